What follows belongs to an exercise in optimizing a design on an open flow for small area; a production flow would make more cautious choices. Where RTL was checked, it was by simulation tests only, not by an equivalence proof against the original. Runs are listed by start time; runs that overlapped did not see each other's results, and the first one shown may already differ from the original design. Some runs may be left out. An edit can pass the tests and still lose a function that they never use. Only the layout flow was run in run 2; the RTL was not checked for function there. Power and IR drop assume default switching activity.

**run.sh**
```bash
#!/bin/bash
# synth_recipe.tcl (not shown) runs the flow's synth.tcl, then flattens the netlist and writes it again
# the make line also repeats each setting of config.mk as NAME=value (left out here)
make -C /OpenROAD-flow-scripts/flow DESIGN_CONFIG=/design/flow/config.mk WORK_HOME=/design/flow/orfs CLKGATE_MAP_FILE= SYNTH_SCRIPT=/design/flow/synth_recipe.tcl finish
```
**config.mk**
```make
export PLATFORM = sky130hd
export DESIGN_NAME = la_capture_core
export DESIGN_NICKNAME = la_capture_core
export VERILOG_FILES = /design/flow/design.v
export SDC_FILE = /design/flow/constraint.sdc
export NUM_CORES = 4
export LEC_CHECK = 0
export CAP_MARGIN = 20
export CORE_MARGIN = 2
export CORE_UTILIZATION = 40
export SLEW_MARGIN = 20
```
**constraint.sdc**
```tcl
create_clock -name core_clock -period 8.0 [get_ports {gclk}]
set_input_delay 1.6000 -clock core_clock [delete_from_list [all_inputs] [get_ports {gclk}]]
set_output_delay 1.6000 -clock core_clock [all_outputs]
set_load 0.01 [all_outputs]
```
**design.v**
```verilog
module la_capture_core #(
  parameter int WIDTH = 8,
  parameter int DEPTH = 256,
  parameter int AW    = $clog2(DEPTH)
) (
  input  logic             gclk,
  input  logic             gresetn,
  input  logic             arm,
  input  logic             abort,
  input  logic [WIDTH-1:0] probe_i,
  input  logic [WIDTH-1:0] trig_mask,
  input  logic [WIDTH-1:0] trig_value,
  input  logic [1:0]       trig_mode,
  input  logic [AW-1:0]    pre_count,
  output logic             busy,
  output logic             triggered,
  output logic             done,
  input  logic             rd_en,
  input  logic [AW-1:0]    rd_addr,
  output logic [WIDTH-1:0] rd_data,
  output logic             rd_valid
);
  typedef enum logic [2:0] {
    S_IDLE,
    S_PRE,
    S_WAIT,
    S_POST,
    S_DONE
  } state_t;
  state_t           state;
  logic [WIDTH-1:0] mem [DEPTH];
  logic [AW-1:0]    wr_ptr;
  logic [AW-1:0]    cnt;
  logic [AW-1:0]    post_left;
  logic [AW-1:0]    trig_ptr;
  logic [AW-1:0]    pre_q;
  logic [WIDTH-1:0] mask_q;
  logic [WIDTH-1:0] value_q;
  logic [1:0]       mode_q;
  logic [WIDTH-1:0] prev_probe;
  logic             prev_match;
  logic             have_prev;    
  logic             writing;
  logic             match;
  logic             change;
  logic             hit;
  logic [AW-1:0]    post_init;
  logic [AW-1:0]    rd_phys;
  always_comb begin
    writing   = (state == S_PRE) || (state == S_WAIT) || (state == S_POST);
    match     = ((probe_i ^ value_q) & mask_q) == '0;
    change    = ((probe_i ^ prev_probe) & mask_q) != '0;
    post_init = AW'(DEPTH - 1) - pre_q;
    rd_phys   = trig_ptr - pre_q + rd_addr;
    hit       = 1'b0;
    case (mode_q)
      2'b00:   hit = match;
      2'b01:   hit = have_prev && match && !prev_match;
      2'b10:   hit = have_prev && !match && prev_match;
      default: hit = have_prev && change;
    endcase
  end
  always_ff @(posedge gclk) begin
    if (writing) mem[wr_ptr] <= probe_i;
  end
  always_ff @(posedge gclk or negedge gresetn) begin
    if (!gresetn) begin
      state      <= S_IDLE;
      wr_ptr     <= '0;
      cnt        <= '0;
      post_left  <= '0;
      trig_ptr   <= '0;
      pre_q      <= '0;
      mask_q     <= '0;
      value_q    <= '0;
      mode_q     <= '0;
      prev_probe <= '0;
      prev_match <= 1'b0;
      have_prev  <= 1'b0;
      busy       <= 1'b0;
      triggered  <= 1'b0;
      done       <= 1'b0;
      rd_data    <= '0;
      rd_valid   <= 1'b0;
    end else begin
      rd_valid <= 1'b0;
      if (state == S_DONE && rd_en) begin
        rd_data  <= mem[rd_phys];
        rd_valid <= 1'b1;
      end
      if (writing) begin
        wr_ptr     <= wr_ptr + AW'(1);
        prev_probe <= probe_i;
        prev_match <= match;
        have_prev  <= 1'b1;
      end
      if (abort) begin
        state     <= S_IDLE;
        busy      <= 1'b0;
        triggered <= 1'b0;
        done      <= 1'b0;
      end else begin
        case (state)
          S_IDLE, S_DONE: begin
            if (arm) begin
              mask_q    <= trig_mask;
              value_q   <= trig_value;
              mode_q    <= trig_mode;
              pre_q     <= pre_count;
              wr_ptr    <= '0;
              cnt       <= '0;
              have_prev <= 1'b0;
              triggered <= 1'b0;
              done      <= 1'b0;
              busy      <= 1'b1;
              state     <= (pre_count != '0) ? S_PRE : S_WAIT;
            end
          end
          S_PRE: begin
            cnt <= cnt + AW'(1);
            if (cnt + AW'(1) == pre_q) state <= S_WAIT;
          end
          S_WAIT: begin
            if (hit) begin
              trig_ptr  <= wr_ptr;
              triggered <= 1'b1;
              post_left <= post_init;
              if (post_init == '0) begin
                state <= S_DONE;
                done  <= 1'b1;
                busy  <= 1'b0;
              end else begin
                state <= S_POST;
              end
            end
          end
          S_POST: begin
            post_left <= post_left - AW'(1);
            if (post_left == AW'(1)) begin
              state <= S_DONE;
              done  <= 1'b1;
              busy  <= 1'b0;
            end
          end
          default: state <= S_IDLE;
        endcase
      end
    end
  end
endmodule
```
==> impl_metrics.py, run 1 <==
metrics = {
    "clock_tree": {
        "worstSkewPairLatency_ns": 0.84,
        "cts_tree": "built",
        "post_cts.repair.setup_buffers": 0,
        "cts_num_sinks": 2131,
        "htree_depth": 4,
        "post_cts_hold_buffer_count": 0,
        "max-clock-path-buffers": 3,
        "ctsRootBufferMaster": "sky130_fd_sc_hd__clkbuf_16",
        "cts_repair_resize_count": 0,
        "cts_buffers": 210,
        "cts_clock_pin_slew_for_the_worst_setup_and_hold_paths_ns": 0.07,
    },
    "setup_path": {
        "cp_top_family": "compound AO/OA/AOI/OAI gates",
        "crit_top_cell": "sky130_fd_sc_hd__inv_1",
        "crit_path_top_delay_cell": "sky130_fd_sc_hd__a2111oi_0",
        "timing.critical_path.cells": "clkdlybuf4s50_1 -> inv_1 -> fa_1 -> inv_1 -> ha_1 -> a21oi_1 -> nand3_1 -> nand2_4 -> buf_4 -> mux2i_1 -> a221o_1 -> o21ai_0 -> a2111oi_0 -> o211ai_1",
        "cp.buffers_inverters": 4,
        "critical_path.max_stage_delay_ns": 1.08,
        "setup.worst_path.start": "rd_addr[2]",
        "critical_path.endpoint_type": "flip-flop",
        "critical_path.max_fanout": 38,
        "regToRegSetupSlack_ns": 2.54,
        "worst-endpoint-arrival_ns": 7.09,
        "worst_path_required_ns": 8.66,
        "critPathKind": "input port to flip-flop",
        "regToRegStartpoint": "pre_q[2]",
        "crit_path_start_kind": "input port",
    },
    "placement": {
        "dp_hpwl_mm": 126,
        "gpl.final_weighted_congestion": 0.837,
        "port-buffer-count": 58,
    },
    "final_layout": {
        "area_growth_syn_to_layout_pct": 12.7,
        "filler_cell_count": 17700,
        "finish.net_count": 4395,
        "core_utilization_of_the_finished_layout_pct": 45.3,
        "layout_cell_share_with_drive_strength_beyond_1_pct": 22.6,
        "diodes": 0,
    },
    "route": {
        "route.antenna.remaining_nets": 0,
        "dr.pass1.iters": 6,
        "detail_route.wl_per_cell_um": 28.8,
        "vias_per_cell": 5.71,
        "drt_iter0_markers": 5065,
        "total_via_count_after_detailed_routing": 41700,
        "routed_wl_mm": 210,
        "detail_route.drc_violations": 0,
    },
    "logic_synthesis": {
        "netlist_top_cells_count": "2048 x sky130_fd_sc_hd__edfxtp_1, 544 x sky130_fd_sc_hd__mux4_2, 297 x sky130_fd_sc_hd__nor2_1",
        "synthMostInstantiatedCell": "sky130_fd_sc_hd__edfxtp_1",
        "synthDominantAreaCellType": "sky130_fd_sc_hd__edfxtp_1",
        "synth_seq_cells": 2131,
        "synth.distinct_cells": 72,
        "syn_area_per_cell_um2": 20.1,
        "synth_fp_nets": 4258,
        "postSynthCellCount": 4189,
        "post_synth_instance_area_um2": 84300,
        "post_synth_edffs": 2048,
        "yosysSeqAreaShare_pct": 75.4,
        "synth_top_area_share_pct": 73.0,
        "synth_area_leaders": "sky130_fd_sc_hd__edfxtp_1 73%, sky130_fd_sc_hd__mux4_2 15%, sky130_fd_sc_hd__dfrtp_1 2.5%",
        "synthesis.yosys.warnings": 1,
        "synthArstFlopShare_pct": 3.89,
        "ys_dominant_reg_cell": "sky130_fd_sc_hd__edfxtp_1",
    },
    "floorplanning": {
        "row_count": 168,
        "die-area_um2": 214000,
        "floorplan.initialDensity_pct": 40.2,
        "core_area_um2": 210000,
        "ios": 59,
        "die_x_um": 463,
        "floorplan.die.height_um": 463,
    },
    "sta": {
        "timing.final.max_slew_violations": 0,
        "final_hold_viol_count": 0,
        "setup_repair_after_global_routing_missed_its_margin": "false",
        "final.setup.tns_ns": 0,
        "fin_crit_sh_pct": 80.3,
        "period_needed_ns": 6.43,
        "final.setup_skew_ns": 0.0278,
        "timing.slew.headroom_pct": 16.2,
        "achievable-frequency_mhz": 156,
        "setup_violations": 0,
        "worst-slew-pin-transition_ns": 1.22,
    },
    "global_route": {
        "globalRouteOverflowTotal": 0,
        "grt_start_max_net_pins": 202,
        "grt_pass1_wl_mm": 304,
        "antenna_found_initial": 8,
        "grt_pass1_vias": 42000,
        "grt_use_total_pct": 19.4,
    },
    "min_path": {
        "hold_path.class": "flip-flop to flip-flop",
        "min_from": "prev_probe[6]",
    },
    "outcome": {
        "run_status": "no timing/DRC/antenna violations",
    },
    "job": {
        "maxCapViolations": 0,
    },
}
-- cell families after synthesis --
| logic type | Yosys count | share of synthesized area, % |
|---|---|---|
| xor+xnor | 45 | 0.486 |
| mux | 668 | 16.1 |
| simple gates | 789 | 3.97 |
| buf+inv | 285 | 1.54 |
| compound gates | 249 | 2.10 |
| flops | 2131 | 75.4 |
| fa+ha+maj | 22 | 0.389 |
-- placed cells by master (no fill, tap or decap), types with 9 or more instances in the layout --
master	n
sky130_fd_sc_hd__clkinv_2	38
sky130_fd_sc_hd__buf_4	87
sky130_fd_sc_hd__o21ai_0	51
sky130_fd_sc_hd__clkbuf_1	53
sky130_fd_sc_hd__a221o_1	14
sky130_fd_sc_hd__a31oi_1	18
sky130_fd_sc_hd__clkbuf_16	214
sky130_fd_sc_hd__nand2_1	275
sky130_fd_sc_hd__nor2b_1	21
sky130_fd_sc_hd__xor2_1	25
sky130_fd_sc_hd__o2111ai_1	11
sky130_fd_sc_hd__o211ai_1	13
sky130_fd_sc_hd__a21oi_1	33
sky130_fd_sc_hd__xnor2_1	14
sky130_fd_sc_hd__mux4_2	544
sky130_fd_sc_hd__buf_12	22
sky130_fd_sc_hd__nor2_1	295
sky130_fd_sc_hd__edfxtp_1	2048
sky130_fd_sc_hd__nand3_1	102
sky130_fd_sc_hd__mux2_2	40
sky130_fd_sc_hd__bufinv_16	11
sky130_fd_sc_hd__a211oi_1	9
sky130_fd_sc_hd__clkdlybuf4s50_1	49
sky130_fd_sc_hd__inv_1	44
sky130_fd_sc_hd__nor3_1	11
sky130_fd_sc_hd__clkinv_1	49
sky130_fd_sc_hd__ha_1	14
sky130_fd_sc_hd__a311oi_1	13
sky130_fd_sc_hd__mux2i_1	84
sky130_fd_sc_hd__dfrtp_1	83
sky130_fd_sc_hd__o22ai_1	18
sky130_fd_sc_hd__nand2_2	16
sky130_fd_sc_hd__nand4_1	18
sky130_fd_sc_hd__and3_1	14
-- tightest hold or removal path, stage by stage, from the launching register on --
cell                      delay (ns)
sky130_fd_sc_hd__dfrtp_1        0.36
sky130_fd_sc_hd__nand2_1        0.05
sky130_fd_sc_hd__nand2_1        0.06
-- through the flow --
step	cell area, um^2	setup WS [ns]	std cells	hold WS (ns)
6_report	95000	1.57	7300	0.501
3_5_place_dp	88500	0.819	6919	0.483
2_1_floorplan	84300	3.09	4189	0.465
3_3_place_gp	88500	0.762	6919	0.478
5_1_grt	95000	1.45	7300	0.534
4_1_cts	95000	1.71	7300	0.499
-- final cells by class --
class                           instances  area, um^2  share of cell area [%]
Multi-Input combinational cell       1773       19600                    20.6
Timing Repair Buffer                  166        1700                    1.79
Clock inverter                        114         897                   0.945
Sequential cell                      2131       63600                    66.9
Tap cell                             2805        3510                    3.70
Clock buffer                          267        5550                    5.85
Inverter                               44         165                   0.174
-- registers in the layout, indices dropped and copies added (netlist names) --
register    count
mode_q          2
value_q         8
done            1
mem          2048
triggered       1
rd_data         8
busy            1
cnt             8
mask_q          8
pre_q           8
wr_ptr          8
state           3
prev_match      1
have_prev       1
prev_probe      8
rd_valid        1
post_left       8
trig_ptr        8
-- worst paths after layout --
path,endpoint,cells after the start
setup / recovery,rd_data[7],14
hold / removal,prev_probe[6],2
setup reg to reg,rd_data[7],12
hold reg to reg,prev_probe[6],2
max in group asynchronous,rd_data[5],2
min in group asynchronous,done,1
-- routing by layer --
layer	track usage, %	vias to the layer above	wire [um]
li1	-	17400	-
met1	27.9	22200	88100
met2	30.5	1772	99800
met3	3.56	283	17100
met4	5.19	2	5320
met5	0	-	13
Power of run 1 is not shown: default switching activity piles up to over one toggle a cycle in this logic, so the estimate is an artifact.
==> run 2: changes to the inputs <==
==> design.v (replaced) <==
module la_capture_core #(
  parameter int WIDTH = 8,
  parameter int DEPTH = 256,
  parameter int AW    = $clog2(DEPTH)
) (
  input  logic             gclk,
  input  logic             gresetn,
  input  logic             arm,
  input  logic             abort,
  input  logic [WIDTH-1:0] probe_i,
  input  logic [WIDTH-1:0] trig_mask,
  input  logic [WIDTH-1:0] trig_value,
  input  logic [1:0]       trig_mode,
  input  logic [AW-1:0]    pre_count,
  output logic             busy,
  output logic             triggered,
  output logic             done,
  input  logic             rd_en,
  input  logic [AW-1:0]    rd_addr,
  output logic [WIDTH-1:0] rd_data,
  output logic             rd_valid
);
  logic                        in_pre;
  logic [DEPTH-1:0][WIDTH-1:0] sr;
  logic [AW-1:0]    cnt;
  logic [AW-1:0]    pre_q;
  logic [WIDTH-1:0] mask_q;
  logic [WIDTH-1:0] value_q;
  logic [1:0]       mode_q;
  logic             prev_match;
  logic             have_prev;    
  logic             wait_st;
  logic             start;
  logic             match;
  logic             change;
  logic             hit;
  logic             adv;
  logic             last;
  logic [AW-1:0]    cnt_inc;
  logic [AW-1:0]    rd_phys;
  logic [DEPTH-1:0] rd_sel;
  logic [WIDTH-1:0] rd_mux;
  always_comb begin
    wait_st = busy && !in_pre && !triggered;
    start   = arm && !busy;
    match   = ((probe_i ^ value_q) & mask_q) == '0;
    change  = ((probe_i ^ sr[0]) & mask_q) != '0;
    cnt_inc = cnt + AW'(1);
    rd_phys = cnt + ~rd_addr;
    hit     = 1'b0;
    case (mode_q)
      2'b00:   hit = match;
      2'b01:   hit = have_prev && match && !prev_match;
      2'b10:   hit = have_prev && !match && prev_match;
      default: hit = have_prev && change;
    endcase
    adv  = (wait_st && hit) || (busy && triggered);
    last = adv && (cnt == AW'(DEPTH - 1));
  end
  localparam int NL = (DEPTH + 2) / 3;
  la_capture_dec #(.AW(AW), .N(DEPTH)) u_dec (.a(rd_phys), .sel(rd_sel));
  for (genvar b = 0; b < WIDTH; b++) begin : g_rd
    logic [NL-1:0] leaf_n;
    for (genvar l = 0; l < NL; l++) begin : g_leaf
      localparam int K = (DEPTH - 3 * l) < 3 ? (DEPTH - 3 * l) : 3;
      logic [K-1:0] s, d;
      for (genvar k = 0; k < K; k++) begin : g_k
        assign s[k] = rd_sel[3 * l + k];
        assign d[k] = sr[3 * l + k][b];
      end
      la_capture_aoi #(.N(K)) u_aoi (.sel(s), .d(d), .y_n(leaf_n[l]));
    end
    assign rd_mux[b] = ~&leaf_n;
  end
  always_ff @(posedge gclk) begin
    sr <= {sr[DEPTH-2:0], done ? sr[DEPTH-1] : probe_i};
  end
  always_ff @(posedge gclk) begin
    prev_match <= match;
    have_prev  <= busy;
    if (start) begin
      mask_q  <= trig_mask;
      value_q <= trig_value;
      mode_q  <= trig_mode;
      pre_q   <= pre_count;
      cnt     <= '0;
    end else if (!wait_st || hit) begin
      cnt <= cnt_inc;
    end
  end
  always_ff @(posedge gclk or negedge gresetn) begin
    if (!gresetn) begin
      in_pre    <= 1'b0;
      busy      <= 1'b0;
      triggered <= 1'b0;
      done      <= 1'b0;
      rd_data   <= '0;
      rd_valid  <= 1'b0;
    end else begin
      rd_valid <= done && rd_en;
      if (done && rd_en) rd_data <= rd_mux;
      if (abort) begin
        in_pre    <= 1'b0;
        busy      <= 1'b0;
        triggered <= 1'b0;
        done      <= 1'b0;
      end else if (start) begin
        in_pre    <= pre_count != '0;
        busy      <= 1'b1;
        triggered <= 1'b0;
        done      <= 1'b0;
      end else begin
        if (in_pre && cnt_inc == pre_q) in_pre <= 1'b0;
        if (wait_st && hit) triggered <= 1'b1;
        if (last) begin
          busy <= 1'b0;
          done <= 1'b1;
        end
      end
    end
  end
endmodule
module la_capture_dec #(
  parameter int AW = 8,
  parameter int N  = 256
) (
  input  logic [AW-1:0] a,
  output logic [N-1:0]  sel
);
  always_comb
    for (int i = 0; i < N; i++) sel[i] = a == AW'(i);
endmodule
module la_capture_aoi #(
  parameter int N = 3
) (
  input  logic [N-1:0] sel,
  input  logic [N-1:0] d,
  output logic         y_n
);
  assign y_n = ~|(sel & d);
endmodule
--- a/config.mk
+++ b/config.mk
@@ -8,4 +8,6 @@
 export CAP_MARGIN = 20
 export CORE_MARGIN = 2
-export CORE_UTILIZATION = 40
+export CORE_UTILIZATION = 70
 export SLEW_MARGIN = 20
+export SYNTH_HIERARCHICAL = 1
+export SYNTH_MINIMUM_KEEP_SIZE = 0
==> run 2 against run 1 <==
  * Synthesized cell count decreased by 15%
  * Critical path depth increased by 5
  * Still clean on timing, DRC and antenna
  * Critical path type unchanged
  * Global-route usage increased by 20 points
==> impl_metrics.py, run 2 <==
metrics = {
    "outcome": {
        "run_status": "no timing/DRC/antenna violations",
    },
    "setup_path": {
        "cp.buffers_inverters": 4,
        "timing.critical_path.cells": "clkdlybuf4s50_1 -> inv_1 -> ha_1 -> a21o_1 -> a21oi_1 -> o21bai_1 -> a21oi_1 -> o21ai_0 -> xnor2_1 -> nand4bb_1 -> nor2_1 -> a222oi_1 -> buf_4 -> nand4_1 -> nor4_1 -> buf_4 -> nand4_1 -> nor4_1 -> nor2_1",
        "setup.worst_path.start": "rd_addr[1]",
        "critical_path.max_fanout": 13,
        "critPathKind": "input port to flip-flop",
        "cp_top_family": "simple AND/OR/NAND/NOR gates",
        "crit_path_top_delay_cell": "sky130_fd_sc_hd__a222oi_1",
        "worst_path_required_ns": 8.67,
        "worst-endpoint-arrival_ns": 8.01,
        "regToRegStartpoint": "cnt[1]",
        "crit_path_start_kind": "input port",
        "critical_path.endpoint_type": "flip-flop",
        "critical_path.max_stage_delay_ns": 1.03,
    },
    "placement": {
        "port-buffer-count": 58,
        "post-place-ws_ns": 0.210,
        "gpl.final_weighted_congestion": 1.04,
        "dp_hpwl_mm": 105,
        "dp_cells": 4585,
        "placed_cell_area_um2": 55500,
    },
    "final_layout": {
        "largest_register_ffs": 2048,
        "area_growth_syn_to_layout_pct": 16.1,
        "layout_cell_share_with_drive_strength_beyond_1_pct": 10.4,
        "fin_cells": 4926,
        "core_utilization_of_the_finished_layout_pct": 81.9,
        "layout_commonest_cell": "sky130_fd_sc_hd__dfxtp_1",
        "largest_register": "sr",
        "commonest_cells_after_routing_fill_and_taps_aside": "2058 x sky130_fd_sc_hd__dfxtp_1, 681 x sky130_fd_sc_hd__a222oi_1, 270 x sky130_fd_sc_hd__nor2_1",
        "finish.net_count": 3846,
        "final_area_um2": 62100,
    },
    "clock_tree": {
        "worstSkewPairLatency_ns": 0.78,
        "max-clock-path-buffers": 3,
        "cts_buffers": 181,
        "cts_num_sinks": 2097,
        "cts_clock_pin_slew_for_the_worst_setup_and_hold_paths_ns": 0.07,
        "cts_tree": "built",
        "ctsRootBufferMaster": "sky130_fd_sc_hd__clkbuf_16",
        "post_cts.repair.setup_buffers": 0,
        "post_cts_hold_buffer_count": 0,
        "htree_depth": 4,
        "cts_repair_resize_count": 0,
    },
    "power_and_ir_drop": {
        "p_leak_nw": 23.2,
        "peak_supply_drop_v": 0.000268,
        "power.total_mw": 21.0,
        "cellPowerDensity_nw_per_um2": 339,
    },
    "logic_synthesis": {
        "synthDominantAreaCellType": "sky130_fd_sc_hd__dfxtp_1",
        "synthArstFlopShare_pct": 0.620,
        "synth_seq_cells": 2097,
        "synthMostInstantiatedCell": "sky130_fd_sc_hd__dfxtp_1",
        "synth.distinct_cells": 59,
        "post_synth_edffs": 26,
        "post_synth_instance_area_um2": 53500,
        "synth_top_area_share_pct": 77.1,
        "syn_area_per_cell_um2": 15.1,
        "yosysSeqAreaShare_pct": 79.1,
        "synth_fp_nets": 3596,
        "postSynthCellCount": 3540,
        "ys_dominant_reg_cell": "sky130_fd_sc_hd__dfxtp_1",
        "netlist_top_cells_count": "2058 x sky130_fd_sc_hd__dfxtp_1, 681 x sky130_fd_sc_hd__a222oi_1, 270 x sky130_fd_sc_hd__nor2_1",
        "synth_area_leaders": "sky130_fd_sc_hd__dfxtp_1 77%, sky130_fd_sc_hd__a222oi_1 13%, sky130_fd_sc_hd__nand4_1 2.1%",
        "synthesis.yosys.warnings": 8,
    },
    "sta": {
        "setup_violations": 0,
        "worst-slew-pin-transition_ns": 1.28,
        "hold_slack_ns": 0.322,
        "setup_repair_after_global_routing_missed_its_margin": "false",
        "achievable-frequency_mhz": 136,
        "final.setup.tns_ns": 0,
        "period_needed_ns": 7.34,
        "fin_crit_sh_pct": 91.8,
        "final.setup_skew_ns": 0.0429,
        "timing.final.max_slew_violations": 0,
        "timing.slew.headroom_pct": 14.4,
        "worst_setup_slack_final_ns": 0.657,
        "final_hold_viol_count": 0,
    },
    "route": {
        "route.antenna.remaining_nets": 0,
        "dr.pass1.iters": 17,
        "vias_per_cell": 7.17,
        "routed_wl_mm": 157,
        "detail_route.wl_per_cell_um": 32.0,
        "total_via_count_after_detailed_routing": 35300,
        "drt_iter0_markers": 8616,
        "detail_route.drc_violations": 0,
    },
    "floorplanning": {
        "die-area_um2": 78600,
        "die_x_um": 280,
        "row_count": 101,
        "ios": 59,
        "floorplan.die.height_um": 280,
        "core_area_um2": 75800,
        "floorplan.initialDensity_pct": 70.5,
    },
    "global_route": {
        "grt_pass1_vias": 34400,
        "grt_start_max_net_pins": 37,
        "globalRouteOverflowTotal": 0,
        "grt_use_total_pct": 39.6,
        "grt_pass1_wl_mm": 230,
        "antenna_found_initial": 5,
    },
    "min_path": {
        "hold_path.class": "flip-flop to flip-flop",
        "min_from": "sr[293]",
    },
    "job": {
        "maxCapViolations": 0,
    },
}
==> run 2: layout make-up <==
cell class / instances / area [um^2]
Antenna cell: 3 / 7.51
Clock buffer: 270 / 5450
Clock inverter: 68 / 1110
Fill cell: 3972 / 13700
Inverter: 12 / 45.0
Multi-Input combinational cell: 1365 / 10800
Sequential cell: 2097 / 42300
Tap cell: 978 / 1220
Timing Repair Buffer: 133 / 1170
==> run 2: routing by layer <==
layer | vias to the layer above | GRT usage (%) | wire [um]
met5 | - | 0 | 48
met4 | 8 | 18.9 | 7960
met3 | 501 | 9.00 | 18700
met2 | 2627 | 60.0 | 70000
met1 | 17400 | 54.3 | 60800
li1 | 14800 | - | -
==> run 2: report_power, final <==
part	internal (mW)	switching (mW)
sequential	10.6	0.0915
combinational	0.250	0.808
clock	5.40	3.91
==> run 2: path summary, 6_finish.rpt <==
check                             end  slack, ns  cells past startpoint
setup / recovery           rd_data[2]       0.66                     19
hold / removal                sr[301]       0.32                      0
max in group asynchronous  rd_data[5]       6.06                      1
min in group asynchronous  rd_data[2]       1.35                      1
setup reg to reg           rd_data[2]       1.62                     17
hold reg to reg               sr[301]       0.32                      0
==> run 2: logic make-up (layout without fill, tap and decap cells) <==
| logic type | count (synthesis) | in the layout | share of synthesized area [%] |
|---|---|---|---|
| AOI/OAI and AO/OA | 721 | 721 | 13.3 |
| muxes | 11 | 11 | 0.248 |
| xor gates and xnor gates | 35 | 35 | 0.573 |
| and+or+nand+nor | 589 | 589 | 5.80 |
| other | 0 | 3 | 0 |
| DFF | 2097 | 2097 | 79.1 |
| buffers and inverters | 78 | 483 | 0.758 |
| adders and majority gates | 9 | 9 | 0.225 |
==> run 3: changes to the inputs <==
--- a/design.v
+++ b/design.v
@@ -59,5 +59,10 @@
   end
   localparam int NL = (DEPTH + 2) / 3;
-  la_capture_dec #(.AW(AW), .N(DEPTH)) u_dec (.a(rd_phys), .sel(rd_sel));
+  logic [15:0] lo_n, hi_n;
+  la_capture_pdec #(.AW(4), .N(16)) u_lo (.a(rd_phys[3:0]), .y_n(lo_n));
+  la_capture_pdec #(.AW(4), .N(16)) u_hi (.a(rd_phys[7:4]), .y_n(hi_n));
+  for (genvar i = 0; i < DEPTH; i++) begin : g_dec
+    la_capture_nor2 u_nor (.a_n(lo_n[i % 16]), .b_n(hi_n[i / 16]), .y(rd_sel[i]));
+  end
   for (genvar b = 0; b < WIDTH; b++) begin : g_rd
     logic [NL-1:0] leaf_n;
@@ -121,13 +126,20 @@
   end
 endmodule
-module la_capture_dec #(
-  parameter int AW = 8,
-  parameter int N  = 256
+module la_capture_pdec #(
+  parameter int AW = 4,
+  parameter int N  = 16
 ) (
   input  logic [AW-1:0] a,
-  output logic [N-1:0]  sel
+  output logic [N-1:0]  y_n
 );
   always_comb
-    for (int i = 0; i < N; i++) sel[i] = a == AW'(i);
+    for (int i = 0; i < N; i++) y_n[i] = a != AW'(i);
+endmodule
+module la_capture_nor2 (
+  input  logic a_n,
+  input  logic b_n,
+  output logic y
+);
+  assign y = ~(a_n | b_n);
 endmodule
 module la_capture_aoi #(
--- a/config.mk
+++ b/config.mk
@@ -9,4 +9,7 @@
 export CORE_MARGIN = 2
 export CORE_UTILIZATION = 70
+export CTS_BUF_LIST = sky130_fd_sc_hd__clkbuf_16
+export CTS_CLUSTER_DIAMETER = 60
+export CTS_CLUSTER_SIZE = 25
 export SLEW_MARGIN = 20
 export SYNTH_HIERARCHICAL = 1
==> run 3 against run 2 <==
  * Critical endpoint is now rd_data[1]
  * Sequential cell count unchanged
  * Highest routed layer unchanged
  * Wire length decreased by 7.7%
  * Global-route usage decreased by 3.3 points
  * Utilization decreased by 4.2 points
  * Final area decreased by 5.5%
  * First-iteration DRC count decreased by 15%
  * Hold slack improved by 0.015 ns
  * Total power decreased by 15%
  * Synthesized area decreased by 0.54%
  * Clock skew decreased by 0.021 ns
  * Combinational power increased by 19%
==> impl_metrics.py, run 3 <==
metrics = {
    "outcome": {
        "run_status": "no timing/DRC/antenna violations",
    },
    "sta": {
        "final.setup.tns_ns": 0,
        "final.setup_skew_ns": 0.0217,
        "period_needed_ns": 7.16,
        "setup_repair_after_global_routing_missed_its_margin": "false",
        "fin_crit_sh_pct": 89.5,
        "achievable-frequency_mhz": 140,
        "worst_setup_slack_final_ns": 0.842,
        "final_hold_viol_count": 0,
        "timing.final.max_slew_violations": 0,
        "worst-slew-pin-transition_ns": 1.38,
        "setup_violations": 0,
        "timing.slew.headroom_pct": 7.43,
    },
    "route": {
        "drt_iter0_markers": 7343,
        "route.antenna.remaining_nets": 0,
        "routed_wl_mm": 145,
        "detail_route.drc_violations": 0,
        "dr.pass1.iters": 10,
        "detail_route.wl_per_cell_um": 30.6,
        "total_via_count_after_detailed_routing": 33800,
        "vias_per_cell": 7.12,
    },
    "floorplanning": {
        "die-area_um2": 78200,
        "ios": 59,
        "die_x_um": 280,
        "row_count": 101,
        "floorplan.die.height_um": 280,
        "core_area_um2": 75600,
        "floorplan.initialDensity_pct": 70.4,
    },
    "final_layout": {
        "area_growth_syn_to_layout_pct": 10.4,
        "layout_commonest_cell": "sky130_fd_sc_hd__dfxtp_1",
        "largest_register_ffs": 2048,
        "largest_register": "sr",
        "fin_cells": 4745,
        "finish.net_count": 3773,
        "layout_cell_share_with_drive_strength_beyond_1_pct": 6.53,
        "core_utilization_of_the_finished_layout_pct": 77.7,
        "commonest_cells_after_routing_fill_and_taps_aside": "2058 x sky130_fd_sc_hd__dfxtp_1, 680 x sky130_fd_sc_hd__a222oi_1, 282 x sky130_fd_sc_hd__nor2_1",
        "filler_cell_count": 4485,
    },
    "global_route": {
        "globalRouteOverflowTotal": 0,
        "grt_start_max_net_pins": 30,
        "grt_use_total_pct": 36.3,
        "antenna_found_initial": 3,
        "grt_pass1_wl_mm": 212,
        "grt_pass1_vias": 32800,
    },
    "setup_path": {
        "crit_path_top_delay_cell": "sky130_fd_sc_hd__nor4_1",
        "critical_path.endpoint_type": "flip-flop",
        "regToRegSetupSlack_ns": 1.83,
        "critical_path.max_stage_delay_ns": 1.21,
        "worst_path_required_ns": 8.59,
        "worst-endpoint-arrival_ns": 7.75,
        "critical_path.max_fanout": 16,
        "worst_reg2reg_path_depth": 16,
        "timing.critical_path.cells": "clkdlybuf4s50_1 -> inv_1 -> ha_1 -> fa_1 -> a21o_1 -> a21oi_1 -> o21bai_1 -> a21oi_1 -> xnor2_2 -> buf_4 -> nand4b_1 -> nor2_1 -> a222oi_1 -> nand4_1 -> nor4_1 -> nand4_1 -> nor4_1 -> nor2_1",
        "critical_path.reg2reg.endpoint": "rd_data[1]",
        "cp.buffers_inverters": 3,
        "cp_top_family": "simple AND/OR/NAND/NOR gates",
        "critPathKind": "input port to flip-flop",
        "regToRegStartpoint": "cnt[0]",
        "crit_path_start_kind": "input port",
    },
    "logic_synthesis": {
        "netlist_top_cells_count": "2058 x sky130_fd_sc_hd__dfxtp_1, 680 x sky130_fd_sc_hd__a222oi_1, 282 x sky130_fd_sc_hd__nor2_1",
        "post_synth_edffs": 26,
        "syn_area_per_cell_um2": 15.2,
        "synthesis.yosys.warnings": 8,
        "synth.distinct_cells": 51,
        "synth_seq_cells": 2097,
        "synth_top_area_share_pct": 77.5,
        "yosysSeqAreaShare_pct": 79.6,
        "synth_fp_nets": 3549,
        "synthArstFlopShare_pct": 0.620,
        "postSynthCellCount": 3493,
        "synthMostInstantiatedCell": "sky130_fd_sc_hd__dfxtp_1",
        "ys_dominant_reg_cell": "sky130_fd_sc_hd__dfxtp_1",
        "synthDominantAreaCellType": "sky130_fd_sc_hd__dfxtp_1",
        "synth_area_leaders": "sky130_fd_sc_hd__dfxtp_1 77%, sky130_fd_sc_hd__a222oi_1 13%, sky130_fd_sc_hd__nand4_1 2.1%",
        "post_synth_instance_area_um2": 53200,
    },
    "clock_tree": {
        "cts_buffers": 102,
        "ctsRootBufferMaster": "sky130_fd_sc_hd__clkbuf_16",
        "worstSkewPairLatency_ns": 0.70,
        "cts_clock_pin_slew_for_the_worst_setup_and_hold_paths_ns": 0.09,
        "htree_depth": 3,
        "cts_tree": "built",
        "cts_repair_resize_count": 0,
        "post_cts_hold_buffer_count": 0,
        "cts_num_sinks": 2097,
        "max-clock-path-buffers": 3,
        "post_cts.repair.setup_buffers": 0,
    },
    "job": {
        "maxCapViolations": 0,
    },
    "min_path": {
        "hold-path-cell-count": 0,
        "min_from": "sr[1496]",
        "holdPathEnd": "sr[1504]",
        "hold_path.class": "flip-flop to flip-flop",
    },
    "power_and_ir_drop": {
        "p_leak_nw": 21.6,
        "peak_supply_drop_v": 0.000201,
        "cellPowerDensity_nw_per_um2": 304,
    },
    "placement": {
        "port-buffer-count": 58,
        "post-place-ws_ns": 0.531,
        "dp_hpwl_mm": 103,
        "dp_cells": 4591,
        "gpl.final_weighted_congestion": 1.01,
    },
}
[run 3: where the power goes]
group	total [mW]	leakage, nW	switching [mW]	internal [mW]
Clock	5.88	1.58	3.23	2.66
Sequential	10.7	17.1	0.100	10.6
Combinational	1.26	2.87	0.949	0.308
Total	17.8	21.6	4.28	13.6
[run 3: through the flow]
| stage | power (mW) | hold slack, ns | area (um^2) |
|---|---|---|---|
| 2_1_floorplan | 11.4 | 0.330 | 53200 |
| 3_3_place_gp | 12.1 | 0.332 | 55500 |
| 3_5_place_dp | 12.1 | 0.335 | 55500 |
| 4_1_cts | 17.8 | 0.339 | 58700 |
| 5_1_grt | 18.2 | 0.350 | 58700 |
| 6_report | 17.8 | 0.337 | 58700 |
[run 3: worst register-to-register path: stages, from the launching register on]
cell,delay (ns)
sky130_fd_sc_hd__dfxtp_1,0.39
sky130_fd_sc_hd__ha_1,0.25
sky130_fd_sc_hd__fa_1,0.41
sky130_fd_sc_hd__a21o_1,0.19
sky130_fd_sc_hd__a21oi_1,0.28
sky130_fd_sc_hd__o21bai_1,0.11
sky130_fd_sc_hd__a21oi_1,0.24
sky130_fd_sc_hd__xnor2_2,0.26
sky130_fd_sc_hd__buf_4,0.27
sky130_fd_sc_hd__nand4b_1,0.57
sky130_fd_sc_hd__nor2_1,0.38
sky130_fd_sc_hd__a222oi_1,0.43
sky130_fd_sc_hd__nand4_1,0.30
sky130_fd_sc_hd__nor4_1,1.21
sky130_fd_sc_hd__nand4_1,0.42
sky130_fd_sc_hd__nor4_1,0.31
sky130_fd_sc_hd__nor2_1,0.06
[run 3: final cells by class]
cell class / instances / area [um^2] / area share, %
Antenna cell: 2 / 5.00 / 0.00853
Clock buffer: 105 / 2630 / 4.48
Clock inverter: 47 / 527 / 0.897
Inverter: 17 / 63.8 / 0.109
Multi-Input combinational cell: 1365 / 10800 / 18.4
Sequential cell: 2097 / 42300 / 72.1
Tap cell: 978 / 1220 / 2.08
Timing Repair Buffer: 134 / 1160 / 1.97
[run 3: worst max-delay path by stage]
| stage | from | to | slack [ns] | cells after the start |
|---|---|---|---|---|
| global placement | rd_addr[0] | rd_data[5] | 0.07 | 18 |
| global route | rd_addr[0] | rd_data[1] | 0.75 | 18 |
| CTS | rd_addr[0] | rd_data[1] | 1.25 | 16 |
| floorplan | rd_addr[1] | rd_data[0] | 2.78 | 16 |
| finish | rd_addr[0] | rd_data[1] | 0.84 | 18 |
| detailed placement | rd_addr[0] | rd_data[1] | 0.53 | 16 |
[run 3: per-module statistics from Yosys (local to each module, per instance), excerpt]
module,area [um^2],copies in the design,cells
la_capture_core,45000,1,2509
la_capture_nor2,3.75,256,1
[run 3: logic make-up (layout without fill, tap and decap cells)]
family | count (synthesis) | after routing | synth area share [%]
flip-flops | 2097 | 2097 | 79.6
adder cells (fa/ha/maj) | 9 | 9 | 0.226
other | 0 | 2 | 0
buffers and inverters | 31 | 303 | 0.273
AO/OA/AOI/OAI | 721 | 721 | 13.3
multiplexers | 12 | 12 | 0.256
XOR/XNOR | 35 | 35 | 0.576
AND/OR/NAND/NOR | 588 | 588 | 5.79
[run 3: per-layer routing]
metal | wire length [um] | track usage [%] | part of all wire (%) | vias up
met5 | 13 | 0 | 0.0089 | -
met4 | 6510 | 14.4 | 4.5 | 2
met3 | 16200 | 6.87 | 11 | 320
met2 | 64400 | 55.5 | 44 | 2232
met1 | 58100 | 51.7 | 40 | 16700
li1 | - | - | - | 14500
==> run 4: changes to the inputs <==
==> flow/run.sh (new file) <==
#!/bin/bash
# Standard ORFS layout (standard.sh), with two changes:
#  - port buffers use the smallest buffer, sky130_fd_sc_hd__buf_1;
#  - clock tree: clkbuf_8 sink clusters of at most 18 flops, no dummy loads.
set -euo pipefail
export BUFFER_PORTS_ARGS="-buffer_cell sky130_fd_sc_hd__buf_1"
export CTS_ARGS="-sink_clustering_enable -repair_clock_nets -dont_use_dummy_load -buf_list sky130_fd_sc_hd__clkbuf_8 -sink_clustering_size 18 -sink_clustering_max_diameter 40"
bash standard.sh > standard.log 2>&1
==> standard.sh (new file) <==
#!/bin/bash
# synth_recipe.tcl (not shown) runs the flow's synth.tcl, then flattens the netlist and writes it again
# the make line also repeats each setting of config.mk as NAME=value (left out here)
make -C /OpenROAD-flow-scripts/flow DESIGN_CONFIG=/design/flow/config.mk WORK_HOME=/design/flow/orfs CLKGATE_MAP_FILE= SYNTH_SCRIPT=/design/flow/synth_recipe.tcl "${@:-finish}"
--- a/config.mk
+++ b/config.mk
@@ -8,8 +8,5 @@
 export CAP_MARGIN = 20
 export CORE_MARGIN = 2
-export CORE_UTILIZATION = 70
-export CTS_BUF_LIST = sky130_fd_sc_hd__clkbuf_16
-export CTS_CLUSTER_DIAMETER = 60
-export CTS_CLUSTER_SIZE = 25
+export CORE_UTILIZATION = 75
 export SLEW_MARGIN = 20
 export SYNTH_HIERARCHICAL = 1
removed: run.sh
==> run 4 against run 3 <==
  * Worst setup slack improved by 0.36 ns
  * Final area fell by 3.0%
  * Utilization rose by 3.5 points
  * Clock power fell by 19%
  * Global-route usage rose by 4.8 points
  * Total power fell by 6.7%
  * Cell count fell by 1.6%
  * Count of clock-buffer cells in the layout rose by 50
  * First-iteration DRC count rose by 8.4%
  * Via count rose by 3.7%
  * Highest routed layer unchanged
==> impl_metrics.py, run 4 <==
metrics = {
    "final_layout": {
        "largest_register": "sr",
        "finish.net_count": 3786,
        "area_growth_syn_to_layout_pct": 7.06,
        "layout_commonest_cell": "sky130_fd_sc_hd__dfxtp_1",
        "largest_register_ffs": 2048,
        "fin_cells": 4671,
        "commonest_cells_after_routing_fill_and_taps_aside": "2058 x sky130_fd_sc_hd__dfxtp_1, 680 x sky130_fd_sc_hd__a222oi_1, 282 x sky130_fd_sc_hd__nor2_1",
        "layout_cell_share_with_drive_strength_beyond_1_pct": 5.74,
        "core_utilization_of_the_finished_layout_pct": 81.2,
    },
    "logic_synthesis": {
        "post_synth_instance_area_um2": 53200,
        "synthMostInstantiatedCell": "sky130_fd_sc_hd__dfxtp_1",
        "synthArstFlopShare_pct": 0.620,
        "synth_area_leaders": "sky130_fd_sc_hd__dfxtp_1 77%, sky130_fd_sc_hd__a222oi_1 13%, sky130_fd_sc_hd__nand4_1 2.1%",
        "synth_fp_nets": 3549,
        "postSynthCellCount": 3493,
        "synth.distinct_cells": 51,
        "post_synth_edffs": 26,
        "yosysSeqAreaShare_pct": 79.6,
        "ys_dominant_reg_cell": "sky130_fd_sc_hd__dfxtp_1",
        "synth_seq_cells": 2097,
        "syn_area_per_cell_um2": 15.2,
        "synthesis.yosys.warnings": 8,
        "synthDominantAreaCellType": "sky130_fd_sc_hd__dfxtp_1",
        "netlist_top_cells_count": "2058 x sky130_fd_sc_hd__dfxtp_1, 680 x sky130_fd_sc_hd__a222oi_1, 282 x sky130_fd_sc_hd__nor2_1",
        "synth_top_area_share_pct": 77.5,
    },
    "sta": {
        "final.setup.tns_ns": 0,
        "timing.slew.headroom_pct": 14.5,
        "worst-slew-pin-transition_ns": 1.28,
        "final.setup_skew_ns": 0.0653,
        "setup_violations": 0,
        "timing.final.max_slew_violations": 0,
        "final_hold_viol_count": 0,
        "worst_setup_slack_final_ns": 1.21,
        "period_needed_ns": 6.79,
        "fin_crit_sh_pct": 84.9,
        "setup_repair_after_global_routing_missed_its_margin": "false",
        "achievable-frequency_mhz": 147,
    },
    "clock_tree": {
        "cts_num_sinks": 2097,
        "post_cts.repair.setup_buffers": 0,
        "max-clock-path-buffers": 3,
        "cts_buffers": 155,
        "cts_tree": "built",
        "htree_depth": 4,
        "ctsRootBufferMaster": "sky130_fd_sc_hd__clkbuf_8",
        "post_cts_hold_buffer_count": 0,
        "cts_repair_resize_count": 0,
        "cts_clock_pin_slew_for_the_worst_setup_and_hold_paths_ns": 0.11,
        "worstSkewPairLatency_ns": 0.83,
    },
    "global_route": {
        "grt_pass1_vias": 34400,
        "grt_use_total_pct": 41.1,
        "grt_start_max_net_pins": 30,
        "grt_pass1_wl_mm": 224,
        "globalRouteOverflowTotal": 0,
        "antenna_found_initial": 12,
    },
    "route": {
        "routed_wl_mm": 153,
        "detail_route.wl_per_cell_um": 32.8,
        "dr.pass1.iters": 13,
        "total_via_count_after_detailed_routing": 35000,
        "vias_per_cell": 7.50,
        "detail_route.drc_violations": 0,
        "drt_iter0_markers": 7958,
        "route.antenna.remaining_nets": 0,
    },
    "setup_path": {
        "critical_path.endpoint_type": "flip-flop",
        "crit_path_start_kind": "input port",
        "critical_path.max_stage_delay_ns": 1.05,
        "critPathKind": "input port to flip-flop",
        "worst-endpoint-arrival_ns": 7.46,
        "critical_path.max_fanout": 16,
        "worst_path_required_ns": 8.66,
        "timing.critical_path.cells": "buf_1 -> inv_1 -> ha_1 -> a21o_1 -> a21oi_1 -> nor2b_1 -> o21a_1 -> o41ai_1 -> xnor2_1 -> buf_4 -> nand4bb_1 -> nor2_1 -> a222oi_1 -> nand4_1 -> nor4_1 -> nand4_1 -> nor4_1 -> nor2_1",
        "crit_path_top_delay_cell": "sky130_fd_sc_hd__nor4_1",
    },
    "floorplanning": {
        "row_count": 97,
        "floorplan.initialDensity_pct": 75.8,
        "die_x_um": 270,
        "ios": 59,
        "die-area_um2": 73100,
        "core_area_um2": 70100,
        "floorplan.die.height_um": 270,
    },
    "placement": {
        "gpl.final_weighted_congestion": 0.970,
        "dp_hpwl_mm": 107,
        "post-place-ws_ns": 0.477,
        "dp_cells": 4512,
        "port-buffer-count": 58,
    },
    "job": {
        "maxCapViolations": 0,
    },
    "power_and_ir_drop": {
        "peak_supply_drop_v": 0.000270,
        "cellPowerDensity_nw_per_um2": 292,
        "power.total_mw": 16.6,
        "p_leak_nw": 20.8,
    },
    "outcome": {
        "run_status": "no timing/DRC/antenna violations",
    },
    "min_path": {
        "hold_path.class": "flip-flop to flip-flop",
    },
}
run 4: path summary, 6_finish.rpt:
path	slack [ns]	depth (start not counted)	start	end
max in group asynchronous	6.96	2	gresetn	busy
worst min register to register	0.30	0	sr[445]	sr[453]
min in group asynchronous	0.75	2	gresetn	rd_valid
worst max register to register	1.67	16	cnt[1]	rd_data[5]
worst min-delay path	0.30	0	sr[445]	sr[453]
worst max-delay path	1.21	18	rd_addr[1]	rd_data[5]
run 4: cell families (layout without fill, tap and decap cells):
family / after synthesis / count (layout) / synth area share, %
AOI/OAI and AO/OA: 721 / 721 / 13.3
xor gates and xnor gates: 35 / 35 / 0.576
buffers and inverters: 31 / 266 / 0.273
other: 0 / 3 / 0
muxes: 12 / 12 / 0.256
DFF: 2097 / 2097 / 79.6
adders and majority gates: 9 / 9 / 0.226
and+or+nand+nor: 588 / 588 / 5.79
run 4: worst max-delay path: cells and delay by family:
family / cells / cell delay (ns)
AND/OR/NAND/NOR: 8 / 3.23
AO/OA/AOI/OAI: 5 / 1.64
buffers and inverters: 3 / 0.52
adder cells (fa/ha/maj): 1 / 0.29
XOR/XNOR: 1 / 0.17
run 4: stage by stage:
stage                     hold WS (ns)  instance area, um^2
after global routing             0.290                56900
after detailed placement         0.335                54800
after floorplan                  0.330                53200
after global placement           0.331                54700
final                            0.295                56900
after CTS                        0.300                56900
run 4: routing by layer:
layer / up-vias / global-route usage, % / routed length, um
met5: - / 0 / 105
met4: 16 / 20.0 / 9020
met3: 625 / 10.9 / 19400
met2: 2801 / 63.3 / 67700
met1: 17100 / 54.6 / 56800
li1: 14500 / - / -
run 4: area by class of cell:
type / instances / area (um^2)
fill: 3720 / 13200
tap: 940 / 1180
inverter: 17 / 63.8
multi-input combinational: 1365 / 10800
sequential: 2097 / 42300
clock buffer: 155 / 2130
timing repair buffer: 94 / 494
antenna: 3 / 7.51
run 4: power by group:
group / switching (mW) / leakage (nW) / internal, mW
logic: 0.927 / 2.53 / 0.261
registers: 0.108 / 17.1 / 10.6
clock network: 3.00 / 1.11 / 1.74
total: 4.04 / 20.8 / 12.6
run 4: per-module statistics from Yosys, one instance, submodules excluded, a selection:
module / copies in the design / flops+latches / cells inside
la_capture_core: 1 / 2097 / 2509
la_capture_nor2: 256 / 0 / 1
==> run 5: changes to the inputs <==
--- a/design.v
+++ b/design.v
@@ -60,6 +60,6 @@
   localparam int NL = (DEPTH + 2) / 3;
   logic [15:0] lo_n, hi_n;
-  la_capture_pdec #(.AW(4), .N(16)) u_lo (.a(rd_phys[3:0]), .y_n(lo_n));
-  la_capture_pdec #(.AW(4), .N(16)) u_hi (.a(rd_phys[7:4]), .y_n(hi_n));
+  la_capture_pdec u_lo (.a(rd_phys[3:0]), .y_n(lo_n));
+  la_capture_pdec u_hi (.a(rd_phys[7:4]), .y_n(hi_n));
   for (genvar i = 0; i < DEPTH; i++) begin : g_dec
     la_capture_nor2 u_nor (.a_n(lo_n[i % 16]), .b_n(hi_n[i / 16]), .y(rd_sel[i]));
@@ -126,13 +126,36 @@
   end
 endmodule
-module la_capture_pdec #(
-  parameter int AW = 4,
-  parameter int N  = 16
-) (
-  input  logic [AW-1:0] a,
-  output logic [N-1:0]  y_n
+module la_capture_pdec (
+  input  logic [3:0]  a,
+  output logic [15:0] y_n
 );
-  always_comb
-    for (int i = 0; i < N; i++) y_n[i] = a != AW'(i);
+  logic [3:0] a_n;
+  for (genvar j = 0; j < 4; j++) begin : g_inv
+    la_capture_inv u_inv (.a(a[j]), .y(a_n[j]));
+  end
+  for (genvar i = 0; i < 16; i++) begin : g_nand
+    la_capture_nand4 u_nand (
+      .a(i[0] ? a[0] : a_n[0]),
+      .b(i[1] ? a[1] : a_n[1]),
+      .c(i[2] ? a[2] : a_n[2]),
+      .d(i[3] ? a[3] : a_n[3]),
+      .y(y_n[i])
+    );
+  end
+endmodule
+module la_capture_inv (
+  input  logic a,
+  output logic y
+);
+  assign y = ~a;
+endmodule
+module la_capture_nand4 (
+  input  logic a,
+  input  logic b,
+  input  logic c,
+  input  logic d,
+  output logic y
+);
+  assign y = ~(a & b & c & d);
 endmodule
 module la_capture_nor2 (
==> run 5 against run 4 <==
  * Sequential power hardly changed
  * Critical endpoint is now rd_data[0]
  * Count of clock-buffer cells in the layout grew 1
  * Worst setup slack worse by 0.23 ns
  * Wire length decreased by 1.6%
  * Still clean
  * Clock skew increased by 0.032 ns
  * Synthesized cell count unchanged
  * First-iteration DRC count fell by 0.70%
  * Cell count grew 0.54%
  * Non-clock buffer count increased by 17
==> impl_metrics.py, run 5 <==
metrics = {
    "clock_tree": {
        "cts_repair_resize_count": 0,
        "worstSkewPairLatency_ns": 0.87,
        "cts_tree": "built",
        "cts_buffers": 156,
        "cts_num_sinks": 2097,
        "cts_clock_pin_slew_for_the_worst_setup_and_hold_paths_ns": 0.10,
        "post_cts.repair.setup_buffers": 0,
        "max-clock-path-buffers": 3,
        "htree_depth": 4,
        "ctsRootBufferMaster": "sky130_fd_sc_hd__clkbuf_8",
        "post_cts_hold_buffer_count": 0,
    },
    "route": {
        "dr.pass1.iters": 14,
        "route.antenna.remaining_nets": 0,
        "detail_route.wl_per_cell_um": 32.1,
        "drt_iter0_markers": 7902,
        "routed_wl_mm": 151,
        "total_via_count_after_detailed_routing": 34600,
        "detail_route.drc_violations": 0,
        "vias_per_cell": 7.38,
    },
    "placement": {
        "dp_hpwl_mm": 105,
        "placed_cell_area_um2": 54900,
        "port-buffer-count": 58,
        "dp_cells": 4536,
        "gpl.final_weighted_congestion": 1.02,
    },
    "floorplanning": {
        "ios": 59,
        "floorplan.initialDensity_pct": 75.7,
        "floorplan.die.height_um": 270,
        "die-area_um2": 72900,
        "die_x_um": 270,
        "core_area_um2": 70000,
        "row_count": 97,
    },
    "setup_path": {
        "crit_path_start_kind": "input port",
        "setup.worst_path.start": "rd_addr[1]",
        "regToRegStartpoint": "cnt[1]",
        "critical_path.max_fanout": 16,
        "critPathKind": "input port to flip-flop",
        "critical_path.endpoint_type": "flip-flop",
        "critical_path.reg2reg.endpoint": "rd_data[0]",
        "worst_reg2reg_path_depth": 17,
        "regToRegSetupSlack_ns": 1.44,
        "worst-endpoint-arrival_ns": 7.76,
        "worst_path_required_ns": 8.74,
    },
    "min_path": {
        "hold_path.class": "flip-flop to flip-flop",
        "holdPathEnd": "sr[430]",
        "hold-path-cell-count": 0,
        "min_from": "sr[422]",
    },
    "final_layout": {
        "largest_register": "sr",
        "layout_cell_share_with_drive_strength_beyond_1_pct": 6.13,
        "largest_register_ffs": 2048,
        "commonest_cells_after_routing_fill_and_taps_aside": "2058 x sky130_fd_sc_hd__dfxtp_1, 680 x sky130_fd_sc_hd__a222oi_1, 282 x sky130_fd_sc_hd__nor2_1",
        "area_growth_syn_to_layout_pct": 7.51,
        "final_area_um2": 57000,
        "layout_commonest_cell": "sky130_fd_sc_hd__dfxtp_1",
        "finish.net_count": 3812,
        "fin_cells": 4696,
    },
    "job": {
        "maxCapViolations": 0,
    },
    "sta": {
        "worst-slew-pin-transition_ns": 1.12,
        "hold_slack_ns": 0.283,
        "period_needed_ns": 7.03,
        "timing.final.max_slew_violations": 0,
        "final_hold_viol_count": 0,
        "fin_crit_sh_pct": 87.9,
        "setup_violations": 0,
        "final.setup_skew_ns": 0.0972,
        "achievable-frequency_mhz": 142,
        "timing.slew.headroom_pct": 24.5,
        "setup_repair_after_global_routing_missed_its_margin": "false",
    },
    "global_route": {
        "antenna_found_initial": 3,
        "grt_start_max_net_pins": 30,
        "grt_use_total_pct": 40.6,
        "globalRouteOverflowTotal": 0,
        "grt_pass1_wl_mm": 221,
        "grt_pass1_vias": 34000,
    },
    "logic_synthesis": {
        "synthDominantAreaCellType": "sky130_fd_sc_hd__dfxtp_1",
        "ys_dominant_reg_cell": "sky130_fd_sc_hd__dfxtp_1",
        "postSynthCellCount": 3493,
        "synth_top_area_share_pct": 77.7,
        "post_synth_edffs": 26,
        "synth_area_leaders": "sky130_fd_sc_hd__dfxtp_1 78%, sky130_fd_sc_hd__a222oi_1 13%, sky130_fd_sc_hd__nand4_1 2.5%",
        "synthesis.yosys.warnings": 7,
        "syn_area_per_cell_um2": 15.2,
        "synth_seq_cells": 2097,
        "synthArstFlopShare_pct": 0.620,
        "post_synth_instance_area_um2": 53000,
        "synthMostInstantiatedCell": "sky130_fd_sc_hd__dfxtp_1",
        "synth.distinct_cells": 46,
        "netlist_top_cells_count": "2058 x sky130_fd_sc_hd__dfxtp_1, 680 x sky130_fd_sc_hd__a222oi_1, 282 x sky130_fd_sc_hd__nor2_1",
        "synth_fp_nets": 3549,
        "yosysSeqAreaShare_pct": 79.8,
    },
    "outcome": {
        "run_status": "no timing/DRC/antenna violations",
    },
    "power_and_ir_drop": {
        "peak_supply_drop_v": 0.000253,
        "cellPowerDensity_nw_per_um2": 293,
        "p_leak_nw": 20.9,
    },
}
[run 5: per-stage QoR]
step           TNS, ns  total power, mW  util, %  setup WS (ns)
6_report             0             16.7     81.4          0.971
5_1_grt              0             17.0     81.4          0.888
4_1_cts              0             16.6     81.4          0.799
3_5_place_dp    -0.123             12.1     78.3         -0.113
3_3_place_gp    -0.425             12.0     78.2         -0.226
2_1_floorplan        0             11.4        -           2.65
[run 5: routing by layer]
layer	vias up	part of all wire, %	global-route usage, %
met3	472	12	9.09
met5	-	0.024	0
met4	4	5.3	19.6
met1	17000	38	55.7
li1	14500	-	-
met2	2626	44	61.8
[run 5: worst max-delay path, cell delays in order]
cell,delay (ns)
sky130_fd_sc_hd__buf_1,0.07
sky130_fd_sc_hd__inv_1,0.07
sky130_fd_sc_hd__ha_1,0.31
sky130_fd_sc_hd__a21o_1,0.19
sky130_fd_sc_hd__a21oi_1,0.23
sky130_fd_sc_hd__nor2b_1,0.08
sky130_fd_sc_hd__o21a_1,0.18
sky130_fd_sc_hd__o41ai_1,0.32
sky130_fd_sc_hd__xnor2_1,0.26
sky130_fd_sc_hd__clkbuf_4,0.31
sky130_fd_sc_hd__inv_1,0.16
sky130_fd_sc_hd__nand4_1,0.65
sky130_fd_sc_hd__nor2_1,0.33
sky130_fd_sc_hd__a222oi_1,0.85
sky130_fd_sc_hd__nand4_1,0.32
sky130_fd_sc_hd__nor4_1,1.01
sky130_fd_sc_hd__nand4_1,0.38
sky130_fd_sc_hd__nor4_1,0.35
sky130_fd_sc_hd__nor2_1,0.07
[run 5: area by class of cell]
cell class	instances	area, um^2
well taps	940	1180
clock buffers	156	2150
diodes	2	5.00
multi-input cells	1365	10600
flip-flops and latches	2097	42300
fillers	3655	13000
inverters	25	93.8
repair buffers	111	656
[run 5: power breakdown]
group / total [mW] / switching [mW] / internal [mW]
Sequential: 10.7 / 0.103 / 10.6
Combinational: 1.21 / 0.952 / 0.262
Clock: 4.79 / 3.04 / 1.75
Total: 16.7 / 4.10 / 12.6
[run 5: modules after synthesis (local to each module, per instance), excerpt]
module,cell area [um^2],times used,flops+latches
la_capture_nand4,6.26,32,0
la_capture_nor2,3.75,256,0
la_capture_core,45000,1,2097
la_capture_inv,3.75,8,0
[run 5: kinds of logic (layout without fill, tap and decap cells)]
group           count (synthesis)  count (layout)  synth area share, %
mux                            12              12                0.257
simple gates                  588             588                 5.56
compound gates                721             721                 13.4
xor+xnor                       35              35                0.578
fa+ha+maj                       9               9                0.226
buf+inv                        31             292                0.245
other cells                     0               2                    0
flops                        2097            2097                 79.8
[run 5: worst max-delay path by stage]
stage	to	slack, ns	cells after the start
2_1_floorplan	rd_data[0]	2.65	16
3_3_place_gp	rd_data[3]	-0.23	18
3_5_place_dp	rd_data[2]	-0.11	18
4_1_cts	rd_data[2]	0.80	18
5_1_grt	rd_data[0]	0.89	19
6_report	rd_data[0]	0.97	19
==> run 6: changes to the inputs <==
--- a/design.v
+++ b/design.v
@@ -60,6 +60,6 @@
   localparam int NL = (DEPTH + 2) / 3;
   logic [15:0] lo_n, hi_n;
-  la_capture_pdec u_lo (.a(rd_phys[3:0]), .y_n(lo_n));
-  la_capture_pdec u_hi (.a(rd_phys[7:4]), .y_n(hi_n));
+  la_capture_pdec #(.AW(4), .N(16)) u_lo (.a(rd_phys[3:0]), .y_n(lo_n));
+  la_capture_pdec #(.AW(4), .N(16)) u_hi (.a(rd_phys[7:4]), .y_n(hi_n));
   for (genvar i = 0; i < DEPTH; i++) begin : g_dec
     la_capture_nor2 u_nor (.a_n(lo_n[i % 16]), .b_n(hi_n[i / 16]), .y(rd_sel[i]));
@@ -126,36 +126,13 @@
   end
 endmodule
-module la_capture_pdec (
-  input  logic [3:0]  a,
-  output logic [15:0] y_n
+module la_capture_pdec #(
+  parameter int AW = 4,
+  parameter int N  = 16
+) (
+  input  logic [AW-1:0] a,
+  output logic [N-1:0]  y_n
 );
-  logic [3:0] a_n;
-  for (genvar j = 0; j < 4; j++) begin : g_inv
-    la_capture_inv u_inv (.a(a[j]), .y(a_n[j]));
-  end
-  for (genvar i = 0; i < 16; i++) begin : g_nand
-    la_capture_nand4 u_nand (
-      .a(i[0] ? a[0] : a_n[0]),
-      .b(i[1] ? a[1] : a_n[1]),
-      .c(i[2] ? a[2] : a_n[2]),
-      .d(i[3] ? a[3] : a_n[3]),
-      .y(y_n[i])
-    );
-  end
-endmodule
-module la_capture_inv (
-  input  logic a,
-  output logic y
-);
-  assign y = ~a;
-endmodule
-module la_capture_nand4 (
-  input  logic a,
-  input  logic b,
-  input  logic c,
-  input  logic d,
-  output logic y
-);
-  assign y = ~(a & b & c & d);
+  always_comb
+    for (int i = 0; i < N; i++) y_n[i] = a != AW'(i);
 endmodule
 module la_capture_nor2 (
--- a/config.mk
+++ b/config.mk
@@ -8,5 +8,5 @@
 export CAP_MARGIN = 20
 export CORE_MARGIN = 2
-export CORE_UTILIZATION = 75
+export CORE_UTILIZATION = 82
 export SLEW_MARGIN = 20
 export SYNTH_HIERARCHICAL = 1
==> run 6 against run 5 <==
  * Critical path depth shrank 1
  * Largest power group unchanged
  * Synthesized area grew 0.27%
  * Wire length grew 14%
  * Global-route usage grew 9.5 points
  * First-iteration DRC count grew 21%
  * Final area shrank 0.29%
==> impl_metrics.py, run 6 <==
metrics = {
    "route": {
        "routed_wl_mm": 171,
        "total_via_count_after_detailed_routing": 37100,
        "drt_iter0_markers": 9568,
        "detail_route.drc_violations": 0,
        "detail_route.wl_per_cell_um": 37.3,
        "dr.pass1.iters": 14,
        "vias_per_cell": 8.09,
        "route.antenna.remaining_nets": 0,
    },
    "placement": {
        "gpl.final_weighted_congestion": 1.06,
        "port-buffer-count": 58,
        "dp_hpwl_mm": 112,
    },
    "floorplanning": {
        "floorplan.die.height_um": 259,
        "die_x_um": 259,
        "ios": 59,
        "die-area_um2": 66900,
        "row_count": 93,
        "core_area_um2": 64200,
        "floorplan.initialDensity_pct": 82.8,
    },
    "logic_synthesis": {
        "post_synth_instance_area_um2": 53200,
        "synth_seq_cells": 2097,
        "muxShareOfSynthArea_pct": 0.256,
        "netlist_top_cells_count": "2058 x sky130_fd_sc_hd__dfxtp_1, 680 x sky130_fd_sc_hd__a222oi_1, 282 x sky130_fd_sc_hd__nor2_1",
        "synth_fp_nets": 3549,
        "synthesis.yosys.warnings": 8,
        "synthDominantAreaCellType": "sky130_fd_sc_hd__dfxtp_1",
        "postSynthCellCount": 3493,
        "synth.distinct_cells": 51,
        "synthMostInstantiatedCell": "sky130_fd_sc_hd__dfxtp_1",
        "syn_area_per_cell_um2": 15.2,
        "post_synth_edffs": 26,
        "synthArstFlopShare_pct": 0.620,
        "main_combinational_cell_family_by_area_after_synthesis": "compound AO/OA/AOI/OAI gates",
        "synthSimpleGateAreaFrac_pct": 5.79,
        "yosysSeqAreaShare_pct": 79.6,
        "yosys.area_share.adder_pct": 0.226,
        "synth_compound_area_share_pct": 13.3,
        "synth-xor-area-share_pct": 0.576,
        "synth_top_area_share_pct": 77.5,
        "ys_dominant_reg_cell": "sky130_fd_sc_hd__dfxtp_1",
        "synth_area_leaders": "sky130_fd_sc_hd__dfxtp_1 77%, sky130_fd_sc_hd__a222oi_1 13%, sky130_fd_sc_hd__nand4_1 2.1%",
    },
    "clock_tree": {
        "cts_tree": "built",
        "post_cts_hold_buffer_count": 0,
        "ctsRootBufferMaster": "sky130_fd_sc_hd__clkbuf_8",
        "cts_num_sinks": 2097,
        "max-clock-path-buffers": 3,
        "cts_buffers": 152,
        "cts_clock_pin_slew_for_the_worst_setup_and_hold_paths_ns": 0.12,
        "worstSkewPairLatency_ns": 0.86,
        "htree_depth": 4,
        "cts_repair_resize_count": 0,
        "post_cts.repair.setup_buffers": 0,
    },
    "power_and_ir_drop": {
        "pwr-share-comb_pct": 7.8,
        "cellPowerDensity_nw_per_um2": 296,
        "netSwitchingPower_mw": 4.26,
        "power_report.internal_total_mw": 12.6,
        "peak_supply_drop_v": 0.000320,
        "power_switching_share_pct": 25.3,
        "sequentialPowerShare_pct": 63.7,
        "clock_power_share_pct": 28.6,
        "p_leak_nw": 20.8,
    },
    "final_layout": {
        "layout_cell_share_with_drive_strength_beyond_1_pct": 5.90,
        "finish.net_count": 3786,
        "area_growth_syn_to_layout_pct": 6.92,
        "largest_register": "sr",
        "layout_commonest_cell": "sky130_fd_sc_hd__dfxtp_1",
        "largest_register_ffs": 2048,
        "commonest_cells_after_routing_fill_and_taps_aside": "2058 x sky130_fd_sc_hd__dfxtp_1, 680 x sky130_fd_sc_hd__a222oi_1, 282 x sky130_fd_sc_hd__nor2_1",
    },
    "setup_path": {
        "crit_path_start_kind": "input port",
        "critPathKind": "input port to flip-flop",
        "critical_path.max_fanout": 16,
        "worst_path_required_ns": 8.67,
        "worst-endpoint-arrival_ns": 8.08,
        "regToRegSetupSlack_ns": 1.08,
        "critical_path.endpoint_type": "flip-flop",
        "worst_reg2reg_path_depth": 16,
    },
    "global_route": {
        "grt_start_max_net_pins": 25,
        "grt_pass1_wl_mm": 244,
        "globalRouteOverflowTotal": 0,
        "grt_pass1_vias": 36100,
        "grt_use_total_pct": 50.1,
        "antenna_found_initial": 12,
    },
    "sta": {
        "hold_slack_ns": 0.298,
        "final_hold_viol_count": 0,
        "timing.slew.headroom_pct": 11.2,
        "worst-slew-pin-transition_ns": 1.32,
        "setup_violations": 0,
        "fin_crit_sh_pct": 92.6,
        "timing.final.max_slew_violations": 0,
        "achievable-frequency_mhz": 135,
        "final.setup.tns_ns": 0,
        "setup_repair_after_global_routing_missed_its_margin": "false",
        "final.setup_skew_ns": 0.0814,
        "period_needed_ns": 7.41,
    },
    "min_path": {
        "hold_path.class": "flip-flop to flip-flop",
        "hold-path-cell-count": 0,
    },
    "outcome": {
        "run_status": "no timing/DRC/antenna violations",
    },
    "job": {
        "maxCapViolations": 0,
    },
}
-- run 6: cell types whose count changed in the layout (fill, tap and decap cells not counted), sizes merged, moves of 6 or more --
cell,previous run,this run
inv,25,17
nand4,210,180
buf,109,97
nand4b,0,8
or4b,0,8
nand4bb,0,12
clkbuf,158,152
-- run 6: worst max-delay path, cell delays in order --
cell and delay, ns:
sky130_fd_sc_hd__buf_1 0.07, sky130_fd_sc_hd__inv_1 0.04, sky130_fd_sc_hd__ha_1 0.22, sky130_fd_sc_hd__fa_1 0.45
sky130_fd_sc_hd__a21o_1 0.22, sky130_fd_sc_hd__a21oi_1 0.26, sky130_fd_sc_hd__o21bai_1 0.10, sky130_fd_sc_hd__a21oi_1 0.28
sky130_fd_sc_hd__xnor2_2 0.39, sky130_fd_sc_hd__buf_4 0.33, sky130_fd_sc_hd__nand4_1 0.64, sky130_fd_sc_hd__nor2_1 0.42
sky130_fd_sc_hd__a222oi_1 0.96, sky130_fd_sc_hd__nand4_1 0.22, sky130_fd_sc_hd__nor4_1 1.01, sky130_fd_sc_hd__nand4_1 0.36
sky130_fd_sc_hd__nor4_1 0.32, sky130_fd_sc_hd__nor2_1 0.14
-- run 6: path summary, 6_finish.rpt --
| check | from | end |
|---|---|---|
| max | rd_addr[0] | rd_data[3] |
| min | sr[1396] | sr[1404] |
| max reg2reg | cnt[0] | rd_data[3] |
| min reg2reg | sr[1396] | sr[1404] |
| max in group asynchronous | gresetn | rd_data[4] |
| min in group asynchronous | gresetn | rd_data[6] |
-- run 6: per-module statistics from Yosys (local to each module, per instance), a selection --
| module | cell area, um^2 | cells |
|---|---|---|
| la_capture_core | 45000 | 2509 |
| la_capture_nor2 | 3.75 | 1 |
-- run 6: logic make-up after synthesis --
kind of cell             after synthesis
XOR/XNOR                              35
adder cells (fa/ha/maj)                9
flip-flops                          2097
multiplexers                          12
AND/OR/NAND/NOR                      588
AO/OA/AOI/OAI                        721
buffers and inverters                 31
-- run 6: routing by layer --
metal | vias up | routed length [um] | global-route usage, %
met2 | 3806 | 72900 | 73.6
met1 | 17700 | 56700 | 62.8
met3 | 1110 | 26100 | 17.4
met5 | - | 147 | 0
met4 | 20 | 15100 | 34.5
li1 | 14500 | - | -
-- run 6: through the flow --
stage                     setup slack (ns)  std cells  total power [mW]  util [%]  area [um^2]
after global placement               0.107       4429              12.0      85.1        54700
after detailed placement             0.687       4431              12.1      85.2        54700
final                                0.594       4587              16.8      88.5        56900
after global routing                 0.777       4584              17.1      88.5        56900
after floorplan                       2.78       3493              11.4         -        53200
after CTS                             1.24       4583              16.6      88.5        56800
-- run 6: final cells by class --
type | count | area (um^2)
Multi-Input combinational cell | 1365 | 10800
Timing Repair Buffer | 97 | 527
Fill cell | 2432 | 7370
Sequential cell | 2097 | 42300
Antenna cell | 4 | 10.0
Inverter | 17 | 63.8
Clock buffer | 152 | 2090
Tap cell | 855 | 1070
-- run 6: power by group through the flow --
stage | clock [mW] | sequential [mW] | combinational [mW]
2_1_floorplan | 0 | 10.9 | 0.508
3_3_place_gp | 0 | 10.9 | 1.09
3_5_place_dp | 0 | 10.9 | 1.13
4_1_cts | 4.73 | 10.7 | 1.16
5_1_grt | 5.09 | 10.7 | 1.25
6_report | 4.81 | 10.7 | 1.31
==> run 7: changes to the inputs <==
--- a/config.mk
+++ b/config.mk
@@ -8,5 +8,5 @@
 export CAP_MARGIN = 20
 export CORE_MARGIN = 2
-export CORE_UTILIZATION = 82
+export CORE_UTILIZATION = 88
 export SLEW_MARGIN = 20
 export SYNTH_HIERARCHICAL = 1
==> run 7 against run 6 <==
  * The run now fails in 5_1_grt
  * Synthesized area is the same
  * Synthesized cell count unchanged
==> impl_metrics.py, run 7 <==
metrics = {
    "outcome": {
        "run_status": "stopped before the end",
        "last-stage-reached": "5_1_grt",
        "error": "[ERROR GRT-0232] Routing congestion too high. Check the congestion heatmap in the GUI.",
    },
    "logic_synthesis": {
        "synth_area_leaders": "sky130_fd_sc_hd__dfxtp_1 77%, sky130_fd_sc_hd__a222oi_1 13%, sky130_fd_sc_hd__nand4_1 2.1%",
        "netlist_top_cells_count": "2058 x sky130_fd_sc_hd__dfxtp_1, 680 x sky130_fd_sc_hd__a222oi_1, 282 x sky130_fd_sc_hd__nor2_1",
        "post_synth_edffs": 26,
        "synth_seq_cells": 2097,
        "synthDominantAreaCellType": "sky130_fd_sc_hd__dfxtp_1",
        "synth_fp_nets": 3549,
        "syn_area_per_cell_um2": 15.2,
        "ys_dominant_reg_cell": "sky130_fd_sc_hd__dfxtp_1",
        "yosysSeqAreaShare_pct": 79.6,
        "post_synth_instance_area_um2": 53200,
        "synth_top_area_share_pct": 77.5,
        "synthMostInstantiatedCell": "sky130_fd_sc_hd__dfxtp_1",
        "synthesis.yosys.warnings": 8,
        "postSynthCellCount": 3493,
        "synthArstFlopShare_pct": 0.620,
        "synth.distinct_cells": 51,
    },
    "floorplanning": {
        "die_x_um": 250,
        "floorplan.initialDensity_pct": 88.6,
        "row_count": 90,
        "ios": 59,
        "floorplan.die.height_um": 250,
    },
    "clock_tree": {
        "post_cts_hold_buffer_count": 0,
        "cts_buffers": 147,
        "htree_depth": 4,
        "max-clock-path-buffers": 3,
        "ctsRootBufferMaster": "sky130_fd_sc_hd__clkbuf_8",
        "cts_repair_resize_count": 0,
        "cts_num_sinks": 2097,
        "post_cts.repair.setup_buffers": 0,
    },
    "global_route": {
        "antenna_found_initial": 41,
        "grt_use_total_pct": 80.8,
        "grt_start_max_net_pins": 37,
        "globalRouteOverflowTotal": 39,
    },
    "sta": {
        "worst_endpoint_kind": "register input",
        "crit_endpoint": "rd_data[2]$_DFFE_PN0P_/D",
    },
    "placement": {
        "port-buffer-count": 58,
        "gpl.final_weighted_congestion": 1.05,
        "dp_hpwl_mm": 114,
    },
}
-- run 7: cells by family after synthesis --
logic type	synth area share, %
flops	79.6
mux	0.256
buf+inv	0.273
fa+ha+maj	0.226
simple gates	5.79
xor+xnor	0.576
compound gates	13.3
-- run 7: metal layers --
| layer | track usage (%) | GRT overflow |
|---|---|---|
| met2 | 94.5 | 24 |
| met1 | 79.5 | 1 |
| met5 | 43.6 | 0 |
| met4 | 83.4 | 13 |
| met3 | 68.0 | 1 |
-- run 7: per-module statistics from Yosys, one instance, submodules excluded, excerpt --
| module | times used | flops+latches | cells | area [um^2] |
|---|---|---|---|---|
| la_capture_core | 1 | 2097 | 2509 | 45000 |
| la_capture_nor2 | 256 | 0 | 1 | 3.75 |
-- run 7: how the worst min path moves through the flow --
stage	start	cells past startpoint	slack, ns	endpoint
2_1_floorplan	sr[1008]	0	0.33	sr[1016]
3_3_place_gp	sr[1579]	0	0.33	sr[1587]
3_5_place_dp	sr[1301]	0	0.33	sr[1309]
4_1_cts	sr[1078]	0	0.30	sr[1086]
-- run 7: per-stage QoR --
step                      setup slack (ns)  std cells  area (um^2)
after CTS                            0.795       4501        56600
after detailed placement             0.347       4354        54600
after global placement               0.681       4353        54600
after floorplan                       2.78       3493        53200
==> run 8: changes to the inputs <==
==> flow/run.sh (replaced) <==
#!/bin/bash
# Standard ORFS layout (standard.sh), with two changes:
#  - port buffers use the smallest buffer, sky130_fd_sc_hd__buf_1;
#  - clock tree: clkbuf_8 sink clusters of at most 19 flops, no dummy loads.
set -euo pipefail
export BUFFER_PORTS_ARGS="-buffer_cell sky130_fd_sc_hd__buf_1"
export CTS_ARGS="-sink_clustering_enable -repair_clock_nets -dont_use_dummy_load -buf_list sky130_fd_sc_hd__clkbuf_8 -sink_clustering_size 19 -sink_clustering_max_diameter 50"
bash standard.sh > standard.log 2>&1
--- a/config.mk
+++ b/config.mk
@@ -8,5 +8,5 @@
 export CAP_MARGIN = 20
 export CORE_MARGIN = 2
-export CORE_UTILIZATION = 88
+export CORE_UTILIZATION = 75
 export SLEW_MARGIN = 20
 export SYNTH_HIERARCHICAL = 1
==> run 8 against run 7 <==
  * Now clean on timing, DRC and antenna
  * Synthesized area stayed put
  * Synthesized cell count is the same
==> impl_metrics.py, run 8 <==
metrics = {
    "power_and_ir_drop": {
        "p_leak_nw": 20.7,
        "peak_supply_drop_v": 0.000253,
        "power.total_mw": 16.4,
        "cellPowerDensity_nw_per_um2": 290,
    },
    "sta": {
        "final.setup_skew_ns": 0.0800,
        "worst-slew-pin-transition_ns": 1.13,
        "timing.final.max_slew_violations": 0,
        "fin_crit_sh_pct": 86.5,
        "setup_repair_after_global_routing_missed_its_margin": "false",
        "setup_violations": 0,
        "final_hold_viol_count": 0,
        "period_needed_ns": 6.92,
        "timing.slew.headroom_pct": 24.0,
        "worst_setup_slack_final_ns": 1.08,
        "final.setup.tns_ns": 0,
        "achievable-frequency_mhz": 144,
    },
    "min_path": {
        "hold_path.class": "flip-flop to flip-flop",
        "hold-path-cell-count": 0,
    },
    "logic_synthesis": {
        "post_synth_edffs": 26,
        "netlist_top_cells_count": "2058 x sky130_fd_sc_hd__dfxtp_1, 680 x sky130_fd_sc_hd__a222oi_1, 282 x sky130_fd_sc_hd__nor2_1",
        "synth.distinct_cells": 51,
        "post_synth_instance_area_um2": 53200,
        "synth_top_area_share_pct": 77.5,
        "synthDominantAreaCellType": "sky130_fd_sc_hd__dfxtp_1",
        "ys_dominant_reg_cell": "sky130_fd_sc_hd__dfxtp_1",
        "synth_fp_nets": 3549,
        "synth_area_leaders": "sky130_fd_sc_hd__dfxtp_1 77%, sky130_fd_sc_hd__a222oi_1 13%, sky130_fd_sc_hd__nand4_1 2.1%",
        "synth_seq_cells": 2097,
        "postSynthCellCount": 3493,
        "synthesis.yosys.warnings": 8,
        "yosysSeqAreaShare_pct": 79.6,
        "synthArstFlopShare_pct": 0.620,
        "synthMostInstantiatedCell": "sky130_fd_sc_hd__dfxtp_1",
        "syn_area_per_cell_um2": 15.2,
    },
    "clock_tree": {
        "cts_buffers": 138,
        "worstSkewPairLatency_ns": 0.82,
        "cts_num_sinks": 2097,
        "cts_clock_pin_slew_for_the_worst_setup_and_hold_paths_ns": 0.10,
        "cts_repair_resize_count": 0,
        "htree_depth": 4,
        "post_cts.repair.setup_buffers": 0,
        "ctsRootBufferMaster": "sky130_fd_sc_hd__clkbuf_8",
        "cts_tree": "built",
        "post_cts_hold_buffer_count": 0,
        "max-clock-path-buffers": 3,
    },
    "final_layout": {
        "layout_commonest_cell": "sky130_fd_sc_hd__dfxtp_1",
        "finish.net_count": 3769,
        "commonest_cells_after_routing_fill_and_taps_aside": "2058 x sky130_fd_sc_hd__dfxtp_1, 680 x sky130_fd_sc_hd__a222oi_1, 282 x sky130_fd_sc_hd__nor2_1",
        "area_growth_syn_to_layout_pct": 6.66,
        "largest_register": "sr",
        "largest_register_ffs": 2048,
        "layout_cell_share_with_drive_strength_beyond_1_pct": 5.36,
    },
    "placement": {
        "port-buffer-count": 58,
        "gpl.final_weighted_congestion": 0.970,
        "post-place-ws_ns": 0.477,
        "dp_hpwl_mm": 107,
    },
    "global_route": {
        "grt_use_total_pct": 41.0,
        "grt_pass1_vias": 34100,
        "globalRouteOverflowTotal": 0,
        "grt_start_max_net_pins": 30,
        "antenna_found_initial": 12,
        "grt_pass1_wl_mm": 223,
    },
    "setup_path": {
        "crit_path_start_kind": "input port",
        "worst_reg2reg_path_depth": 16,
        "critical_path.max_fanout": 16,
        "critical_path.endpoint_type": "flip-flop",
        "critPathKind": "input port to flip-flop",
        "worst_path_required_ns": 8.69,
        "worst-endpoint-arrival_ns": 7.61,
    },
    "route": {
        "detail_route.wl_per_cell_um": 32.8,
        "route.antenna.remaining_nets": 0,
        "routed_wl_mm": 153,
        "detail_route.drc_violations": 0,
        "vias_per_cell": 7.49,
        "dr.pass1.iters": 22,
        "total_via_count_after_detailed_routing": 34900,
        "drt_iter0_markers": 8312,
    },
    "outcome": {
        "run_status": "no timing/DRC/antenna violations",
    },
    "floorplanning": {
        "ios": 59,
        "core_area_um2": 70100,
        "die_x_um": 270,
        "floorplan.die.height_um": 270,
        "floorplan.initialDensity_pct": 75.8,
        "row_count": 97,
        "die-area_um2": 73100,
    },
    "job": {
        "maxCapViolations": 0,
    },
}
run 8: cell counts after synthesis:
No cell type changed its count.
run 8: cells by family after synthesis:
logic type / count (synthesis) / share of synthesized area (%)
AO/OA/AOI/OAI: 721 / 13.3
XOR/XNOR: 35 / 0.576
adder cells (fa/ha/maj): 9 / 0.226
buffers and inverters: 31 / 0.273
flip-flops: 2097 / 79.6
multiplexers: 12 / 0.256
AND/OR/NAND/NOR: 588 / 5.79
run 8: final timing paths:
kind	from	end	slack (ns)
setup reg to reg	cnt[1]	rd_data[1]	1.50
hold reg to reg	sr[1385]	sr[1393]	0.31
hold / removal	sr[1385]	sr[1393]	0.31
max in group asynchronous	gresetn	rd_data[0]	6.93
min in group asynchronous	gresetn	rd_data[3]	0.76
setup / recovery	rd_addr[1]	rd_data[1]	1.08
run 8: layer usage:
| layer | part of all wire [%] | track usage (%) | up-vias | wire [um] |
|---|---|---|---|---|
| met5 | 0.073 | 0 | - | 111 |
| met4 | 5.2 | 18.7 | 16 | 7980 |
| met3 | 12 | 10.7 | 516 | 18700 |
| met2 | 45 | 63.6 | 2761 | 68600 |
| met1 | 38 | 54.7 | 17200 | 57400 |
| li1 | - | - | 14400 | - |
run 8: cell type report:
class / instances / area [um^2]
fillers: 3762 / 13400
flip-flops and latches: 2097 / 42300
repair buffers: 94 / 500
diodes: 4 / 10.0
clock buffers: 138 / 1900
multi-input cells: 1365 / 10800
well taps: 940 / 1180
inverters: 17 / 63.8
run 8: power breakdown:
group | switching [mW] | internal [mW]
Sequential | 0.108 | 10.6
Combinational | 0.933 | 0.264
Clock | 2.96 | 1.56
Total | 4.00 | 12.4
run 8: modules after synthesis, one instance, submodules excluded, a selection:
module           flops+latches  cell area [um^2]  cells  times used
la_capture_core           2097             45000   2509           1
la_capture_nor2              0              3.75      1         256
run 8: through the flow:
step | instance area [um^2] | std cells | hold WS [ns] | util [%]
after floorplan | 53200 | 3493 | 0.330 | -
after global placement | 54700 | 4508 | 0.331 | 78.0
after detailed placement | 54800 | 4512 | 0.335 | 78.1
after CTS | 56700 | 4650 | 0.301 | 80.8
after global routing | 56700 | 4652 | 0.306 | 80.9
final | 56700 | 4655 | 0.309 | 80.9
run 8: worst max-delay path: stages:
cell and delay (ns):
sky130_fd_sc_hd__buf_1 0.07, sky130_fd_sc_hd__inv_1 0.07, sky130_fd_sc_hd__ha_1 0.29, sky130_fd_sc_hd__a21o_1 0.17, sky130_fd_sc_hd__a21oi_1 0.24, sky130_fd_sc_hd__nor2b_1 0.08, sky130_fd_sc_hd__o21a_1 0.18, sky130_fd_sc_hd__o41ai_1 0.37
sky130_fd_sc_hd__xnor2_1 0.17, sky130_fd_sc_hd__buf_4 0.37, sky130_fd_sc_hd__nand4bb_1 0.67, sky130_fd_sc_hd__nor2_1 0.34, sky130_fd_sc_hd__a222oi_1 0.73, sky130_fd_sc_hd__nand4_1 0.41, sky130_fd_sc_hd__nor4_1 0.98, sky130_fd_sc_hd__nand4_1 0.41
sky130_fd_sc_hd__nor4_1 0.33, sky130_fd_sc_hd__nor2_1 0.07
==> run 9: changes to the inputs <==
--- a/design.v
+++ b/design.v
@@ -21,5 +21,4 @@
   output logic             rd_valid
 );
-  logic                        in_pre;
   logic [DEPTH-1:0][WIDTH-1:0] sr;
   logic [AW-1:0]    cnt;
@@ -30,4 +29,5 @@
   logic             prev_match;
   logic             have_prev;    
+  logic             pre_done;
   logic             wait_st;
   logic             start;
@@ -42,5 +42,7 @@
   logic [WIDTH-1:0] rd_mux;
   always_comb begin
-    wait_st = busy && !in_pre && !triggered;
+    done     = triggered && !busy;
+    pre_done = cnt == pre_q;
+    wait_st  = busy && !triggered && pre_done;
     start   = arm && !busy;
     match   = ((probe_i ^ value_q) & mask_q) == '0;
@@ -96,8 +98,6 @@
   always_ff @(posedge gclk or negedge gresetn) begin
     if (!gresetn) begin
-      in_pre    <= 1'b0;
       busy      <= 1'b0;
       triggered <= 1'b0;
-      done      <= 1'b0;
       rd_data   <= '0;
       rd_valid  <= 1'b0;
@@ -106,20 +106,12 @@
       if (done && rd_en) rd_data <= rd_mux;
       if (abort) begin
-        in_pre    <= 1'b0;
         busy      <= 1'b0;
         triggered <= 1'b0;
-        done      <= 1'b0;
       end else if (start) begin
-        in_pre    <= pre_count != '0;
         busy      <= 1'b1;
         triggered <= 1'b0;
-        done      <= 1'b0;
       end else begin
-        if (in_pre && cnt_inc == pre_q) in_pre <= 1'b0;
         if (wait_st && hit) triggered <= 1'b1;
-        if (last) begin
-          busy <= 1'b0;
-          done <= 1'b1;
-        end
+        if (last) busy <= 1'b0;
       end
     end
==> flow/run.sh (replaced) <==
#!/bin/bash
# Standard ORFS layout (standard.sh), with two changes:
#  - port buffers use the smallest buffer, sky130_fd_sc_hd__buf_1;
#  - clock tree: clkbuf_8 sink clusters of at most 18 flops, no dummy loads.
set -euo pipefail
export BUFFER_PORTS_ARGS="-buffer_cell sky130_fd_sc_hd__buf_1"
export CTS_ARGS="-sink_clustering_enable -repair_clock_nets -dont_use_dummy_load -buf_list sky130_fd_sc_hd__clkbuf_8 -sink_clustering_size 18 -sink_clustering_max_diameter 40"
bash standard.sh > standard.log 2>&1
==> run 9 against run 8 <==
  * Still clean on timing, DRC and antenna
  * Total power decreased by 1.4%
  * Clock skew is 0.0063 ns higher
  * Maximum frequency up 4.3%
  * Worst setup slack better by 0.28 ns
  * Count of clock-buffer cells in the layout is 19 higher
  * Critical path depth rose by 1
  * Combinational power is 36% lower
  * Hold slack lost 0.036 ns
  * Sequential share of layout area shrank 0.30 points
  * Clock power grew 5.3%
  * Die area fell by 0.50%
  * First-iteration DRC count up 1.3%
  * Highest routed layer unchanged
==> impl_metrics.py, run 9 <==
metrics = {
    "outcome": {
        "run_status": "no timing/DRC/antenna violations",
    },
    "sta": {
        "hold_slack_ns": 0.273,
        "timing.slew.headroom_pct": 13.2,
        "worst-slew-pin-transition_ns": 1.30,
        "timing.final.max_slew_violations": 0,
        "fin_crit_sh_pct": 83.0,
        "setup_violations": 0,
        "setup_repair_after_global_routing_missed_its_margin": "false",
        "period_needed_ns": 6.64,
        "final_hold_viol_count": 0,
        "final.setup.tns_ns": 0,
        "final.setup_skew_ns": 0.0863,
        "achievable-frequency_mhz": 151,
    },
    "logic_synthesis": {
        "synthesis.yosys.warnings": 8,
        "synth_seq_cells": 2095,
        "post_synth_instance_area_um2": 52900,
        "post_synth_edffs": 26,
        "synthMostInstantiatedCell": "sky130_fd_sc_hd__dfxtp_1",
        "synth_top_area_share_pct": 77.9,
        "synth.distinct_cells": 43,
        "synthArstFlopShare_pct": 0.525,
        "postSynthCellCount": 3462,
        "synthDominantAreaCellType": "sky130_fd_sc_hd__dfxtp_1",
        "netlist_top_cells_count": "2058 x sky130_fd_sc_hd__dfxtp_1, 681 x sky130_fd_sc_hd__a222oi_1, 263 x sky130_fd_sc_hd__nor2_1",
        "syn_area_per_cell_um2": 15.3,
        "synth_area_leaders": "sky130_fd_sc_hd__dfxtp_1 78%, sky130_fd_sc_hd__a222oi_1 13%, sky130_fd_sc_hd__nand4_1 2.1%",
        "ys_dominant_reg_cell": "sky130_fd_sc_hd__dfxtp_1",
        "synth_fp_nets": 3518,
        "yosysSeqAreaShare_pct": 79.9,
    },
    "power_and_ir_drop": {
        "p_leak_nw": 20.9,
        "peak_supply_drop_v": 0.000240,
        "cellPowerDensity_nw_per_um2": 285,
        "power.total_mw": 16.2,
    },
    "final_layout": {
        "largest_register_ffs": 2048,
        "layout_cell_share_with_drive_strength_beyond_1_pct": 6.31,
        "commonest_cells_after_routing_fill_and_taps_aside": "2058 x sky130_fd_sc_hd__dfxtp_1, 681 x sky130_fd_sc_hd__a222oi_1, 263 x sky130_fd_sc_hd__nor2_1",
        "layout_commonest_cell": "sky130_fd_sc_hd__dfxtp_1",
        "largest_register": "sr",
        "area_growth_syn_to_layout_pct": 7.51,
        "finish.net_count": 3785,
    },
    "route": {
        "routed_wl_mm": 152,
        "vias_per_cell": 7.36,
        "detail_route.drc_violations": 0,
        "total_via_count_after_detailed_routing": 34400,
        "drt_iter0_markers": 8423,
        "detail_route.wl_per_cell_um": 32.5,
        "route.antenna.remaining_nets": 0,
        "dr.pass1.iters": 13,
    },
    "floorplanning": {
        "die_x_um": 270,
        "core_area_um2": 69900,
        "die-area_um2": 72700,
        "ios": 59,
        "floorplan.die.height_um": 270,
        "row_count": 97,
        "floorplan.initialDensity_pct": 75.7,
    },
    "setup_path": {
        "critical_path.max_fanout": 16,
        "critical_path.max_stage_delay_ns": 0.94,
        "crit_path_top_delay_cell": "sky130_fd_sc_hd__nor4_1",
        "crit_top_cell": "sky130_fd_sc_hd__nor2_1",
        "timing.critical_path.cells": "buf_1 -> inv_1 -> ha_1 -> fa_1 -> a21oi_1 -> nor2_1 -> nor2_1 -> o21bai_1 -> a21oi_1 -> xnor2_1 -> buf_4 -> nand4bb_1 -> nor2_1 -> a222oi_1 -> nand4_1 -> nor4_1 -> nand4_1 -> nor4_1 -> o21ai_0",
        "crit_path_start_kind": "input port",
        "cp_top_family": "simple AND/OR/NAND/NOR gates",
        "worst_path_required_ns": 8.62,
        "cp.buffers_inverters": 3,
        "worst-endpoint-arrival_ns": 7.26,
        "critical_path.endpoint_type": "flip-flop",
        "critPathKind": "input port to flip-flop",
    },
    "clock_tree": {
        "cts_buffers": 157,
        "cts_repair_resize_count": 0,
        "post_cts_hold_buffer_count": 0,
        "post_cts.repair.setup_buffers": 0,
        "cts_num_sinks": 2095,
        "htree_depth": 4,
        "max-clock-path-buffers": 3,
        "cts_clock_pin_slew_for_the_worst_setup_and_hold_paths_ns": 0.10,
        "worstSkewPairLatency_ns": 0.86,
        "ctsRootBufferMaster": "sky130_fd_sc_hd__clkbuf_8",
        "cts_tree": "built",
    },
    "global_route": {
        "globalRouteOverflowTotal": 0,
        "grt_pass1_vias": 33300,
        "antenna_found_initial": 8,
        "grt_pass1_wl_mm": 222,
        "grt_start_max_net_pins": 36,
        "grt_use_total_pct": 41.3,
    },
    "min_path": {
        "hold_path.class": "flip-flop to flip-flop",
    },
    "placement": {
        "port-buffer-count": 58,
        "gpl.final_weighted_congestion": 1.03,
        "dp_hpwl_mm": 110,
    },
    "job": {
        "maxCapViolations": 0,
    },
}
-- run 9: modules after synthesis, one instance, submodules excluded, a selection --
| module | times used | flops+latches | cell area, um^2 |
|---|---|---|---|
| la_capture_core | 1 | 2095 | 44700 |
| la_capture_nor2 | 256 | 0 | 3.75 |
-- run 9: worst paths after layout --
path | from | to | slack [ns] | cells past startpoint
worst max-delay path | rd_addr[0] | rd_data[3] | 1.36 | 19
worst min-delay path | sr[1964] | sr[1972] | 0.27 | 0
worst max register to register | cnt[0] | rd_data[3] | 1.79 | 17
worst min register to register | sr[1964] | sr[1972] | 0.27 | 0
max in group asynchronous | gresetn | busy | 6.34 | 1
min in group asynchronous | gresetn | rd_data[2] | 0.97 | 1
-- run 9: cell families after synthesis --
logic type | share of synthesized area [%]
compound gates | 13.3
flops | 79.9
simple gates | 5.65
buf+inv | 0.206
xor+xnor | 0.530
fa+ha+maj | 0.227
mux | 0.189
-- run 9: area by class of cell --
| type | count | area [um^2] |
|---|---|---|
| Antenna cell | 3 | 7.51 |
| Tap cell | 940 | 1180 |
| Fill cell | 3765 | 13000 |
| Multi-Input combinational cell | 1344 | 10600 |
| Inverter | 12 | 45.0 |
| Timing Repair Buffer | 119 | 692 |
| Sequential cell | 2095 | 42300 |
| Clock buffer | 157 | 2160 |
-- run 9: report_power, final --
group | internal, mW | total [mW] | switching [mW]
Clock | 1.76 | 4.76 | 3.00
Combinational | 0.187 | 0.773 | 0.587
Sequential | 10.6 | 10.7 | 0.0925
-- run 9: metal layers --
layer / part of all wire [%] / track usage, %
met5: 0.023 / 0
met4: 5.0 / 18.0
met3: 13 / 10.4
met2: 43 / 60.8
met1: 39 / 58.6
-- run 9: through the flow --
stage | util [%] | cells | worst slack [ns] | instance area [um^2]
final | 81.4 | 4670 | 1.36 | 56900
after CTS | 81.4 | 4667 | 1.61 | 56900
after detailed placement | 78.3 | 4510 | 0.665 | 54700
after floorplan | - | 3462 | 2.79 | 52900
after global placement | 78.3 | 4509 | 0.734 | 54700
after global routing | 81.4 | 4668 | 1.14 | 56900
==> run 10: changes to the inputs <==
==> flow/run.sh (replaced) <==
#!/bin/bash
# Standard ORFS layout (standard.sh), with two changes:
#  - port buffers use the smallest buffer, sky130_fd_sc_hd__buf_1;
#  - clock tree: clkbuf_8 sink clusters of at most 19 flops, no dummy loads.
set -euo pipefail
export BUFFER_PORTS_ARGS="-buffer_cell sky130_fd_sc_hd__buf_1"
export CTS_ARGS="-sink_clustering_enable -repair_clock_nets -dont_use_dummy_load -buf_list sky130_fd_sc_hd__clkbuf_8 -sink_clustering_size 19 -sink_clustering_max_diameter 50"
bash standard.sh > standard.log 2>&1
==> run 10 against run 9 <==
  * Sequential power about the same
  * Cell count shrank 0.32%
  * First-iteration DRC count increased by 0.99%
  * Sequential share of layout area up 0.33 points
  * Utilization is 0.36 points lower
  * Critical path type unchanged
  * Global-route usage is 0.10 points higher
  * Hold slack better by 0.032 ns
  * Combinational power about the same
  * Die area unchanged
  * Via count rose by 0.65%
==> impl_metrics.py, run 10 <==
metrics = {
    "outcome": {
        "run_status": "no timing/DRC/antenna violations",
    },
    "sta": {
        "worst_setup_slack_final_ns": 1.23,
        "timing.slew.headroom_pct": 18.1,
        "final.setup.tns_ns": 0,
        "fin_crit_sh_pct": 84.6,
        "period_needed_ns": 6.77,
        "final.setup_skew_ns": 0.0755,
        "hold_slack_ns": 0.305,
        "achievable-frequency_mhz": 148,
        "setup_violations": 0,
        "timing.final.max_slew_violations": 0,
        "worst-slew-pin-transition_ns": 1.22,
        "final_hold_viol_count": 0,
        "setup_repair_after_global_routing_missed_its_margin": "false",
    },
    "floorplanning": {
        "core_area_um2": 69900,
        "row_count": 97,
        "floorplan.die.height_um": 270,
        "floorplan.initialDensity_pct": 75.7,
        "ios": 59,
        "die-area_um2": 72700,
        "die_x_um": 270,
    },
    "logic_synthesis": {
        "netlist_top_cells_count": "2058 x sky130_fd_sc_hd__dfxtp_1, 681 x sky130_fd_sc_hd__a222oi_1, 263 x sky130_fd_sc_hd__nor2_1",
        "yosysSeqAreaShare_pct": 79.9,
        "syn_area_per_cell_um2": 15.3,
        "ys_dominant_reg_cell": "sky130_fd_sc_hd__dfxtp_1",
        "post_synth_instance_area_um2": 52900,
        "synthArstFlopShare_pct": 0.525,
        "postSynthCellCount": 3462,
        "synth_fp_nets": 3518,
        "synthesis.yosys.warnings": 8,
        "synthDominantAreaCellType": "sky130_fd_sc_hd__dfxtp_1",
        "synth_area_leaders": "sky130_fd_sc_hd__dfxtp_1 78%, sky130_fd_sc_hd__a222oi_1 13%, sky130_fd_sc_hd__nand4_1 2.1%",
        "synth.distinct_cells": 43,
        "post_synth_edffs": 26,
        "synth_seq_cells": 2095,
        "synth_top_area_share_pct": 77.9,
        "synthMostInstantiatedCell": "sky130_fd_sc_hd__dfxtp_1",
    },
    "global_route": {
        "globalRouteOverflowTotal": 0,
        "grt_pass1_wl_mm": 222,
        "antenna_found_initial": 10,
        "grt_use_total_pct": 41.4,
        "grt_pass1_vias": 33400,
        "grt_start_max_net_pins": 36,
    },
    "final_layout": {
        "fin_cells": 4655,
        "largest_register_ffs": 2048,
        "commonest_cells_after_routing_fill_and_taps_aside": "2058 x sky130_fd_sc_hd__dfxtp_1, 681 x sky130_fd_sc_hd__a222oi_1, 263 x sky130_fd_sc_hd__nor2_1",
        "filler_cell_count": 3790,
        "finish.net_count": 3766,
        "final_area_um2": 56600,
        "multiInputGateArea_um2": 10600,
        "largest_register": "sr",
        "core_utilization_of_the_finished_layout_pct": 81.0,
        "area_growth_syn_to_layout_pct": 7.03,
        "layout.area.seq_um2": 42300,
        "layout_commonest_cell": "sky130_fd_sc_hd__dfxtp_1",
        "layout_cell_share_with_drive_strength_beyond_1_pct": 5.83,
    },
    "route": {
        "dr.pass1.iters": 13,
        "vias_per_cell": 7.43,
        "route.antenna.remaining_nets": 0,
        "drt_iter0_markers": 8506,
        "total_via_count_after_detailed_routing": 34600,
        "detail_route.drc_violations": 0,
        "detail_route.wl_per_cell_um": 32.8,
        "routed_wl_mm": 153,
    },
    "placement": {
        "gpl.final_weighted_congestion": 1.03,
        "dp_cells": 4510,
        "placed_cell_area_um2": 54700,
        "post-place-ws_ns": 0.665,
        "dp_hpwl_mm": 110,
        "port-buffer-count": 58,
    },
    "setup_path": {
        "crit_path_top_delay_cell": "sky130_fd_sc_hd__nor4_1",
        "regToRegStartpoint": "cnt[0]",
        "setup.worst_path.start": "rd_addr[0]",
        "crit_path_start_kind": "input port",
        "timing.critical_path.cells": "buf_1 -> inv_1 -> ha_1 -> fa_1 -> a21oi_1 -> nor2_1 -> nor2_1 -> o21bai_1 -> a21oi_1 -> xnor2_1 -> buf_4 -> nand4bb_1 -> nor2_1 -> a222oi_1 -> nand4_1 -> nor4_1 -> nand4_1 -> nor4_1 -> o21ai_0",
        "crit_top_cell": "sky130_fd_sc_hd__nor2_1",
        "critical_path.max_fanout": 16,
        "critPathKind": "input port to flip-flop",
        "critical_path.endpoint_type": "flip-flop",
        "worst_path_required_ns": 8.65,
        "worst-endpoint-arrival_ns": 7.42,
        "critical_path.max_stage_delay_ns": 1.07,
    },
    "clock_tree": {
        "htree_depth": 4,
        "cts_buffers": 138,
        "cts_clock_pin_slew_for_the_worst_setup_and_hold_paths_ns": 0.09,
        "cts_tree": "built",
        "cts_num_sinks": 2095,
        "max-clock-path-buffers": 3,
        "ctsRootBufferMaster": "sky130_fd_sc_hd__clkbuf_8",
        "cts_repair_resize_count": 0,
        "post_cts_hold_buffer_count": 0,
        "post_cts.repair.setup_buffers": 0,
        "worstSkewPairLatency_ns": 0.86,
    },
    "power_and_ir_drop": {
        "peak_supply_drop_v": 0.000264,
        "cellPowerDensity_nw_per_um2": 282,
        "p_leak_nw": 20.8,
        "power.total_mw": 16.0,
    },
    "job": {
        "maxCapViolations": 0,
    },
    "min_path": {
        "hold_path.class": "flip-flop to flip-flop",
        "min_from": "sr[1672]",
    },
}
-- run 10: worst paths after layout --
| path | endpoint | slack [ns] | cells after the start |
|---|---|---|---|
| setup / recovery | rd_data[3] | 1.23 | 19 |
| hold / removal | sr[1680] | 0.30 | 0 |
| setup reg to reg | rd_data[3] | 1.66 | 17 |
| hold reg to reg | sr[1680] | 0.30 | 0 |
| max in group asynchronous | rd_data[4] | 6.36 | 1 |
| min in group asynchronous | rd_data[6] | 0.96 | 1 |
-- run 10: cell families after synthesis --
family          Yosys count  share of synthesized area (%)
compound gates          722                           13.3
mux                       9                          0.189
fa+ha+maj                 9                          0.227
xor+xnor                 32                          0.530
simple gates            572                           5.65
buf+inv                  23                          0.206
flops                  2095                           79.9
-- run 10: metal layers --
layer	share of wire, %	global-route usage [%]
met1	39	58.8
met2	44	61.5
met3	13	9.88
met4	4.6	17.5
met5	0.050	0
-- run 10: final cells by class --
cell class / instances / area share, %
multi-input combinational: 1344 / 18.6
clock buffer: 138 / 3.35
sequential: 2095 / 74.6
antenna: 7 / 0.0309
timing repair buffer: 119 / 1.22
inverter: 12 / 0.0795
tap: 940 / 2.08
-- run 10: per-module statistics from Yosys, one instance, submodules excluded, excerpt --
module / copies in the design / area, um^2 / flip-flops and latches / cells
la_capture_core: 1 / 44700 / 2095 / 2478
la_capture_nor2: 256 / 3.75 / 0 / 1
-- run 10: power by group --
group | internal [mW] | switching (mW)
combinational | 0.187 | 0.588
sequential | 10.6 | 0.0930
clock | 1.56 | 2.96
total | 12.3 | 3.64
-- run 10: worst max-delay path, delay by kind of cell --
kind / cells / cell delay, ns
buffers and inverters: 3 / 0.42
AND/OR/NAND/NOR: 8 / 3.12
adder cells (fa/ha/maj): 2 / 0.65
XOR/XNOR: 1 / 0.50
AO/OA/AOI/OAI: 5 / 1.10
==> run 11: changes to the inputs <==
==> flow/run.sh (replaced) <==
#!/bin/bash
# Standard ORFS layout (standard.sh), with two changes:
#  - port buffers use the smallest buffer, sky130_fd_sc_hd__buf_1;
#  - clock tree: clkbuf_8 sink clusters of at most 19 flops, no dummy loads.
set -euo pipefail
export BUFFER_PORTS_ARGS="-buffer_cell sky130_fd_sc_hd__buf_1"
export CTS_ARGS="-sink_clustering_enable -repair_clock_nets -dont_use_dummy_load -buf_list sky130_fd_sc_hd__clkbuf_8 -sink_clustering_size 19 -sink_clustering_max_diameter 70"
bash standard.sh > standard.log 2>&1
==> run 11 against run 10 <==
  * Largest cell class unchanged
  * Non-clock buffer count stayed put
  * Combinational power hardly changed
  * Clock power fell by 6.2%
  * Sequential power barely moved
  * Global-route usage down 0.72 points
  * Critical path type unchanged
==> impl_metrics.py, run 11 <==
metrics = {
    "route": {
        "routed_wl_mm": 151,
        "detail_route.drc_violations": 0,
        "vias_per_cell": 7.37,
        "route.antenna.remaining_nets": 0,
        "dr.pass1.iters": 13,
        "detail_route.wl_per_cell_um": 32.6,
        "total_via_count_after_detailed_routing": 34200,
        "drt_iter0_markers": 8248,
    },
    "logic_synthesis": {
        "synthArstFlopShare_pct": 0.525,
        "synth_area_leaders": "sky130_fd_sc_hd__dfxtp_1 78%, sky130_fd_sc_hd__a222oi_1 13%, sky130_fd_sc_hd__nand4_1 2.1%",
        "synth_fp_nets": 3518,
        "synthesis.yosys.warnings": 8,
        "synth_top_area_share_pct": 77.9,
        "synthMostInstantiatedCell": "sky130_fd_sc_hd__dfxtp_1",
        "syn_area_per_cell_um2": 15.3,
        "synth.distinct_cells": 43,
        "synth_seq_cells": 2095,
        "ys_dominant_reg_cell": "sky130_fd_sc_hd__dfxtp_1",
        "netlist_top_cells_count": "2058 x sky130_fd_sc_hd__dfxtp_1, 681 x sky130_fd_sc_hd__a222oi_1, 263 x sky130_fd_sc_hd__nor2_1",
        "yosysSeqAreaShare_pct": 79.9,
        "post_synth_edffs": 26,
        "synthDominantAreaCellType": "sky130_fd_sc_hd__dfxtp_1",
        "post_synth_instance_area_um2": 52900,
        "postSynthCellCount": 3462,
    },
    "min_path": {
        "hold_path.class": "flip-flop to flip-flop",
        "hold-path-cell-count": 0,
        "holdPathEnd": "sr[838]",
        "min_from": "sr[830]",
    },
    "power_and_ir_drop": {
        "pwr-share-comb_pct": 4.9,
        "peak_supply_drop_v": 0.000239,
        "cellPowerDensity_nw_per_um2": 278,
        "power.total_mw": 15.7,
        "power_report.internal_total_mw": 12.1,
        "sequentialPowerShare_pct": 68.0,
        "clock_power_share_pct": 27.0,
        "netSwitchingPower_mw": 3.57,
        "p_leak_nw": 20.6,
        "power_switching_share_pct": 22.8,
    },
    "clock_tree": {
        "post_cts_hold_buffer_count": 0,
        "cts_repair_resize_count": 0,
        "ctsRootBufferMaster": "sky130_fd_sc_hd__clkbuf_8",
        "worstSkewPairLatency_ns": 0.81,
        "cts_num_sinks": 2095,
        "cts_buffers": 120,
        "cts_tree": "built",
        "max-clock-path-buffers": 3,
        "htree_depth": 3,
        "post_cts.repair.setup_buffers": 0,
        "cts_clock_pin_slew_for_the_worst_setup_and_hold_paths_ns": 0.11,
    },
    "sta": {
        "timing.final.max_slew_violations": 0,
        "final.setup_skew_ns": 0.0655,
        "period_needed_ns": 6.84,
        "setup_repair_after_global_routing_missed_its_margin": "false",
        "fin_crit_sh_pct": 85.5,
        "final.setup.tns_ns": 0,
        "achievable-frequency_mhz": 146,
        "final_hold_viol_count": 0,
        "setup_violations": 0,
        "worst-slew-pin-transition_ns": 1.25,
        "timing.slew.headroom_pct": 16.9,
    },
    "global_route": {
        "grt_pass1_vias": 33000,
        "grt_start_max_net_pins": 36,
        "grt_pass1_wl_mm": 219,
        "antenna_found_initial": 9,
        "globalRouteOverflowTotal": 0,
        "grt_use_total_pct": 40.7,
    },
    "floorplanning": {
        "floorplan.die.height_um": 270,
        "die_x_um": 270,
        "ios": 59,
        "core_area_um2": 69900,
        "die-area_um2": 72700,
        "row_count": 97,
        "floorplan.initialDensity_pct": 75.7,
    },
    "final_layout": {
        "largest_register_ffs": 2048,
        "finish.net_count": 3748,
        "commonest_cells_after_routing_fill_and_taps_aside": "2058 x sky130_fd_sc_hd__dfxtp_1, 681 x sky130_fd_sc_hd__a222oi_1, 263 x sky130_fd_sc_hd__nor2_1",
        "layout_commonest_cell": "sky130_fd_sc_hd__dfxtp_1",
        "largest_register": "sr",
        "area_growth_syn_to_layout_pct": 6.57,
        "layout_cell_share_with_drive_strength_beyond_1_pct": 5.37,
    },
    "setup_path": {
        "critical_path.endpoint_type": "flip-flop",
        "worst-endpoint-arrival_ns": 7.45,
        "crit_path_start_kind": "input port",
        "regToRegSetupSlack_ns": 1.59,
        "critPathKind": "input port to flip-flop",
        "critical_path.max_fanout": 16,
        "critical_path.reg2reg.endpoint": "rd_data[3]",
        "worst_path_required_ns": 8.61,
        "regToRegStartpoint": "cnt[0]",
        "worst_reg2reg_path_depth": 17,
    },
    "job": {
        "maxCapViolations": 0,
    },
    "placement": {
        "gpl.final_weighted_congestion": 1.03,
        "port-buffer-count": 58,
        "dp_hpwl_mm": 110,
    },
    "outcome": {
        "run_status": "no timing/DRC/antenna violations",
    },
}
==> run 11: area by class of cell <==
type,instances,area [um^2]
repair buffers,119,692
fillers,3838,13500
diodes,9,22.5
flip-flops and latches,2095,42300
well taps,940,1180
multi-input cells,1344,10600
clock buffers,120,1650
inverters,12,45.0
==> run 11: per-module statistics from Yosys (local to each module, per instance), excerpt <==
module / cells / cell area (um^2) / flops+latches
la_capture_core: 2478 / 44700 / 2095
la_capture_nor2: 1 / 3.75 / 0
==> run 11: power by group through the flow <==
| stage | Clock, mW | Combinational, mW | Sequential (mW) |
|---|---|---|---|
| 2_1_floorplan | 0 | 0.308 | 10.9 |
| 3_3_place_gp | 0 | 0.705 | 10.9 |
| 3_5_place_dp | 0 | 0.720 | 10.9 |
| 4_1_cts | 4.23 | 0.721 | 10.7 |
| 5_1_grt | 4.58 | 0.766 | 10.7 |
| 6_report | 4.24 | 0.771 | 10.7 |
==> run 11: worst max-delay path by stage <==
stage,startpoint,to,slack [ns],cells after the start
2_1_floorplan,rd_addr[0],rd_data[6],2.79,18
3_3_place_gp,rd_addr[0],rd_data[3],0.73,19
3_5_place_dp,rd_addr[0],rd_data[3],0.66,19
4_1_cts,rd_addr[0],rd_data[3],1.47,19
5_1_grt,rd_addr[0],rd_data[3],0.97,19
6_report,rd_addr[0],rd_data[3],1.16,19
==> run 11: cells by family (layout without fill, tap and decap cells) <==
group	after synthesis	in the layout	share of synthesized area [%]
flip-flops	2095	2095	79.9
AO/OA/AOI/OAI	722	722	13.3
AND/OR/NAND/NOR	572	572	5.65
XOR/XNOR	32	32	0.530
buffers and inverters	23	251	0.206
adder cells (fa/ha/maj)	9	9	0.227
multiplexers	9	9	0.189
other	0	9	0
==> run 11: through the flow <==
stage          setup slack [ns]  hold WS [ns]  util (%)  cell area, um^2  instances
2_1_floorplan              2.79         0.330         -            52900       3462
3_3_place_gp              0.734         0.332      78.3            54700       4509
3_5_place_dp              0.665         0.335      78.3            54700       4510
4_1_cts                    1.47         0.297      80.6            56400       4630
5_1_grt                   0.973         0.305      80.7            56400       4634
6_report                   1.16         0.300      80.7            56400       4639
==> run 11: routing by layer <==
| metal | GRT usage, % | vias up | share of wire [%] |
|---|---|---|---|
| met1 | 58.5 | 16900 | 39 |
| met2 | 60.9 | 2509 | 44 |
| met3 | 9.68 | 393 | 12 |
| li1 | - | 14400 | - |
| met4 | 14.5 | 8 | 4.3 |
| met5 | 0 | - | 0.036 |
==> run 11: critical path, cell delays in order <==
cell and delay (ns):
sky130_fd_sc_hd__buf_1 0.07, sky130_fd_sc_hd__inv_1 0.05, sky130_fd_sc_hd__ha_1 0.23, sky130_fd_sc_hd__fa_1 0.42, sky130_fd_sc_hd__a21oi_1 0.19, sky130_fd_sc_hd__nor2_1 0.05, sky130_fd_sc_hd__nor2_1 0.14, sky130_fd_sc_hd__o21bai_1 0.09
sky130_fd_sc_hd__a21oi_1 0.21, sky130_fd_sc_hd__xnor2_1 0.52, sky130_fd_sc_hd__buf_4 0.29, sky130_fd_sc_hd__nand4bb_1 0.62, sky130_fd_sc_hd__nor2_1 0.34, sky130_fd_sc_hd__a222oi_1 0.49, sky130_fd_sc_hd__nand4_1 0.37, sky130_fd_sc_hd__nor4_1 1.13
sky130_fd_sc_hd__nand4_1 0.19, sky130_fd_sc_hd__nor4_1 0.31, sky130_fd_sc_hd__o21ai_0 0.13
==> run 12: changes to the inputs <==
--- a/config.mk
+++ b/config.mk
@@ -9,4 +9,5 @@
 export CORE_MARGIN = 2
 export CORE_UTILIZATION = 75
+export PLACE_DENSITY = 0.9
 export SLEW_MARGIN = 20
 export SYNTH_HIERARCHICAL = 1
==> run 12 against run 11 <==
  * Highest routed layer unchanged
  * Utilization shrank 0.21 points
  * Sequential cell count stayed put
  * Clock power hardly changed
  * Clock skew grew 0.012 ns
  * Final area is 0.26% lower
  * Maximum frequency grew 4.3%
  * Global-route usage down 0.32 points
  * Cell count fell by 0.52%
  * Still clean
  * Critical path depth unchanged
  * Critical endpoint is now rd_data[1]
==> impl_metrics.py, run 12 <==
metrics = {
    "logic_synthesis": {
        "post_synth_instance_area_um2": 52900,
        "post_synth_edffs": 26,
        "synth.distinct_cells": 43,
        "netlist_top_cells_count": "2058 x sky130_fd_sc_hd__dfxtp_1, 681 x sky130_fd_sc_hd__a222oi_1, 263 x sky130_fd_sc_hd__nor2_1",
        "syn_area_per_cell_um2": 15.3,
        "synthMostInstantiatedCell": "sky130_fd_sc_hd__dfxtp_1",
        "synth_fp_nets": 3518,
        "ys_dominant_reg_cell": "sky130_fd_sc_hd__dfxtp_1",
        "synthesis.yosys.warnings": 8,
        "synthDominantAreaCellType": "sky130_fd_sc_hd__dfxtp_1",
        "yosysSeqAreaShare_pct": 79.9,
        "postSynthCellCount": 3462,
        "synth_seq_cells": 2095,
        "synth_top_area_share_pct": 77.9,
        "synthArstFlopShare_pct": 0.525,
        "synth_area_leaders": "sky130_fd_sc_hd__dfxtp_1 78%, sky130_fd_sc_hd__a222oi_1 13%, sky130_fd_sc_hd__nand4_1 2.1%",
    },
    "global_route": {
        "grt_pass1_vias": 33300,
        "grt_start_max_net_pins": 36,
        "grt_use_total_pct": 40.3,
        "grt_pass1_wl_mm": 219,
        "globalRouteOverflowTotal": 0,
        "antenna_found_initial": 7,
    },
    "power_and_ir_drop": {
        "peak_supply_drop_v": 0.000263,
        "cellPowerDensity_nw_per_um2": 278,
        "power.total_mw": 15.7,
        "p_leak_nw": 20.5,
    },
    "clock_tree": {
        "worstSkewPairLatency_ns": 0.78,
        "cts_num_sinks": 2095,
        "post_cts.repair.setup_buffers": 0,
        "ctsRootBufferMaster": "sky130_fd_sc_hd__clkbuf_8",
        "cts_repair_resize_count": 0,
        "post_cts_hold_buffer_count": 0,
        "htree_depth": 3,
        "cts_buffers": 120,
        "cts_clock_pin_slew_for_the_worst_setup_and_hold_paths_ns": 0.11,
        "max-clock-path-buffers": 3,
        "cts_tree": "built",
    },
    "sta": {
        "final.setup.tns_ns": 0,
        "setup_repair_after_global_routing_missed_its_margin": "false",
        "final.setup_skew_ns": 0.0771,
        "fin_crit_sh_pct": 82.0,
        "final_hold_viol_count": 0,
        "worst-slew-pin-transition_ns": 1.13,
        "timing.slew.headroom_pct": 24.9,
        "period_needed_ns": 6.56,
        "achievable-frequency_mhz": 152,
        "timing.final.max_slew_violations": 0,
        "setup_violations": 0,
    },
    "setup_path": {
        "crit_top_cell": "sky130_fd_sc_hd__nor2_1",
        "critical_path.max_stage_delay_ns": 0.78,
        "crit_path_top_delay_cell": "sky130_fd_sc_hd__a222oi_1",
        "timing.critical_path.cells": "buf_1 -> inv_1 -> ha_1 -> fa_1 -> a21oi_1 -> nor2_1 -> nor2_1 -> o21bai_1 -> a21oi_1 -> xnor2_1 -> buf_4 -> or4b_1 -> nor2_1 -> a222oi_1 -> nand4_1 -> nor4_1 -> nand4_1 -> nor4_1 -> o21ai_0",
        "crit_path_start_kind": "input port",
        "worst-endpoint-arrival_ns": 7.19,
        "worst_path_required_ns": 8.63,
        "critPathKind": "input port to flip-flop",
        "critical_path.endpoint_type": "flip-flop",
        "critical_path.max_fanout": 16,
    },
    "route": {
        "route.antenna.remaining_nets": 0,
        "detail_route.wl_per_cell_um": 32.5,
        "detail_route.drc_violations": 0,
        "drt_iter0_markers": 8125,
        "routed_wl_mm": 150,
        "dr.pass1.iters": 13,
        "vias_per_cell": 7.48,
        "total_via_count_after_detailed_routing": 34500,
    },
    "min_path": {
        "hold_path.class": "flip-flop to flip-flop",
    },
    "final_layout": {
        "commonest_cells_after_routing_fill_and_taps_aside": "2058 x sky130_fd_sc_hd__dfxtp_1, 681 x sky130_fd_sc_hd__a222oi_1, 263 x sky130_fd_sc_hd__nor2_1",
        "layout_cell_share_with_drive_strength_beyond_1_pct": 4.91,
        "filler_cell_count": 3661,
        "layout_commonest_cell": "sky130_fd_sc_hd__dfxtp_1",
        "area_growth_syn_to_layout_pct": 6.29,
        "largest_register_ffs": 2048,
        "finish.net_count": 3727,
        "largest_register": "sr",
    },
    "placement": {
        "port-buffer-count": 58,
        "dp_hpwl_mm": 106,
        "gpl.final_weighted_congestion": 0.980,
    },
    "job": {
        "maxCapViolations": 0,
    },
    "outcome": {
        "run_status": "no timing/DRC/antenna violations",
    },
    "floorplanning": {
        "die_x_um": 270,
        "floorplan.initialDensity_pct": 75.7,
        "ios": 59,
        "core_area_um2": 69900,
        "floorplan.die.height_um": 270,
        "row_count": 97,
        "die-area_um2": 72700,
    },
}
[run 12: cell counts after synthesis]
Identical to the previous run, type by type.
[run 12: kinds of logic after synthesis]
kind of cell    Yosys count  synth area share, %
fa+ha+maj                 9                0.227
xor+xnor                 32                0.530
compound gates          722                 13.3
flops                  2095                 79.9
buf+inv                  23                0.206
simple gates            572                 5.65
mux                       9                0.189
[run 12: path summary, 6_finish.rpt]
kind                               to        from  slack (ns)  cells past startpoint
hold / removal                sr[356]     sr[348]        0.30                      0
hold reg to reg               sr[356]     sr[348]        0.30                      0
min in group asynchronous  rd_data[5]     gresetn        0.91                      1
setup reg to reg           rd_data[1]      cnt[0]        1.94                     17
setup / recovery           rd_data[1]  rd_addr[0]        1.44                     19
max in group asynchronous  rd_data[0]     gresetn        6.54                      1
[run 12: power breakdown]
group / internal, mW / switching, mW
registers: 10.6 / 0.0939
logic: 0.178 / 0.571
clock network: 1.35 / 2.90
[run 12: modules after synthesis, one instance, submodules excluded, excerpt]
| module | flops+latches | cells inside |
|---|---|---|
| la_capture_core | 2095 | 2478 |
| la_capture_nor2 | 0 | 1 |
[run 12: stage by stage]
stage | instance area [um^2] | utilization, % | instances | setup WS, ns | hold slack [ns]
5_1_grt | 56200 | 80.4 | 4610 | 1.39 | 0.296
3_5_place_dp | 54600 | 78.0 | 4488 | 0.957 | 0.335
3_3_place_gp | 54600 | 78.0 | 4488 | 1.11 | 0.331
2_1_floorplan | 52900 | - | 3462 | 2.79 | 0.330
4_1_cts | 56200 | 80.4 | 4608 | 1.83 | 0.298
6_report | 56200 | 80.5 | 4615 | 1.44 | 0.298
[run 12: routing by layer]
metal	global-route usage (%)	routed length, um
met1	55.6	56100
met2	60.6	65300
met3	9.76	19600
met4	19.4	9000
met5	0	47
[run 12: critical path, delay by kind of cell]
kind,cells,cell delay (ns)
XOR/XNOR,1,0.24
buffers and inverters,3,0.39
AND/OR/NAND/NOR,8,2.88
adder cells (fa/ha/maj),2,0.67
AO/OA/AOI/OAI,5,1.39
[run 12: final cells by class]
cell class	count	area, um^2	area share [%]
Inverter	12	45.0	0.0801
Timing Repair Buffer	98	534	0.950
Multi-Input combinational cell	1344	10600	18.8
Tap cell	940	1180	2.09
Clock buffer	120	1650	2.94
Sequential cell	2095	42300	75.1
Antenna cell	6	15.0	0.0267
==> run 13: changes to the inputs <==
--- a/config.mk
+++ b/config.mk
@@ -9,5 +9,5 @@
 export CORE_MARGIN = 2
 export CORE_UTILIZATION = 75
-export PLACE_DENSITY = 0.9
+export PLACE_DENSITY = 0.85
 export SLEW_MARGIN = 20
 export SYNTH_HIERARCHICAL = 1
==> run 13 against run 12 <==
  * Critical path depth stayed put
  * Global-route usage is 0.50 points lower
  * Via count is 1.2% lower
  * Clock skew is 0.022 ns lower
  * Wire length is 1.9% lower
  * Sequential share of layout area is 0.060 points higher
==> impl_metrics.py, run 13 <==
metrics = {
    "power_and_ir_drop": {
        "peak_supply_drop_v": 0.000207,
        "p_leak_nw": 20.5,
        "cellPowerDensity_nw_per_um2": 278,
        "power.total_mw": 15.7,
    },
    "clock_tree": {
        "cts_num_sinks": 2095,
        "cts_repair_resize_count": 0,
        "post_cts.repair.setup_buffers": 0,
        "cts_tree": "built",
        "ctsRootBufferMaster": "sky130_fd_sc_hd__clkbuf_8",
        "htree_depth": 3,
        "post_cts_hold_buffer_count": 0,
        "cts_buffers": 120,
        "max-clock-path-buffers": 3,
        "worstSkewPairLatency_ns": 0.78,
        "cts_clock_pin_slew_for_the_worst_setup_and_hold_paths_ns": 0.12,
    },
    "global_route": {
        "grt_pass1_wl_mm": 216,
        "antenna_found_initial": 8,
        "grt_use_total_pct": 39.8,
        "grt_start_max_net_pins": 36,
        "grt_pass1_vias": 33100,
        "globalRouteOverflowTotal": 0,
    },
    "sta": {
        "period_needed_ns": 7.18,
        "final_hold_viol_count": 0,
        "timing.slew.headroom_pct": 24.1,
        "setup_violations": 0,
        "worst-slew-pin-transition_ns": 1.13,
        "final.setup_skew_ns": 0.0552,
        "final.setup.tns_ns": 0,
        "setup_repair_after_global_routing_missed_its_margin": "false",
        "timing.final.max_slew_violations": 0,
        "fin_crit_sh_pct": 89.7,
        "achievable-frequency_mhz": 139,
    },
    "logic_synthesis": {
        "netlist_top_cells_count": "2058 x sky130_fd_sc_hd__dfxtp_1, 681 x sky130_fd_sc_hd__a222oi_1, 263 x sky130_fd_sc_hd__nor2_1",
        "yosysSeqAreaShare_pct": 79.9,
        "synthArstFlopShare_pct": 0.525,
        "syn_area_per_cell_um2": 15.3,
        "postSynthCellCount": 3462,
        "synth.distinct_cells": 43,
        "synth_seq_cells": 2095,
        "post_synth_edffs": 26,
        "main_combinational_cell_family_by_area_after_synthesis": "compound AO/OA/AOI/OAI gates",
        "yosys.area_share.adder_pct": 0.227,
        "synthSimpleGateAreaFrac_pct": 5.65,
        "synth_compound_area_share_pct": 13.3,
        "synthesis.yosys.warnings": 8,
        "synth_fp_nets": 3518,
        "synth_area_leaders": "sky130_fd_sc_hd__dfxtp_1 78%, sky130_fd_sc_hd__a222oi_1 13%, sky130_fd_sc_hd__nand4_1 2.1%",
        "synthMostInstantiatedCell": "sky130_fd_sc_hd__dfxtp_1",
        "synthDominantAreaCellType": "sky130_fd_sc_hd__dfxtp_1",
        "post_synth_instance_area_um2": 52900,
        "ys_dominant_reg_cell": "sky130_fd_sc_hd__dfxtp_1",
        "synth_top_area_share_pct": 77.9,
        "muxShareOfSynthArea_pct": 0.189,
        "synth-xor-area-share_pct": 0.530,
    },
    "placement": {
        "placed_cell_area_um2": 54500,
        "port-buffer-count": 58,
        "dp_cells": 4480,
        "dp_hpwl_mm": 105,
        "gpl.final_weighted_congestion": 1.05,
    },
    "floorplanning": {
        "floorplan.die.height_um": 270,
        "die_x_um": 270,
        "die-area_um2": 72700,
        "ios": 59,
        "floorplan.initialDensity_pct": 75.7,
        "row_count": 97,
        "core_area_um2": 69900,
    },
    "setup_path": {
        "critical_path.max_fanout": 16,
        "cp.buffers_inverters": 3,
        "worst_path_required_ns": 8.63,
        "timing.critical_path.cells": "buf_1 -> inv_1 -> ha_1 -> fa_1 -> a21oi_1 -> nor2_1 -> nor2_1 -> o21bai_1 -> a21oi_1 -> xnor2_4 -> buf_4 -> nand4bb_1 -> nor2_1 -> a222oi_1 -> nand4_1 -> nor4_1 -> nand4_1 -> nor4_1 -> o21ai_0",
        "crit_path_start_kind": "input port",
        "critical_path.max_stage_delay_ns": 0.84,
        "cp_top_family": "simple AND/OR/NAND/NOR gates",
        "critical_path.endpoint_type": "flip-flop",
        "critPathKind": "input port to flip-flop",
        "crit_path_top_delay_cell": "sky130_fd_sc_hd__a222oi_1",
        "worst-endpoint-arrival_ns": 7.81,
        "crit_top_cell": "sky130_fd_sc_hd__nor2_1",
    },
    "job": {
        "maxCapViolations": 0,
    },
    "route": {
        "vias_per_cell": 7.41,
        "routed_wl_mm": 147,
        "detail_route.drc_violations": 0,
        "dr.pass1.iters": 13,
        "route.antenna.remaining_nets": 0,
        "drt_iter0_markers": 7831,
        "detail_route.wl_per_cell_um": 32.0,
        "total_via_count_after_detailed_routing": 34100,
    },
    "final_layout": {
        "largest_register_ffs": 2048,
        "layout_cell_share_with_drive_strength_beyond_1_pct": 4.81,
        "area_growth_syn_to_layout_pct": 6.21,
        "largest_register": "sr",
        "fin_cells": 4606,
        "core_utilization_of_the_finished_layout_pct": 80.4,
        "commonest_cells_after_routing_fill_and_taps_aside": "2058 x sky130_fd_sc_hd__dfxtp_1, 681 x sky130_fd_sc_hd__a222oi_1, 263 x sky130_fd_sc_hd__nor2_1",
        "finish.net_count": 3719,
        "final_area_um2": 56200,
        "layout_commonest_cell": "sky130_fd_sc_hd__dfxtp_1",
    },
    "outcome": {
        "run_status": "no timing/DRC/antenna violations",
    },
    "min_path": {
        "hold_path.class": "flip-flop to flip-flop",
    },
}
[run 13: kinds of logic after synthesis]
logic type,Yosys count
xor gates and xnor gates,32
adders and majority gates,9
DFF,2095
buffers and inverters,23
AOI/OAI and AO/OA,722
and+or+nand+nor,572
muxes,9
[run 13: worst paths after layout]
kind                             from         end  slack (ns)  cells past startpoint
setup / recovery           rd_addr[0]  rd_data[5]        0.82                     19
hold / removal                sr[308]     sr[316]        0.28                      0
setup reg to reg               cnt[0]  rd_data[5]        1.32                     17
hold reg to reg               sr[308]     sr[316]        0.28                      0
max in group asynchronous     gresetn  rd_data[4]        6.53                      1
min in group asynchronous     gresetn  rd_data[5]        0.90                      1
[run 13: per-module statistics from Yosys (local to each module, per instance), excerpt]
module | area, um^2 | copies in the design
la_capture_core | 44700 | 1
la_capture_nor2 | 3.75 | 256
[run 13: cell type report]
cell class	instances	area, um^2
flip-flops and latches	2095	42300
fillers	3900	13700
multi-input cells	1344	10600
clock buffers	120	1650
well taps	940	1180
repair buffers	90	470
inverters	12	45.0
diodes	5	12.5
[run 13: power breakdown]
part / switching (mW) / leakage [nW] / internal, mW / total, mW
registers: 0.0881 / 17.1 / 10.6 / 10.7
logic: 0.613 / 2.53 / 0.164 / 0.777
clock network: 2.87 / 0.863 / 1.35 / 4.22
total: 3.57 / 20.5 / 12.1 / 15.7
[run 13: layer usage]
layer / up-vias / GRT usage (%) / wire length [um]
met5: - / 0 / 42
met4: 6 / 19.2 / 8470
met3: 497 / 10.1 / 18400
met2: 2540 / 59.5 / 64000
met1: 16800 / 54.9 / 56400
li1: 14300 / - / -
[run 13: per-stage QoR]
stage	setup slack, ns	hold WS [ns]
3_3_place_gp	0.506	0.333
6_report	0.825	0.285
3_5_place_dp	0.493	0.335
2_1_floorplan	2.79	0.330
5_1_grt	0.841	0.284
4_1_cts	1.22	0.286

[static timing again, ports no longer ideal]
No port has a modelled driver above. Below, the same layouts with a new extraction and two added sets of constraints.
Step 1, drivers: a clkbuf_16 drives gclk and a buf_2 each remaining input, both assumed.
Step 2 moves the port delays by t, midway between the first and last clock arrival at a register: inputs arrive t later, outputs are due t later. That takes back most of the time a late clock gives input paths.
Three values: ideal ports, drivers, drivers and shift; two values: the first two.
run	shift t [ns]	setup WS [ns]	slew at the worst register clock pin (ns)	worst data-port slew with drivers (ns)
run 1	0.916	1.573 / 1.620 / 0.704	0.07 / 0.07	0.07
run 2	0.834	0.657 / 0.699 / -0.135	0.07 / 0.07	0.05
run 3	0.748	0.842 / 0.881 / 0.133	0.10 / 0.10	0.06
run 4	0.865	1.206 / 1.227 / 0.362	0.11 / 0.11	0.07
run 5	0.889	0.971 / 1.017 / 0.128	0.11 / 0.11	0.06
run 6	0.882	0.594 / 0.635 / -0.247	0.12 / 0.12	0.06
run 8	0.849	1.078 / 1.114 / 0.265	0.12 / 0.12	0.07
run 9	0.874	1.363 / 1.401 / 0.527	0.11 / 0.11	0.08
run 10	0.881	1.230 / 1.271 / 0.390	0.11 / 0.11	0.08
run 11	0.842	1.158 / 1.196 / 0.355	0.12 / 0.12	0.07
run 12	0.826	1.441 / 1.489 / 0.663	0.12 / 0.12	0.06
run 13	0.820	0.825 / 0.865 / 0.046	0.12 / 0.12	0.12
With both steps, setup timing fails in run 2 and run 6, where it was met with ideal ports. The setup slack of run 1, which loses most, moves by +0.047 ns with the drivers and by -0.869 ns with both steps.
